Background: an optimization exercise with open tools, aiming at small area, a short achievable clock period and few clock cycles. Do not read the settings as production practice. The RTL was checked by simulation tests, not by an equivalence proof against the original design. Order is by start time. A run may have started before the one above it ended, and the first run may already hold edits. The series may have gaps, and a smaller design here may also do less where the tests do not look.

### flow/design.v
package sm3_pkg;
    localparam logic [31:0] TJ_LOW  = 32'h79cc4519;
    localparam logic [31:0] TJ_HIGH = 32'h7a879d8a;
    localparam logic [255:0] IV = {32'h7380166f, 32'h4914b2b9, 32'h172442d7, 32'hda8a0600,
                                   32'ha96f30bc, 32'h163138aa, 32'he38dee4d, 32'hb0fb0e4e};
    function automatic logic [31:0] rol(input logic [31:0] x, input logic [4:0] n);
        logic [63:0] d;
        d = {x, x} << n;
        rol = d[63:32];
    endfunction
    function automatic logic [31:0] p0(input logic [31:0] x);
        p0 = x ^ rol(x, 5'd9) ^ rol(x, 5'd17);
    endfunction
    function automatic logic [31:0] p1(input logic [31:0] x);
        p1 = x ^ rol(x, 5'd15) ^ rol(x, 5'd23);
    endfunction
    function automatic logic [31:0] maj(input logic [31:0] x, input logic [31:0] y,
                                        input logic [31:0] z);
        maj = (x & y) | (x & z) | (y & z);
    endfunction
endpackage
module sm3_hash_core (
    input  logic        i_clk,
    input  logic        i_rst_n,
    input  logic        i_in_valid,
    output logic        i_in_ready,
    input  logic [31:0] i_in_message_word,
    input  logic [2:0]  i_in_byte_count,
    input  logic        i_in_final_word,
    output logic        o_out_valid,
    input  logic        o_out_ready,
    output logic [31:0] o_out_digest_word,
    output logic        o_out_last_word
);
    localparam logic [1:0] P_IN = 2'd0, P_PAD = 2'd1, P_ZERO = 2'd2, P_LEN = 2'd3;
    logic [3:0]  r_ph;
    logic [31:0] r_w [16];
    logic [31:0] r_va, r_vb, r_vc, r_vd, r_ve, r_vf, r_vg, r_vh;
    logic [31:0] r_ca [4];
    logic [31:0] r_ce [4];
    logic [31:0] r_t;
    logic        r_run;
    logic [5:0]  r_j;
    logic        r_ff, r_fw;
    logic        r_cfirst, r_clast;
    logic [4:0]  r_fi;
    logic [3:0]  r_s0, r_ws;
    logic        r_pfirst, r_plast;
    logic        r_new;
    logic [1:0]  r_pst;
    logic        r_late;
    logic [58:0] r_wc;
    logic [1:0]  r_nb;
    logic [31:0] r_o;
    logic        r_ov, r_more;
    logic [2:0]  r_k;
    logic [31:0] a12, s1s, s1c, ss1, ss2, ff, gg, t1s, t1c, t1x, t1y, t2s, t2c, t2x, t2y;
    logic [31:0] tt1, tt2, wp, wn;
    always_comb begin
        a12 = sm3_pkg::rol(r_va, 5'd12);
        s1s = a12 ^ r_ve ^ r_t;
        s1c = {sm3_pkg::maj(a12, r_ve, r_t), 1'b0};
        ss1 = sm3_pkg::rol(s1s + s1c, 5'd7);
        ss2 = ss1 ^ a12;
        if (r_j[5:4] == 2'd0) begin
            ff = r_va ^ r_vb ^ r_vc;
            gg = r_ve ^ r_vf ^ r_vg;
        end else begin
            ff = sm3_pkg::maj(r_va, r_vb, r_vc);
            gg = (r_ve & r_vf) | (~r_ve & r_vg);
        end
        wp  = r_w[0] ^ r_w[4];
        t1s = ff ^ r_vd ^ wp;
        t1c = {sm3_pkg::maj(ff, r_vd, wp), 1'b0};
        t1x = t1s ^ t1c ^ ss2;
        t1y = {sm3_pkg::maj(t1s, t1c, ss2), 1'b0};
        tt1 = t1x + t1y;
        t2s = gg ^ r_vh ^ r_w[0];
        t2c = {sm3_pkg::maj(gg, r_vh, r_w[0]), 1'b0};
        t2x = t2s ^ t2c ^ ss1;
        t2y = {sm3_pkg::maj(t2s, t2c, ss1), 1'b0};
        tt2 = t2x + t2y;
        wn  = sm3_pkg::p1(r_w[0] ^ r_w[7] ^ sm3_pkg::rol(r_w[13], 5'd15))
            ^ sm3_pkg::rol(r_w[3], 5'd7) ^ r_w[10];
    end
    logic [31:0] iva, ive, srca, srce, xa, xe, rina, rine, insa, inse;
    always_comb begin
        case (r_ph[1:0])
            2'd0: begin iva = sm3_pkg::rol(32'hda8a0600, 5'd23); ive = sm3_pkg::rol(32'hb0fb0e4e, 5'd13); end
            2'd1: begin iva = sm3_pkg::rol(32'h172442d7, 5'd23); ive = sm3_pkg::rol(32'he38dee4d, 5'd13); end
            2'd2: begin iva = 32'h4914b2b9; ive = 32'h163138aa; end
            default: begin iva = 32'h7380166f; ive = 32'ha96f30bc; end
        endcase
        srca = r_cfirst ? iva : r_ca[0];
        srce = r_cfirst ? ive : r_ce[0];
        xa   = srca ^ sm3_pkg::rol(r_vd, 5'd23);
        xe   = srce ^ sm3_pkg::rol(r_vh, 5'd13);
        rina = r_ff ? xa : r_ca[0];
        rine = r_ff ? xe : r_ce[0];
        if (r_fw) begin
            insa = sm3_pkg::rol(r_vd, 5'd23);
            inse = sm3_pkg::rol(r_vh, 5'd13);
        end else begin
            insa = r_pfirst ? iva : rina;
            inse = r_pfirst ? ive : rine;
        end
    end
    logic out_busy, last_rnd, ff_go, fw_go, start;
    logic win, slot_ok, can_wr, fill_wr, full;
    logic [31:0] in_word, fill_word;
    logic take, ld;
    logic [2:0] kn;
    logic [31:0] osel;
    always_comb begin
        out_busy = r_more | r_ov;
        last_rnd = r_run && (r_j == 6'd63);
        ff_go    = (last_rnd || (r_fw && r_ph[1:0] == 2'd3)) && !out_busy;
        fw_go    = last_rnd && out_busy;
        start    = !r_run && !r_fw && (r_ph + 4'd1 == r_s0)
                && (r_fi[4] || (r_fi[3:0] == 4'd15 && fill_wr));
        win      = !r_run || (r_j >= 6'd52);
        slot_ok  = (r_fi == 5'd0) ? (r_ph[1:0] == 2'd0) : (r_ph == r_ws);
        can_wr   = win && !r_fi[4] && slot_ok;
        fill_wr  = can_wr && ((r_pst != P_IN) || i_in_valid);
        full = !i_in_final_word || i_in_byte_count[2];
        if (full) begin
            in_word = i_in_message_word;
        end else begin
            case (i_in_byte_count[1:0])
                2'd0: in_word = 32'h80000000;
                2'd1: in_word = {i_in_message_word[31:24], 24'h800000};
                2'd2: in_word = {i_in_message_word[31:16], 16'h8000};
                default: in_word = {i_in_message_word[31:8], 8'h80};
            endcase
        end
        case (r_pst)
            P_IN:   fill_word = in_word;
            P_PAD:  fill_word = 32'h80000000;
            P_ZERO: fill_word = (r_fi[3:0] == 4'd14 && !r_late) ? r_wc[58:27] : 32'd0;
            default: fill_word = {r_wc[26:0], r_nb, 3'b000};
        endcase
        take = r_ov && o_out_ready;
        kn   = r_k + 3'd1;
        ld   = r_more && (!r_ov || take) && (r_ph[1:0] == ~kn[1:0]);
        case (kn[2:1])
            2'd0: osel = rina;
            2'd1: osel = sm3_pkg::rol(rina, 5'd9);
            2'd2: osel = rine;
            default: osel = sm3_pkg::rol(rine, 5'd19);
        endcase
    end
    assign i_in_ready        = can_wr && (r_pst == P_IN);
    assign o_out_valid       = r_ov;
    assign o_out_digest_word = r_o;
    assign o_out_last_word   = (r_k == 3'd7);
    always_ff @(posedge i_clk) begin
        for (int i = 0; i < 15; i++) begin
            r_w[i] <= r_w[i+1];
        end
        if (r_run && r_j < 6'd52) begin
            r_w[15] <= wn;
        end else if (fill_wr) begin
            r_w[15] <= fill_word;
        end else begin
            r_w[15] <= r_w[0];
        end
        r_va <= r_run ? tt1 : insa;
        r_vb <= r_va;
        r_vc <= sm3_pkg::rol(r_vb, 5'd9);
        r_vd <= r_vc;
        r_ve <= r_run ? sm3_pkg::p0(tt2) : inse;
        r_vf <= r_ve;
        r_vg <= sm3_pkg::rol(r_vf, 5'd19);
        r_vh <= r_vg;
        for (int i = 0; i < 3; i++) begin
            r_ca[i] <= r_ca[i+1];
            r_ce[i] <= r_ce[i+1];
        end
        r_ca[3] <= rina;
        r_ce[3] <= rine;
        if (!r_run) begin
            r_t <= sm3_pkg::TJ_LOW;
        end else if (r_j == 6'd15) begin
            r_t <= sm3_pkg::rol(sm3_pkg::TJ_HIGH, 5'd16);
        end else begin
            r_t <= sm3_pkg::rol(r_t, 5'd1);
        end
        r_j <= start ? 6'd0 : r_j + 6'd1;
        if (start) begin
            r_cfirst <= r_pfirst;
            r_clast  <= r_plast || (r_pst == P_LEN);
        end
        if (fill_wr) begin
            r_ws <= r_ph + 4'd1;
            if (r_fi == 5'd0) begin
                r_s0     <= r_ph;
                r_pfirst <= r_new;
                r_plast  <= 1'b0;
            end
            if (r_pst == P_LEN) begin
                r_plast <= 1'b1;
            end
            if (r_pst == P_IN && i_in_final_word) begin
                r_nb <= i_in_byte_count[2] ? 2'd0 : i_in_byte_count[1:0];
            end
        end
        if (ld) begin
            r_o <= osel;
        end
    end
    always_ff @(posedge i_clk) begin
        if (!i_rst_n) begin
            r_ph   <= 4'd0;
            r_run  <= 1'b0;
            r_ff   <= 1'b0;
            r_fw   <= 1'b0;
            r_fi   <= 5'd0;
            r_pst  <= P_IN;
            r_new  <= 1'b1;
            r_late <= 1'b0;
            r_wc   <= 59'd0;
            r_ov   <= 1'b0;
            r_more <= 1'b0;
            r_k    <= 3'd0;
        end else begin
            r_ph <= r_ph + 4'd1;
            if (start) begin
                r_run <= 1'b1;
            end else if (last_rnd) begin
                r_run <= 1'b0;
            end
            if (ff_go) begin
                r_ff <= 1'b1;
            end else if (r_ph[1:0] == 2'd3) begin
                r_ff <= 1'b0;
            end
            if (fw_go) begin
                r_fw <= 1'b1;
            end else if (ff_go) begin
                r_fw <= 1'b0;
            end
            if (start) begin
                r_fi <= 5'd0;
            end else if (fill_wr) begin
                r_fi <= r_fi + 5'd1;
            end
            if (fill_wr) begin
                case (r_pst)
                    P_IN: begin
                        r_new <= 1'b0;
                        if (full) begin
                            r_wc <= r_wc + 59'd1;
                        end
                        if (i_in_final_word) begin
                            r_pst  <= i_in_byte_count[2] ? P_PAD : P_ZERO;
                            r_late <= (r_fi[3:0] == 4'd14);
                        end
                    end
                    P_PAD: begin
                        r_pst  <= P_ZERO;
                        r_late <= (r_fi[3:0] == 4'd14);
                    end
                    P_ZERO: begin
                        if (r_fi[3:0] == 4'd14 && !r_late) begin
                            r_pst <= P_LEN;
                        end
                        if (r_fi[3:0] == 4'd15) begin
                            r_late <= 1'b0;
                        end
                    end
                    default: begin
                        r_pst <= P_IN;
                        r_new <= 1'b1;
                        r_wc  <= 59'd0;
                    end
                endcase
            end
            if (ff_go && r_clast) begin
                r_more <= 1'b1;
                r_k    <= 3'd7;
            end else if (ld) begin
                r_k  <= kn;
                r_ov <= 1'b1;
                if (kn == 3'd7) begin
                    r_more <= 1'b0;
                end
            end else if (take) begin
                r_ov <= 1'b0;
            end
        end
    end
endmodule
### flow/run.sh
#!/bin/bash
# synth_recipe.tcl (not shown) runs the flow's synth.tcl, then flattens the netlist and writes it again
# the make line also repeats each setting of config.mk as NAME=value (left out here)
make -C /OpenROAD-flow-scripts/flow DESIGN_CONFIG=/design/flow/config.mk WORK_HOME=/design/flow/orfs CLKGATE_MAP_FILE= SYNTH_SCRIPT=/design/flow/synth_recipe.tcl finish
### flow/config.mk
export PLATFORM = sky130hd
export DESIGN_NAME = sm3_hash_core
export DESIGN_NICKNAME = sm3_hash_core
export VERILOG_FILES = /design/flow/design.v
export SDC_FILE = /design/flow/constraint.sdc
export NUM_CORES = 4
export LEC_CHECK = 0
export CAP_MARGIN = 20
export CORE_MARGIN = 2
export CORE_UTILIZATION = 40
export SLEW_MARGIN = 20
### flow/constraint.sdc
create_clock -name core_clock -period 10.0 [get_ports {i_clk}]
set_input_delay 2.0000 -clock core_clock [delete_from_list [all_inputs] [get_ports {i_clk}]]
set_output_delay 2.0000 -clock core_clock [all_outputs]
set_load 0.01 [all_outputs]
==> out/qor.txt, run 1 <==
CP required = 10.54 ns
reg-to-reg critical path startpoint = r_ve[1]
post-layout min period = 7.31 ns
vias in the first global route = 28,900
Max Root-Sink Buffers = 3
setup_tns = 0 ns
RSZ-0062 raised after global routing = false
xor and xnor fraction of the mapped netlist area = 0.0995
first-pass GRT wire length = 204 mm
Hold Fails Final Rpt = 0
Synth Warn # = 4
mux contribution to synthesized area = 0.0240
simple-gate portion of the synthesized area = 0.0901
layout net count = 4,625
Detail Route Antenna Nets = 0
reg2reg end = r_va[30]
Worst Path Max Fanout = 6
Netlist cell types = 79
Cell Rows = 124
share of cells above drive strength 1 = 0.0682
commonest non-fill, non-tap cells in the layout = dfxtp_1 (1,139), xnor2_1 (349), nor2_1 (308)
total core area = 0.115 mm^2
Area Growth Syn to Fin = 14.2%
GRT overflow = 0
Synth async-reset ratio = 0
Detailed Place HPWL = 111 mm
Syn Inst Count = 4,217
PortBufs = 74
DR vias/cell = 5.29
Mapped Area = 0.0463 mm^2
flops & latches, synth = 1,188
first-pass iteration count of the detailed router = 7
Data arrival, critical path = 7.85 ns
number of flops mapped to enable cells by yosys = 46
FF-to-FF setup slack = 2.69 ns
DR WL/cell = 24.1 um
maximum clock frequency = 137 MHz
Synth Flop Type = dfxtp_1
most common cell after layout, fill and taps aside = dfxtp_1
# setup viols final = 0
clock latency on the worst-skew pair = 0.72 ns
Resized cells post-CTS = 0
GPL Wtd Cong = 0.997
Max Cap Viol = 0
sequential share of the synthesized area = 0.523
Endpoint, Worst Hold = r_ce[1][1]
Adder-Cell Fraction of Synth Area = 0.110
Num CTS Buffers = 116
Final Cycle Share = 0.731
DRC Markers = 0
Mean Syn Cell Area = 11.0 um^2
Worst Setup End Kind = flop
drt total wl = 142 mm
root buffer cell = clkbuf_16
Starting Density = 0.404
Compound-Gate Fraction of Synth Area = 0.127
Hold Path Cell Cnt = 0
CTS tree = done
Hold/Removal Path Class = flop to flop
initial detailed-routing violation count = 3,133
die area = 0.119 mm^2
# hold bufs at CTS = 0
H-tree depth = 3
initial antenna violation count = 6
Rel. slew slack = 0.276
vias = 31,200
die extent in y = 344 um
Boundary Pins = 75
status = timing/DRC/antenna clean
clock sinks = 1,188
tightest hold margin = 0.315 ns
Total GRT Usage = 0.238
Worst Skew = 0.0410 ns
Worst Tran Pin Value = 1.08 ns
Clock Pin Slew Worst Setup and Hold Paths = 0.07 ns
Worst setup SP type = flop
main combinational cell family by area after synthesis = compound AO/OA/AOI/OAI gates
Worst R2R Path Depth = 24
Setup Fix Bufs, Post-CTS = 0
HP Start = r_ce[2][1]
CP Class = flop to flop
max-slew violations = 0
die span in x = 344 um
largest net degree at the start of global routing = 160
==> sequential cells by signal, indices dropped and copies added (netlist names), 59 cells and up <==
register  flops
r_wc         59
r_w         512
r_ce        128
r_ca        128
==> layout make-up <==
type                            instances  area (um^2)
Fill cell                           10500        61700
Sequential cell                      1188        24300
Multi-Input combinational cell       2708        20900
Clock buffer                          153         3300
Tap cell                             1512         1890
Clock inverter                         63          960
Timing Repair Buffer                  102          960
Inverter                              170          638
Antenna cell                            2         5.00
==> worst max-delay path, stage by stage, from the launching register on <==
cell and delay [ns]:
dfxtp_1 0.37, fa_1 0.55, ha_1 0.20, inv_1 0.08, fa_1 0.46, nor2b_1 0.12
o21ai_0 0.13, a2111oi_0 0.54, a211oi_1 0.20, a2111o_1 0.45, o221ai_1 0.13, nor2_1 0.09
xnor2_1 0.49, xor2_1 0.27, fa_1 0.48, ha_1 0.31, a211oi_1 0.37, o21ai_0 0.19
a31oi_1 0.44, o211ai_1 0.20, nand2_1 0.13, o31ai_1 0.10, a31o_2 0.31, a2111oi_0 0.43
a221oi_1 0.10
==> per-layer routing <==
| metal | up-vias | GRT usage | routed length, um |
|---|---|---|---|
| met5 | - | 0 | 0 |
| met4 | 0 | 0.0808 | 5080 |
| met3 | 219 | 0.0334 | 9680 |
| met2 | 1111 | 0.374 | 63500 |
| met1 | 15300 | 0.338 | 63900 |
| li1 | 14600 | - | - |
==> synthesized netlist by cell type (52+ instances only) <==
| library cell | instances | share of area |
|---|---|---|
| xor2_1 | 149 | 0.028 |
| fa_1 | 182 | 0.079 |
| clkbuf_1 | 129 | 0.010 |
| nand3_1 | 57 | 0.0062 |
| o21a_1 | 52 | 0.0084 |
| xnor2_1 | 349 | 0.066 |
| dfxtp_1 | 1142 | 0.49 |
| nor3_1 | 62 | 0.0067 |
| o21ai_0 | 271 | 0.029 |
| nand2_1 | 243 | 0.020 |
| a211oi_1 | 76 | 0.012 |
| ha_1 | 117 | 0.032 |
| a21oi_1 | 232 | 0.025 |
| inv_1 | 166 | 0.013 |
| nor2_1 | 309 | 0.025 |
==> cells by family after synthesis <==
kind of cell | Yosys count
XOR/XNOR | 509
buffers and inverters | 321
adder cells (fa/ha/maj) | 299
flip-flops | 1188
AO/OA/AOI/OAI | 931
AND/OR/NAND/NOR | 897
multiplexers | 72
==> worst max path at each step <==
| stage | startpoint | to | slack [ns] | depth (start not counted) |
|---|---|---|---|---|
| final | r_ve[1] | r_va[30] | 2.69 | 24 |
| after global routing | r_ve[1] | r_va[31] | 2.20 | 25 |
| after CTS | r_ve[1] | r_va[30] | 2.81 | 24 |
| after detailed placement | r_ve[1] | r_va[28] | 2.87 | 24 |
| after global placement | r_ve[1] | r_va[26] | 2.93 | 24 |
| after floorplan | r_ve[1] | r_va[26] | 3.92 | 24 |
==> metrics by stage <==
stage | utilization | instances | setup slack [ns] | instance area, um^2
floorplan | - | 4217 | 3.92 | 46300
global placement | 0.424 | 5679 | 2.93 | 48700
detailed placement | 0.424 | 5680 | 2.87 | 48700
CTS | 0.462 | 5896 | 2.81 | 52900
global route | 0.462 | 5896 | 2.20 | 52900
finish | 0.462 | 5898 | 2.69 | 52900
Testbench counts, summed over its fixed seeds: cycles 40,696.
Power of run 1 is left out: the tool's default activity adds up to more than one toggle a clock period on the data nets, which glitch-free logic cannot reach.
==> run 2: changes to the inputs <==
--- a/flow/config.mk
+++ b/flow/config.mk
@@ -5,7 +5,9 @@
 export SDC_FILE = /design/flow/constraint.sdc
 export NUM_CORES = 4
 export LEC_CHECK = 0
+export ABC_CLOCK_PERIOD_IN_PS = 4000
 export CAP_MARGIN = 20
 export CORE_MARGIN = 2
 export CORE_UTILIZATION = 40
+export SETUP_SLACK_MARGIN = 5
 export SLEW_MARGIN = 20
==> run 2 against run 1 <==
Non-clock buffer count grew 118. Still clean. Critical path depth increased by 2. Maximum frequency up 20%. Core utilization rose by 2.5 points. Register-to-register slack better by 1.2 ns. Wire length grew 4.1%. Largest cell class unchanged. Via count rose by 2.4%.
==> out/qor.txt, run 2 <==
Detailed Place HPWL = 112 mm
Rel. slew slack = 0.216
Data arrival, critical path = 6.69 ns
Worst setup SP type = flop
largest cells by area after synthesis = dfxtp_1 (49%), fa_1 (7.9%), xnor2_1 (6.6%)
H-tree depth = 3
layout net count = 4,741
most instantiated cells after synthesis = dfxtp_1 (1,142), xnor2_1 (349), nor2_1 (309), o21ai_0 (271), nand2_1 (243)
largest registers = r_w x512, r_ca x128, r_ce x128
Worst Slack Setup Final = 3.89 ns
Mean Syn Cell Area = 11.0 um^2
Total GRT Usage = 0.247
register with the most flip-flops = r_w
DR vias/cell = 5.32
Detail Route Antenna Nets = 0
max-slew violations = 0
clock latency on the worst-skew pair = 0.75 ns
CP required = 10.59 ns
busiest layer in global routing = met2
RSZ-0062 raised after global routing = true
clock sinks = 1,188
GR Util met1 = 0.339
root buffer cell = clkbuf_16
max reg flops = 512
Worst Tran Pin Value = 1.17 ns
die span in x = 344 um
Num CTS Buffers = 113
post-layout min period = 6.11 ns
vias = 31,900
Post-Layout Cell Count = 6,007
Max Cap Viol = 0
share of cells above drive strength 1 = 0.153
initial detailed-routing violation count = 2,911
GRT overflow = 0
Place WS = 3.11 ns
Hold/Removal Path Class = flop to flop
total core area = 0.115 mm^2
CP Class = flop to flop
Cell Rows = 124
Mapped Area = 0.0463 mm^2
die extent in y = 344 um
Starting Density = 0.404
Final Cycle Share = 0.611
first-pass iteration count of the detailed router = 6
Worst R2R Path Depth = 26
Clock Pin Slew Worst Setup and Hold Paths = 0.07 ns
CP max-delay cell = fa_2
Hold Path Cell Cnt = 0
Boundary Pins = 75
flops & latches, synth = 1,188
Hold Fails Final Rpt = 0
Synth Warn # = 4
DP Cell Count = 5,680
WP depth = 26
# setup viols final = 0
DR WL/cell = 24.6 um
maximum clock frequency = 164 MHz
initial antenna violation count = 4
Area Growth Syn to Fin = 20.3%
crit-path leading delay family = compound AO/OA/AOI/OAI gates
top-count cell post-synth = dfxtp_1
sequential share of the synthesized area = 0.523
slowest cell delay on critical path = 0.60 ns
most common cell after layout, fill and taps aside = dfxtp_1
Max Root-Sink Buffers = 3
Synth async-reset ratio = 0
setup_tns = 0 ns
CTS tree = done
PortBufs = 74
area leader, netlist = dfxtp_1
number of flops mapped to enable cells by yosys = 46
status = timing/DRC/antenna clean
commonest non-fill, non-tap cells in the layout = dfxtp_1 (1,111), nor2_1 (301), xnor2_1 (293)
area share of the largest cell type after synthesis = 0.493
die area = 0.119 mm^2
GPL Wtd Cong = 1.01
first-pass GRT wire length = 212 mm
M2 GR Usage = 0.375
vias in the first global route = 30,400
Worst Path Max Fanout = 3
fill count = 10,300
Worst Skew = 0.0540 ns
Worst Setup End Kind = flop
Netlist cell types = 79
largest net degree at the start of global routing = 180
drt total wl = 148 mm
Syn Inst Count = 4,217
DRC Markers = 0
met3 Resource Use GR = 0.0500
crit path buf inv count = 3
Synth Flop Type = dfxtp_1
==> run 2: cell counts after synthesis <==
Identical to the previous run, type by type.
==> run 2: cell type report <==
cell class                      count  area, um^2  share of cell area
Sequential cell                  1188       24300               0.436
Multi-Input combinational cell   2709       23000               0.412
Clock buffer                      150        3160              0.0567
Timing Repair Buffer              220        2060              0.0369
Tap cell                         1512        1890              0.0339
Clock inverter                     56         718              0.0129
Inverter                          170         638              0.0114
Antenna cell                        2        5.00           0.0000898
==> run 2: per-layer routing <==
metal | vias up | routed length (um)
met3 | 300 | 11300
met2 | 1246 | 64100
li1 | 14800 | -
met5 | - | 24
met1 | 15600 | 64600
met4 | 4 | 8070
==> run 2: final timing paths <==
path | slack (ns) | to | startpoint
worst max-delay path | 3.89 | r_va[31] | r_ve[1]
worst min-delay path | 0.31 | r_w[5][29] | r_w[6][29]
worst max register to register | 3.89 | r_va[31] | r_ve[1]
worst min register to register | 0.31 | r_w[5][29] | r_w[6][29]
==> run 2: stage by stage <==
stage | utilization | cell area (um^2) | hold slack, ns
5_1_grt | 0.486 | 55700 | 0.313
4_1_cts | 0.478 | 54800 | 0.311
3_3_place_gp | 0.427 | 49000 | 0.310
2_1_floorplan | - | 46600 | 0.310
3_5_place_dp | 0.427 | 49000 | 0.312
6_report | 0.486 | 55700 | 0.313
==> run 2: logic make-up after synthesis <==
kind of cell               after synthesis  share of synthesized area
DFF                                   1188                      0.523
AOI/OAI and AO/OA                      931                      0.127
and+or+nand+nor                        897                     0.0901
xor gates and xnor gates               509                     0.0995
buffers and inverters                  321                     0.0262
adders and majority gates              299                      0.110
muxes                                   72                     0.0240
==> run 2: repair_timing <==
| action | CTS | global route |
|---|---|---|
| cloned | 2 | 1 |
| resized for setup | 259 | 99 |
| pin swaps | 154 | 100 |
| endpoints found under the setup margin | 63 | 61 |
| setup buffers | 76 | 40 |
| hold buffers | 0 | 0 |
Power of run 2 is left out for the same reason.
==> run 3: changes to the inputs <==
--- a/flow/design.v
+++ b/flow/design.v
@@ -50,6 +50,7 @@
     logic [1:0]  r_pst;
     logic        r_late;
     logic [58:0] r_wc;
+    logic        r_inc;
     logic [1:0]  r_nb;
     logic [31:0] r_o;
     logic        r_ov, r_more;
@@ -219,6 +220,7 @@
             r_new  <= 1'b1;
             r_late <= 1'b0;
             r_wc   <= 59'd0;
+            r_inc  <= 1'b0;
             r_ov   <= 1'b0;
             r_more <= 1'b0;
             r_k    <= 3'd0;
@@ -244,13 +246,12 @@
             end else if (fill_wr) begin
                 r_fi <= r_fi + 5'd1;
             end
+            r_inc <= fill_wr && (r_pst == P_IN) && full;
+            r_wc  <= r_wc + {58'd0, r_inc};
             if (fill_wr) begin
                 case (r_pst)
                     P_IN: begin
                         r_new <= 1'b0;
-                        if (full) begin
-                            r_wc <= r_wc + 59'd1;
-                        end
                         if (i_in_final_word) begin
                             r_pst  <= i_in_byte_count[2] ? P_PAD : P_ZERO;
                             r_late <= (r_fi[3:0] == 4'd14);
@@ -272,6 +273,7 @@
                         r_pst <= P_IN;
                         r_new <= 1'b1;
                         r_wc  <= 59'd0;
+                        r_inc <= 1'b0;
                     end
                 endcase
             end
--- a/flow/config.mk
+++ b/flow/config.mk
@@ -5,9 +5,8 @@
 export SDC_FILE = /design/flow/constraint.sdc
 export NUM_CORES = 4
 export LEC_CHECK = 0
-export ABC_CLOCK_PERIOD_IN_PS = 4000
 export CAP_MARGIN = 20
 export CORE_MARGIN = 2
-export CORE_UTILIZATION = 40
+export CORE_UTILIZATION = 55
 export SETUP_SLACK_MARGIN = 5
 export SLEW_MARGIN = 20
==> run 3 against run 2 <==
Highest routed layer unchanged. Hold slack got worse by 0.038 ns. Sequential share of layout area increased by 1.3 points. Cell count decreased by 9.3%.
==> out/qor.txt, run 3 <==
PortBufs = 74
RSZ-0062 raised after global routing = true
Worst Tran Pin Value = 1.14 ns
post-layout min period = 6.08 ns
sequential share of the synthesized area = 0.529
Endpoint, Worst Hold = r_ce[0][8]
max-slew violations = 0
Synth Flop Type = dfxtp_1
Rel. slew slack = 0.231
initial antenna violation count = 1
CP required = 10.61 ns
die span in x = 293 um
Place WS = 3.37 ns
commonest non-fill, non-tap cells in the layout = dfxtp_1 (1,099), nor2_1 (284), xnor2_1 (279)
Worst R2R Path Depth = 24
CP Cell Sequence = fa_2 > ha_4 > and4_4 > a311o_1 > a21oi_2 > o21ai_1 > a21o_1 > a221oi_2 > nand2b_1 > a21oi_2 > xnor2_2 > xor2_2 > fa_1 > ha_4 > nor2b_1 > o21a_1 > o21ai_2 > a21oi_2 > o21ai_4 > o41a_1 > a21oi_2 > and3_1 > or4_1 > a31o_2
flops & latches, synth = 1,189
CTS tree = done
Hold Fails Final Rpt = 0
max reg flops = 512
fill count = 6,394
Max Root-Sink Buffers = 3
Final Cycle Share = 0.608
root buffer cell = clkbuf_16
Starting Density = 0.557
Max Cap Viol = 0
vias in the first global route = 30,000
status = timing/DRC/antenna clean
CP max-delay cell = fa_2
drt total wl = 142 mm
total core area = 0.0822 mm^2
register with the most flip-flops = r_w
die extent in y = 293 um
number of flops mapped to enable cells by yosys = 46
Cell Rows = 105
GPL Wtd Cong = 1.02
Detailed Place HPWL = 109 mm
Worst Skew = 0.0524 ns
Worst Setup End Kind = flop
DRC Markers = 0
largest cells by area after synthesis = dfxtp_1 (50%), fa_1 (7.9%), xnor2_1 (6.4%)
reg-to-reg critical path startpoint = r_va[8]
vias = 30,900
layout net count = 4,618
DR WL/cell = 26.1 um
most common cell after layout, fill and taps aside = dfxtp_1
Worst setup SP type = flop
Syn Inst Count = 4,116
Mapped Area = 0.0458 mm^2
first-pass GRT wire length = 204 mm
share of cells above drive strength 1 = 0.149
Data arrival, critical path = 6.69 ns
area share of the largest cell type after synthesis = 0.499
Num CTS Buffers = 115
Netlist cell types = 74
Synth async-reset ratio = 0
initial detailed-routing violation count = 2,512
setup_tns = 0 ns
reg2reg end = r_va[31]
slowest cell delay on critical path = 0.62 ns
DR vias/cell = 5.67
first-pass iteration count of the detailed router = 5
Total GRT Usage = 0.332
HP Start = r_ce[1][8]
top-count cell post-synth = dfxtp_1
Worst Path Max Fanout = 3
H-tree depth = 3
GRT overflow = 0
Hold/Removal Path Class = flop to flop
clock latency on the worst-skew pair = 0.72 ns
Hold Path Cell Cnt = 0
FF-to-FF setup slack = 3.92 ns
Detail Route Antenna Nets = 0
footprint of the multi-input gates = 0.0221 mm^2
maximum clock frequency = 164 MHz
largest net degree at the start of global routing = 158
CP Class = flop to flop
Mean Syn Cell Area = 11.1 um^2
register area = 0.0244 mm^2
diode count = 0
# setup viols final = 0
area leader, netlist = dfxtp_1
Area Growth Syn to Fin = 18.4%
Worst Slack Setup Final = 3.92 ns
Crit path top cell by count = a21oi_2
Synth Warn # = 4
Clock Pin Slew Worst Setup and Hold Paths = 0.07 ns
die area = 0.0857 mm^2
Boundary Pins = 75
clock sinks = 1,189
most instantiated cells after synthesis = dfxtp_1 (1,143), xnor2_1 (335), nor2_1 (294), o21ai_0 (253), a21oi_1 (236)
largest registers = r_w x512, r_ca x128, r_ce x128
==> run 3: cell count changes after synthesis, moves of 15 or more <==
cell | previous run | this run
a221o_1 | 1 | 25
o21ai_0 | 271 | 253
nor2_1 | 309 | 294
o21a_1 | 52 | 67
xor2_1 | 149 | 188
a22oi_1 | 42 | 18
nand2_1 | 243 | 215
==> run 3: critical path, delay by kind of cell (launching register included) <==
kind	cells	cell delay, ns
AO/OA/AOI/OAI	13	2.49
AND/OR/NAND/NOR	5	1.07
adder cells (fa/ha/maj)	4	1.59
XOR/XNOR	2	0.49
flip-flops	1	0.35
==> run 3: layout make-up <==
cell class / instances / area share
flip-flops and latches: 1189 / 0.449
multi-input cells: 2609 / 0.407
clock buffers: 160 / 0.0612
repair buffers: 193 / 0.0318
well taps: 1070 / 0.0247
clock inverters: 57 / 0.0149
inverters: 171 / 0.0118
==> run 3: cells by family (layout without fill, tap and decap cells) <==
logic type / after synthesis / after routing / synth area share
multiplexers: 71 / 71 / 0.0238
buffers and inverters: 318 / 581 / 0.0263
flip-flops: 1189 / 1189 / 0.529
AND/OR/NAND/NOR: 800 / 800 / 0.0799
adder cells (fa/ha/maj): 299 / 299 / 0.111
XOR/XNOR: 529 / 529 / 0.103
AO/OA/AOI/OAI: 910 / 910 / 0.126
==> run 3: metal layers <==
metal / vias to the layer above / track usage / share of wire
met3: 337 / 0.0486 / 0.053
met2: 975 / 0.548 / 0.47
met4: 2 / 0.206 / 0.073
met1: 15200 / 0.412 / 0.40
met5: - / 0 / 0.000077
li1: 14300 / - / -
==> run 3: through the flow <==
step | cells | area [um^2] | util | hold slack (ns)
final | 5449 | 54300 | 0.660 | 0.276
after floorplan | 4116 | 46100 | - | 0.310
after CTS | 5437 | 53900 | 0.655 | 0.280
after global placement | 5138 | 47900 | 0.582 | 0.310
after detailed placement | 5138 | 47900 | 0.582 | 0.312
after global routing | 5449 | 54300 | 0.660 | 0.282
==> run 3: timing repair <==
action	4_1_cts	5_1_grt
cloned	0	0
resized for setup	250	50
endpoints found under the setup margin	61	61
pin swaps	158	52
hold buffers	0	0
setup buffers	82	12
==> run 3: worst max path at each step <==
stage / to / cells after the start / slack (ns) / start
floorplan: r_va[31] / 25 / 4.30 / r_t[16]
global placement: r_ve[5] / 25 / 3.32 / r_ve[1]
detailed placement: r_ve[28] / 27 / 3.37 / r_ve[1]
CTS: r_va[31] / 24 / 4.04 / r_va[7]
global route: r_va[23] / 30 / 3.71 / r_t[1]
finish: r_va[31] / 24 / 3.92 / r_va[8]
Testbench counts for the RTL of run 3, summed over its fixed seeds: cycles 40,696.
Power of run 3 is left out for the same reason.
==> run 4: changes to the inputs <==
--- a/flow/design.v
+++ b/flow/design.v
@@ -73,13 +73,19 @@
         wp  = r_w[0] ^ r_w[4];
         t1s = ff ^ r_vd ^ wp;
         t1c = {sm3_pkg::maj(ff, r_vd, wp), 1'b0};
-        t1x = t1s ^ t1c ^ ss2;
-        t1y = {sm3_pkg::maj(t1s, t1c, ss2), 1'b0};
+        t1x = (t1s ^ t1c ^ a12) ^ ss1;
+        t1y[0] = 1'b0;
+        for (int i = 0; i < 31; i++) begin
+            t1y[i+1] = ss2[i] ? (t1s[i] | t1c[i]) : (t1s[i] & t1c[i]);
+        end
         tt1 = t1x + t1y;
         t2s = gg ^ r_vh ^ r_w[0];
         t2c = {sm3_pkg::maj(gg, r_vh, r_w[0]), 1'b0};
-        t2x = t2s ^ t2c ^ ss1;
-        t2y = {sm3_pkg::maj(t2s, t2c, ss1), 1'b0};
+        t2x = (t2s ^ t2c) ^ ss1;
+        t2y[0] = 1'b0;
+        for (int i = 0; i < 31; i++) begin
+            t2y[i+1] = ss1[i] ? (t2s[i] | t2c[i]) : (t2s[i] & t2c[i]);
+        end
         tt2 = t2x + t2y;
         wn  = sm3_pkg::p1(r_w[0] ^ r_w[7] ^ sm3_pkg::rol(r_w[13], 5'd15))
             ^ sm3_pkg::rol(r_w[3], 5'd7) ^ r_w[10];
==> run 4 against run 3 <==
Register-to-register slack improved by 0.24 ns. Synthesized cell count grew 8.2%. Via count rose by 6.6%. Maximum frequency is 4.1% higher. Clock-buffer cell count shrank 15. Wire length up 5.4%. Non-clock buffer count down 14. Hold slack better by 0.033 ns. First-iteration DRC count increased by 9.0%. Sequential share of layout area is 1.1 points lower. Critical endpoint is now r_va[16].
==> out/qor.txt, run 4 <==
status = timing/DRC/antenna clean
flops & latches, synth = 1,189
GPL Wtd Cong = 0.999
Max Cap Viol = 0
Post-Layout Inst Area = 0.0557 mm^2
CP required = 10.58 ns
largest cells by area after synthesis = dfxtp_1 (48%), xnor2_1 (6.7%), ha_1 (6.1%)
CP Class = flop to flop
Area after DPL = 0.0496 mm^2
Place WS = 3.51 ns
RSZ-0062 raised after global routing = true
Cell Rows = 107
Worst Tran Pin Value = 1.16 ns
die span in x = 298 um
Synth Warn # = 4
Clock Pin Slew Worst Setup and Hold Paths = 0.07 ns
Data arrival, critical path = 6.42 ns
number of flops mapped to enable cells by yosys = 46
top-count cell post-synth = dfxtp_1
initial antenna violation count = 1
area leader, netlist = dfxtp_1
initial detailed-routing violation count = 2,738
PortBufs = 74
Synth async-reset ratio = 0
Syn Inst Count = 4,452
sequential share of the synthesized area = 0.511
vias in the first global route = 31,000
most instantiated cells after synthesis = dfxtp_1 (1,143), xnor2_1 (365), nor2_1 (339), a21oi_1 (274), o21ai_0 (274)
GRT overflow = 0
area share of the largest cell type after synthesis = 0.482
Num CTS Buffers = 115
vias = 32,900
Final Cycle Share = 0.584
drt total wl = 150 mm
Mean Syn Cell Area = 10.7 um^2
largest registers = r_w x512, r_ca x128, r_ce x128
root buffer cell = clkbuf_16
DP Cell Count = 5,545
post-layout min period = 5.84 ns
most common cell after layout, fill and taps aside = dfxtp_1
H-tree depth = 3
layout net count = 4,989
Post-Layout Cell Count = 5,837
clock sinks = 1,189
clock latency on the worst-skew pair = 0.75 ns
total core area = 0.0854 mm^2
Netlist cell types = 83
Worst Path Max Fanout = 3
Detail Route Antenna Nets = 0
max-slew violations = 0
die extent in y = 298 um
diode count = 0
setup_tns = 0 ns
Area Growth Syn to Fin = 17.2%
commonest non-fill, non-tap cells in the layout = dfxtp_1 (1,094), nor2_1 (335), xnor2_1 (327)
Detailed Place HPWL = 117 mm
Starting Density = 0.556
share of cells above drive strength 1 = 0.126
Worst setup SP type = flop
register with the most flip-flops = r_w
Hold Fails Final Rpt = 0
Worst Skew = 0.0551 ns
Rel. slew slack = 0.222
DR vias/cell = 5.64
DR WL/cell = 25.7 um
Worst Setup End Kind = flop
Synth Flop Type = dfxtp_1
max reg flops = 512
Hold/Removal Path Class = flop to flop
# setup viols final = 0
CTS tree = done
DRC Markers = 0
largest net degree at the start of global routing = 172
Mapped Area = 0.0475 mm^2
first-pass GRT wire length = 215 mm
first-pass iteration count of the detailed router = 6
Max Root-Sink Buffers = 3
die area = 0.0887 mm^2
Worst Slack Setup Final = 4.16 ns
maximum clock frequency = 171 MHz
Total GRT Usage = 0.336
Boundary Pins = 75
## run 4: changes by cell type in the layout (fill, tap and decap cells not counted), moves of 23 or more
| cell | previous run | this run |
|---|---|---|
| ha_1 | 92 | 210 |
| fa_1 | 176 | 124 |
| nor2_1 | 284 | 335 |
| o21a_1 | 66 | 16 |
| inv_1 | 166 | 215 |
| xnor2_1 | 279 | 327 |
| a21oi_1 | 200 | 243 |
| a22o_1 | 43 | 84 |
| xor2_1 | 163 | 201 |
| nand2_1 | 209 | 243 |
| o31ai_1 | 4 | 29 |
| a221o_1 | 25 | 2 |
| o21ai_0 | 234 | 257 |
## run 4: final cells by class
cell class	count	area, um^2
Inverter	218	818
Fill cell	6902	29700
Multi-Input combinational cell	2888	23200
Timing Repair Buffer	179	1630
Sequential cell	1189	24400
Clock inverter	74	1020
Tap cell	1144	1430
Clock buffer	145	3200
## run 4: routing by layer
| layer | track usage | routed length (um) | share of wire | vias to the layer above |
|---|---|---|---|---|
| li1 | - | - | - | 15400 |
| met1 | 0.440 | 62800 | 0.42 | 16000 |
| met2 | 0.541 | 68700 | 0.46 | 1165 |
| met3 | 0.0518 | 9730 | 0.065 | 289 |
| met4 | 0.173 | 8900 | 0.059 | 0 |
| met5 | 0 | 0 | 0 | - |
## run 4: what timing repair did
action,CTS,global route
setup buffers,52,21
gates resized for setup,181,93
setup endpoints to repair,60,59
pin swaps,102,70
hold buffers,0,0
## run 4: logic make-up after synthesis
| kind of cell | count (synthesis) | synth area share |
|---|---|---|
| flip-flops | 1189 | 0.511 |
| AO/OA/AOI/OAI | 970 | 0.128 |
| AND/OR/NAND/NOR | 884 | 0.0836 |
| XOR/XNOR | 599 | 0.113 |
| buffers and inverters | 375 | 0.0298 |
| adder cells (fa/ha/maj) | 358 | 0.115 |
| multiplexers | 77 | 0.0203 |
## run 4: worst max-delay path: stages, from the launching register on
cell	delay (ns)
dfxtp_4	0.36
fa_1	0.51
ha_2	0.19
inv_2	0.04
fa_2	0.36
nand2b_4	0.17
a21oi_4	0.15
o211ai_1	0.15
nand3_1	0.16
nand2_2	0.10
o21ai_4	0.26
a21oi_4	0.11
o21ai_2	0.20
xor3_2	0.37
mux2i_2	0.19
ha_1	0.34
a21o_1	0.22
nor3_2	0.13
o21ai_2	0.11
buf_4	0.15
a31o_4	0.21
a21oi_4	0.17
o21bai_1	0.12
a21o_1	0.20
a311oi_2	0.28
xor2_1	0.29
mux2i_1	0.12
## run 4: through the flow
step,utilization,hold WS (ns)
after detailed placement,0.581,0.312
after global routing,0.652,0.312
after CTS,0.644,0.309
after global placement,0.581,0.310
final,0.652,0.309
after floorplan,-,0.310
## run 4: worst paths after layout
path / to / cells after the start / start / slack (ns)
setup / recovery: r_va[16] / 26 / r_ve[1] / 4.16
setup reg to reg: r_va[16] / 26 / r_ve[1] / 4.16
hold / removal: r_w[10][14] / 0 / r_w[11][14] / 0.31
hold reg to reg: r_w[10][14] / 0 / r_w[11][14] / 0.31
Testbench counts for the RTL of run 4, summed over its fixed seeds: cycles 40,696.
Power of run 4 is left out for the same reason.
==> run 5: changes to the inputs <==
--- a/flow/config.mk
+++ b/flow/config.mk
@@ -8,5 +8,7 @@
 export CAP_MARGIN = 20
 export CORE_MARGIN = 2
 export CORE_UTILIZATION = 55
+export CTS_CLUSTER_DIAMETER = 70
+export CTS_CLUSTER_SIZE = 24
 export SETUP_SLACK_MARGIN = 5
 export SLEW_MARGIN = 20
==> run 5 against run 4 <==
Still clean on timing, DRC and antenna. Cell count decreased by 1.3%. Design area decreased by 2.5%. Area after synthesis unchanged. Critical path depth increased by 2. Wire length decreased by 0.49%. Clock skew decreased by 0.014 ns. Register-to-register slack got worse by 0.04 ns. Critical endpoint is now r_ve[16]. Highest routed layer unchanged.
==> out/qor.txt, run 5 <==
Synth Warn # = 4
Final Cycle Share = 0.589
number of flops mapped to enable cells by yosys = 46
max-slew violations = 0
Worst Skew = 0.0414 ns
die extent in y = 298 um
top-count cell post-synth = dfxtp_1
most instantiated cells after synthesis = dfxtp_1 (1,143), xnor2_1 (365), nor2_1 (339), a21oi_1 (274), o21ai_0 (274)
initial antenna violation count = 0
Total GRT Usage = 0.332
flops & latches, synth = 1,189
main combinational cell family by area after synthesis = compound AO/OA/AOI/OAI gates
Clock Pin Slew Worst Setup and Hold Paths = 0.09 ns
largest cells by area after synthesis = dfxtp_1 (48%), xnor2_1 (6.7%), ha_1 (6.1%)
Worst Tran Pin Value = 1.18 ns
GPL Wtd Cong = 0.999
Boundary Pins = 75
Crit path top cell by count = a21oi_4
status = timing/DRC/antenna clean
share of cells above drive strength 1 = 0.119
simple-gate portion of the synthesized area = 0.0836
clock latency on the worst-skew pair = 0.67 ns
root buffer cell = clkbuf_16
largest registers = r_w x512, r_ca x128, r_ce x128
area share of the largest cell type after synthesis = 0.482
CP required = 10.49 ns
PortBufs = 74
sequential share of the synthesized area = 0.511
Num CTS Buffers = 67
# hold bufs at CTS = 0
Max Cap Viol = 0
GRT overflow = 0
xor and xnor fraction of the mapped netlist area = 0.113
Data arrival, critical path = 6.38 ns
Hold Path Cell Cnt = 0
Cell Rows = 107
register with the most flip-flops = r_w
drt total wl = 149 mm
CTS tree = done
Area Growth Syn to Fin = 14.3%
setup_tns = 0 ns
Starting Density = 0.556
Rel. slew slack = 0.207
Worst Setup End Kind = flop
first-pass iteration count of the detailed router = 5
vias = 32,700
Hold/Removal Path Class = flop to flop
die area = 0.0887 mm^2
first-pass GRT wire length = 213 mm
layout net count = 4,980
Synth async-reset ratio = 0
commonest non-fill, non-tap cells in the layout = dfxtp_1 (1,098), nor2_1 (335), xnor2_1 (322)
Compound-Gate Fraction of Synth Area = 0.128
H-tree depth = 3
maximum clock frequency = 170 MHz
post-layout min period = 5.89 ns
DR WL/cell = 25.9 um
DRC Markers = 0
Detailed Place HPWL = 117 mm
RSZ-0062 raised after global routing = true
area leader, netlist = dfxtp_1
Mean Syn Cell Area = 10.7 um^2
Netlist cell types = 83
Mapped Area = 0.0475 mm^2
Hold Fails Final Rpt = 0
total core area = 0.0854 mm^2
Worst R2R Path Depth = 28
DR vias/cell = 5.68
CP max-delay cell = fa_1
die span in x = 298 um
max reg flops = 512
Adder-Cell Fraction of Synth Area = 0.115
initial detailed-routing violation count = 2,694
Worst setup SP type = flop
Syn Inst Count = 4,452
vias in the first global route = 30,700
clock sinks = 1,189
slowest cell delay on critical path = 0.55 ns
mux contribution to synthesized area = 0.0203
CP Class = flop to flop
largest net degree at the start of global routing = 172
most common cell after layout, fill and taps aside = dfxtp_1
Synth Flop Type = dfxtp_1
Max Root-Sink Buffers = 3
Detail Route Antenna Nets = 0
Worst Path Max Fanout = 3
# setup viols final = 0
run 5: cell counts after synthesis:
No cell type changed its count.
run 5: kinds of logic after synthesis:
kind of cell / Yosys count
AND/OR/NAND/NOR: 884
flip-flops: 1189
buffers and inverters: 375
XOR/XNOR: 599
AO/OA/AOI/OAI: 970
adder cells (fa/ha/maj): 358
multiplexers: 77
run 5: area by class of cell:
| class | count | area, um^2 |
|---|---|---|
| fillers | 7016 | 31100 |
| flip-flops and latches | 1189 | 24400 |
| multi-input cells | 2888 | 23500 |
| repair buffers | 218 | 1970 |
| clock buffers | 78 | 1770 |
| well taps | 1144 | 1430 |
| inverters | 218 | 818 |
| clock inverters | 24 | 380 |
| diodes | 2 | 5.00 |
run 5: final timing paths:
check	startpoint	endpoint	slack [ns]
worst min-delay path	r_w[11][17]	r_w[10][17]	0.31
worst max-delay path	r_ve[1]	r_ve[16]	4.11
worst max register to register	r_ve[1]	r_ve[16]	4.11
worst min register to register	r_w[11][17]	r_w[10][17]	0.31
run 5: layer usage:
layer / wire, um / part of all wire / track usage / vias up
li1: - / - / - / 15300
met1: 63200 / 0.42 / 0.435 / 16000
met2: 68500 / 0.46 / 0.542 / 1111
met3: 8960 / 0.060 / 0.0490 / 281
met4: 8670 / 0.058 / 0.158 / 0
met5: 0 / 0 / 0 / -
run 5: stage by stage:
stage | instance area [um^2] | util | setup slack, ns | hold slack [ns] | cells
floorplan | 47700 | - | 4.74 | 0.310 | 4452
global placement | 49600 | 0.581 | 3.68 | 0.310 | 5545
detailed placement | 49600 | 0.581 | 3.51 | 0.312 | 5545
CTS | 53500 | 0.627 | 4.29 | 0.318 | 5725
global route | 54300 | 0.636 | 3.99 | 0.323 | 5759
finish | 54300 | 0.636 | 4.11 | 0.306 | 5761
run 5: critical path, delay by kind of cell, from the launching register on:
| kind | cells | cell delay (ns) |
|---|---|---|
| muxes | 2 | 0.43 |
| and+or+nand+nor | 4 | 0.53 |
| xor gates and xnor gates | 5 | 0.92 |
| adders and majority gates | 4 | 1.41 |
| AOI/OAI and AO/OA | 9 | 1.57 |
| DFF | 1 | 0.37 |
| buffers and inverters | 4 | 0.49 |
run 5: repair_timing:
item	4_1_cts	5_1_grt
endpoints found under the setup margin	60	59
setup buffers	78	34
gates cloned	0	0
pin swaps	149	85
gates resized for setup	247	99
Power of run 5 is left out for the same reason.
==> run 6: changes to the inputs <==
--- a/flow/design.v
+++ b/flow/design.v
@@ -19,6 +19,13 @@
         maj = (x & y) | (x & z) | (y & z);
     endfunction
 endpackage
+module sm3_add32 (
+    input  logic [31:0] i_a,
+    input  logic [31:0] i_b,
+    output logic [31:0] o_s
+);
+    assign o_s = i_a + i_b;
+endmodule
 module sm3_hash_core (
     input  logic        i_clk,
     input  logic        i_rst_n,
@@ -61,7 +68,7 @@
         a12 = sm3_pkg::rol(r_va, 5'd12);
         s1s = a12 ^ r_ve ^ r_t;
         s1c = {sm3_pkg::maj(a12, r_ve, r_t), 1'b0};
-        ss1 = sm3_pkg::rol(s1s + s1c, 5'd7);
+        ss1 = sm3_pkg::rol(s1sum, 5'd7);
         ss2 = ss1 ^ a12;
         if (r_j[5:4] == 2'd0) begin
             ff = r_va ^ r_vb ^ r_vc;
@@ -78,7 +85,6 @@
         for (int i = 0; i < 31; i++) begin
             t1y[i+1] = ss2[i] ? (t1s[i] | t1c[i]) : (t1s[i] & t1c[i]);
         end
-        tt1 = t1x + t1y;
         t2s = gg ^ r_vh ^ r_w[0];
         t2c = {sm3_pkg::maj(gg, r_vh, r_w[0]), 1'b0};
         t2x = (t2s ^ t2c) ^ ss1;
@@ -86,10 +92,13 @@
         for (int i = 0; i < 31; i++) begin
             t2y[i+1] = ss1[i] ? (t2s[i] | t2c[i]) : (t2s[i] & t2c[i]);
         end
-        tt2 = t2x + t2y;
         wn  = sm3_pkg::p1(r_w[0] ^ r_w[7] ^ sm3_pkg::rol(r_w[13], 5'd15))
             ^ sm3_pkg::rol(r_w[3], 5'd7) ^ r_w[10];
     end
+    logic [31:0] s1sum;
+    sm3_add32 u_add_s1 (.i_a(s1s), .i_b(s1c), .o_s(s1sum));
+    sm3_add32 u_add_t1 (.i_a(t1x), .i_b(t1y), .o_s(tt1));
+    sm3_add32 u_add_t2 (.i_a(t2x), .i_b(t2y), .o_s(tt2));
     logic [31:0] iva, ive, srca, srce, xa, xe, rina, rine, insa, inse;
     always_comb begin
         case (r_ph[1:0])
--- a/flow/config.mk
+++ b/flow/config.mk
@@ -12,3 +12,5 @@
 export CTS_CLUSTER_SIZE = 24
 export SETUP_SLACK_MARGIN = 5
 export SLEW_MARGIN = 20
+export SYNTH_HIERARCHICAL = 1
+export SYNTH_MINIMUM_KEEP_SIZE = 0
==> run 6 against run 5 <==
First-iteration DRC count rose by 30%. Clock skew fell by 0.0081 ns. Hold slack improved by 0.015 ns. Global-route usage rose by 1.7 points. Critical endpoint is now r_ve[2].
==> out/qor.txt, run 6 <==
status = timing/DRC/antenna clean
Area Growth Syn to Fin = 15.0%
Worst Skew = 0.0333 ns
initial antenna violation count = 7
initial detailed-routing violation count = 3,510
Total GRT Usage = 0.349
Worst Slack Setup Final = 4.07 ns
Worst R2R Path Depth = 20
die span in x = 303 um
vias in the first global route = 32,600
# hold bufs at CTS = 0
Worst Setup End Kind = flop
top-count cell post-synth = dfxtp_1
Cell Rows = 109
Post-Route Utilization = 0.640
clock sinks = 1,189
drt total wl = 163 mm
largest net degree at the start of global routing = 154
first-pass iteration count of the detailed router = 6
max reg flops = 512
PortBufs = 74
Place WS = 3.23 ns
DRC Markers = 0
most instantiated cells after synthesis = dfxtp_1 (1,143), a21oi_1 (277), xnor2_1 (264), nor2_1 (262), inv_1 (260)
Starting Density = 0.556
share of cells above drive strength 1 = 0.140
Synth async-reset ratio = 0
largest cells by area after synthesis = dfxtp_1 (46%), ha_1 (6.0%), fa_1 (5.2%)
Rel. slew slack = 0.165
largest registers = r_w x512, r_ca x128, r_ce x128
CTS tree = done
Worst Path Max Fanout = 6
reg2reg end = r_ve[2]
Detailed Place HPWL = 128 mm
register with the most flip-flops = r_w
DR WL/cell = 27.8 um
clock latency on the worst-skew pair = 0.68 ns
GPL Wtd Cong = 1.01
Final Cycle Share = 0.593
Mean Syn Cell Area = 10.8 um^2
area leader, netlist = dfxtp_1
die extent in y = 303 um
Detail Route Antenna Nets = 0
commonest non-fill, non-tap cells in the layout = dfxtp_1 (1,091), inv_1 (257), a21oi_1 (254)
number of flops mapped to enable cells by yosys = 46
Synth Flop Type = dfxtp_1
Hold Fails Final Rpt = 0
Max Root-Sink Buffers = 3
Clock Pin Slew Worst Setup and Hold Paths = 0.09 ns
Max Cap Viol = 0
post-layout min period = 5.93 ns
Netlist cell types = 99
layout net count = 5,071
Hold/Removal Path Class = flop to flop
setup_tns = 0 ns
total core area = 0.0886 mm^2
fill count = 7,104
FF-to-FF setup slack = 4.07 ns
CP Class = flop to flop
Worst Tran Pin Value = 1.24 ns
Num CTS Buffers = 68
flops & latches, synth = 1,189
DR vias/cell = 5.98
Synth Warn # = 10
Mapped Area = 0.0493 mm^2
sequential share of the synthesized area = 0.492
max-slew violations = 0
Boundary Pins = 75
die area = 0.0921 mm^2
most common cell after layout, fill and taps aside = dfxtp_1
Worst setup SP type = flop
maximum clock frequency = 168 MHz
first-pass GRT wire length = 227 mm
# setup viols final = 0
GRT overflow = 0
Data arrival, critical path = 6.50 ns
root buffer cell = clkbuf_16
vias = 35,100
Endpoint, Worst Hold = r_w[5][6]
reg-to-reg critical path startpoint = r_ve[12]
Hold Path Cell Cnt = 0
Syn Inst Count = 4,554
CP required = 10.56 ns
area share of the largest cell type after synthesis = 0.464
H-tree depth = 3
HP Start = r_w[6][6]
RSZ-0062 raised after global routing = true
-- run 6: changes by cell type in the layout (fill, tap and decap cells not counted), moves of 36 or more --
cell,previous run,this run
a211oi_1,81,45
o21ai_0,253,201
inv_1,215,257
xor2_1,196,137
xnor2_1,322,216
o211ai_1,13,90
a22o_1,84,20
nor2_1,335,251
-- run 6: cell families (layout without fill, tap and decap cells) --
| logic type | count (synthesis) | after routing | share of synthesized area |
|---|---|---|---|
| mux | 98 | 98 | 0.0261 |
| fa+ha+maj | 363 | 363 | 0.112 |
| simple gates | 888 | 890 | 0.0898 |
| other cells | 1 | 4 | 0.0000761 |
| flops | 1189 | 1189 | 0.492 |
| compound gates | 1100 | 1100 | 0.151 |
| buf+inv | 442 | 591 | 0.0370 |
| xor+xnor | 473 | 473 | 0.0921 |
-- run 6: worst max-delay path by stage --
stage / end / start / slack, ns / cells past startpoint
floorplan: r_ve[6] / r_ve[4] / 4.77 / 21
global placement: r_ve[20] / r_ve[24] / 3.06 / 19
detailed placement: r_ve[20] / r_ve[10] / 3.23 / 20
CTS: r_ve[26] / r_ve[4] / 4.14 / 21
global route: r_ve[28] / r_ve[1] / 3.95 / 24
finish: r_ve[2] / r_ve[12] / 4.07 / 20
-- run 6: metrics by stage --
step	hold slack [ns]	cells	cell area, um^2
after floorplan	0.310	4556	49500
after global placement	0.310	5645	51200
after detailed placement	0.312	5645	51200
after CTS	0.319	5833	55600
after global routing	0.325	5872	56700
final	0.321	5873	56700
-- run 6: Yosys stat by module (local to each module, per instance) --
module	times used	cell area, um^2	flops+latches
sm3_add32	3	2050	0
sm3_hash_core	1	43200	1189
-- run 6: layer usage --
metal | vias up | GRT usage | part of all wire
met2 | 1414 | 0.560 | 0.45
met3 | 445 | 0.0598 | 0.068
li1 | 16100 | - | -
met1 | 17100 | 0.431 | 0.39
met4 | 4 | 0.245 | 0.087
met5 | - | 0 | 0.00017
-- run 6: area by class of cell --
type / count / area [um^2] / share of cell area
Multi-Input combinational cell: 2927 / 25600 / 0.451
Sequential cell: 1189 / 24400 / 0.430
Timing Repair Buffer: 218 / 2090 / 0.0368
Clock buffer: 81 / 1800 / 0.0317
Tap cell: 1165 / 1460 / 0.0257
Inverter: 264 / 991 / 0.0175
Clock inverter: 28 / 403 / 0.00710
Antenna cell: 1 / 2.50 / 0.0000441
-- run 6: worst max-delay path, stage by stage (launching register included) --
cell and delay, ns:
dfxtp_1 0.37, fa_1 0.53, ha_2 0.48, nand3_1 0.10, or4_4 0.53, a2111oi_4 0.40
buf_4 0.18, or4_4 0.12, nand3_4 0.17, mux2i_1 0.19, ha_2 0.34, buf_6 0.10
o211ai_1 0.07, o21a_2 0.25, a211o_1 0.27, a2111o_1 0.46, a211o_1 0.36, o311ai_4 0.19
xor2_1 0.17, xnor2_1 0.19, a22oi_2 0.33
-- run 6: repair_timing --
item,4_1_cts,5_1_grt
setup endpoints to repair,61,60
resized for setup,297,127
setup buffers,78,38
cloned,1,1
pin swaps,138,98
Testbench counts for the RTL of run 6, summed over its fixed seeds: cycles 40,696.
Power of run 6 is left out for the same reason.
==> run 7: changes to the inputs <==
--- a/flow/design.v
+++ b/flow/design.v
@@ -19,13 +19,6 @@
         maj = (x & y) | (x & z) | (y & z);
     endfunction
 endpackage
-module sm3_add32 (
-    input  logic [31:0] i_a,
-    input  logic [31:0] i_b,
-    output logic [31:0] o_s
-);
-    assign o_s = i_a + i_b;
-endmodule
 module sm3_hash_core (
     input  logic        i_clk,
     input  logic        i_rst_n,
@@ -68,7 +61,7 @@
         a12 = sm3_pkg::rol(r_va, 5'd12);
         s1s = a12 ^ r_ve ^ r_t;
         s1c = {sm3_pkg::maj(a12, r_ve, r_t), 1'b0};
-        ss1 = sm3_pkg::rol(s1sum, 5'd7);
+        ss1 = sm3_pkg::rol(s1s + s1c, 5'd7);
         ss2 = ss1 ^ a12;
         if (r_j[5:4] == 2'd0) begin
             ff = r_va ^ r_vb ^ r_vc;
@@ -85,6 +78,7 @@
         for (int i = 0; i < 31; i++) begin
             t1y[i+1] = ss2[i] ? (t1s[i] | t1c[i]) : (t1s[i] & t1c[i]);
         end
+        tt1 = t1x + t1y;
         t2s = gg ^ r_vh ^ r_w[0];
         t2c = {sm3_pkg::maj(gg, r_vh, r_w[0]), 1'b0};
         t2x = (t2s ^ t2c) ^ ss1;
@@ -92,13 +86,10 @@
         for (int i = 0; i < 31; i++) begin
             t2y[i+1] = ss1[i] ? (t2s[i] | t2c[i]) : (t2s[i] & t2c[i]);
         end
+        tt2 = t2x + t2y;
         wn  = sm3_pkg::p1(r_w[0] ^ r_w[7] ^ sm3_pkg::rol(r_w[13], 5'd15))
             ^ sm3_pkg::rol(r_w[3], 5'd7) ^ r_w[10];
     end
-    logic [31:0] s1sum;
-    sm3_add32 u_add_s1 (.i_a(s1s), .i_b(s1c), .o_s(s1sum));
-    sm3_add32 u_add_t1 (.i_a(t1x), .i_b(t1y), .o_s(tt1));
-    sm3_add32 u_add_t2 (.i_a(t2x), .i_b(t2y), .o_s(tt2));
     logic [31:0] iva, ive, srca, srce, xa, xe, rina, rine, insa, inse;
     always_comb begin
         case (r_ph[1:0])
--- a/flow/config.mk
+++ b/flow/config.mk
@@ -8,9 +8,7 @@
 export CAP_MARGIN = 20
 export CORE_MARGIN = 2
 export CORE_UTILIZATION = 55
-export CTS_CLUSTER_DIAMETER = 70
-export CTS_CLUSTER_SIZE = 24
+export CTS_CLUSTER_DIAMETER = 85
+export CTS_CLUSTER_SIZE = 30
 export SETUP_SLACK_MARGIN = 5
 export SLEW_MARGIN = 20
-export SYNTH_HIERARCHICAL = 1
-export SYNTH_MINIMUM_KEEP_SIZE = 0
==> run 7 against run 6 <==
Clock-buffer cell count shrank 21. Design area shrank 5.3%. Worst setup slack gained 0.077 ns. Global-route usage shrank 1.9 points. Still clean on timing, DRC and antenna. Hold slack gained 0.0070 ns. Highest routed layer is now met4. Core utilization shrank 1.1 points. Synthesized cell count shrank 2.2%. Area after synthesis shrank 3.6%.
==> out/qor.txt, run 7 <==
flops & latches, synth = 1,189
met3 Resource Use GR = 0.0435
Synth async-reset ratio = 0
vias = 32,300
root buffer cell = clkbuf_16
Synth Warn # = 4
Worst Tran Pin Value = 1.18 ns
GPL Wtd Cong = 0.999
H-tree depth = 2
CP max-delay cell = fa_1
area share of the largest cell type after synthesis = 0.482
Worst Path Max Fanout = 4
number of flops mapped to enable cells by yosys = 46
top-count cell post-synth = dfxtp_1
Worst setup SP type = flop
Worst Skew = 0.0308 ns
GRT overflow = 0
# setup viols final = 0
Mapped Area = 0.0475 mm^2
CTS tree = done
post-layout min period = 5.86 ns
# hold bufs at CTS = 0
Syn Inst Count = 4,452
Final Cycle Share = 0.586
Mean Syn Cell Area = 10.7 um^2
Num CTS Buffers = 52
Worst Setup End Kind = flop
sequential share of the synthesized area = 0.511
drt total wl = 148 mm
register with the most flip-flops = r_w
first-pass GRT wire length = 213 mm
largest registers = r_w x512, r_ca x128, r_ce x128
Detailed Place HPWL = 117 mm
simple-gate portion of the synthesized area = 0.0836
Boundary Pins = 75
Clock Pin Slew Worst Setup and Hold Paths = 0.11 ns
Max Root-Sink Buffers = 3
CP required = 10.57 ns
setup_tns = 0 ns
initial antenna violation count = 1
status = timing/DRC/antenna clean
total core area = 0.0854 mm^2
Detail Route Antenna Nets = 0
largest cells by area after synthesis = dfxtp_1 (48%), xnor2_1 (6.7%), ha_1 (6.1%)
RSZ-0062 raised after global routing = true
Total GRT Usage = 0.330
Netlist cell types = 83
Rel. slew slack = 0.210
xor and xnor fraction of the mapped netlist area = 0.113
share of cells above drive strength 1 = 0.112
first-pass iteration count of the detailed router = 6
Area Growth Syn to Fin = 13.0%
Post-Route Utilization = 0.629
max-slew violations = 0
die span in x = 298 um
CP Class = flop to flop
crit-path leading delay family = compound AO/OA/AOI/OAI gates
GR Util met1 = 0.436
Hold Fails Final Rpt = 0
max reg flops = 512
commonest non-fill, non-tap cells in the layout = dfxtp_1 (1,097), nor2_1 (335), xnor2_1 (323)
largest net degree at the start of global routing = 172
crit path buf inv count = 1
initial detailed-routing violation count = 2,554
Starting Density = 0.556
DR vias/cell = 5.64
die extent in y = 298 um
Data arrival, critical path = 6.43 ns
maximum clock frequency = 171 MHz
mux contribution to synthesized area = 0.0203
DR WL/cell = 25.9 um
Hold/Removal Path Class = flop to flop
die area = 0.0887 mm^2
Max Cap Viol = 0
Synth Flop Type = dfxtp_1
most common cell after layout, fill and taps aside = dfxtp_1
layout net count = 4,958
fill count = 7,092
main combinational cell family by area after synthesis = compound AO/OA/AOI/OAI gates
most instantiated cells after synthesis = dfxtp_1 (1,143), xnor2_1 (365), nor2_1 (339), a21oi_1 (274), o21ai_0 (274)
Compound-Gate Fraction of Synth Area = 0.128
PortBufs = 74
Cell Rows = 107
slowest cell delay on critical path = 0.50 ns
busiest layer in global routing = met2
DRC Markers = 0
vias in the first global route = 30,400
clock latency on the worst-skew pair = 0.68 ns
area leader, netlist = dfxtp_1
clock sinks = 1,189
Adder-Cell Fraction of Synth Area = 0.115
M2 GR Usage = 0.542
-- run 7: timing repair --
action,in CTS,in global routing
setup endpoints to repair,60,59
endpoints found under the hold margin,0,0
setup buffers,75,30
pin swaps,176,83
resized for setup,254,77
-- run 7: kinds of logic (layout without fill, tap and decap cells) --
group                    count (synthesis)  after routing
AO/OA/AOI/OAI                          970            970
XOR/XNOR                               599            599
adder cells (fa/ha/maj)                358            358
buffers and inverters                  375            510
flip-flops                            1189           1189
multiplexers                            77             77
other                                    0              2
AND/OR/NAND/NOR                        884            884
-- run 7: layout make-up --
class	count	area, um^2	area share
clock inverter	21	324	0.00603
sequential	1189	24400	0.454
clock buffer	60	1360	0.0254
multi-input combinational	2888	23500	0.437
antenna	2	5.00	0.0000932
inverter	218	818	0.0152
timing repair buffer	211	1920	0.0358
tap	1144	1430	0.0267
-- run 7: path summary, 6_finish.rpt --
check                   from          to  slack, ns  depth (start not counted)
setup reg to reg    r_va[21]     r_ve[0]       4.14                         25
hold reg to reg   r_w[1][20]  r_w[0][20]       0.33                          0
hold / removal    r_w[1][20]  r_w[0][20]       0.33                          0
setup / recovery    r_va[21]     r_ve[0]       4.14                         25
-- run 7: per-layer routing --
layer | wire length, um | vias to the layer above | part of all wire
li1 | - | 15300 | -
met1 | 63000 | 15700 | 0.42
met2 | 67900 | 1054 | 0.46
met3 | 8680 | 278 | 0.059
met4 | 8690 | 0 | 0.059
met5 | 0 | - | 0
-- run 7: worst reg2reg max path, cell delays in order, from the launching register on --
cell and delay [ns]:
dfxtp_4 0.42, fa_1 0.51, ha_2 0.19, inv_2 0.04, fa_2 0.36, nand2b_4 0.17, a21oi_4 0.14, o211ai_1 0.15
nand3_1 0.17, nand2_2 0.10, o21ai_4 0.27, a21oi_2 0.13, xnor2_2 0.21, ha_2 0.22, ha_4 0.16, fa_2 0.35
a211oi_2 0.24, o21bai_2 0.11, a211oi_4 0.30, o21ai_2 0.10, or2_4 0.28, a221oi_4 0.34, xnor2_2 0.13, xor2_1 0.18
or2_0 0.25, a31o_2 0.24
-- run 7: per-stage QoR --
stage / std cells / instance area (um^2) / setup WS (ns) / hold slack [ns]
after floorplan: 4452 / 47700 / 4.74 / 0.310
after global placement: 5545 / 49600 / 3.68 / 0.310
after detailed placement: 5545 / 49600 / 3.51 / 0.312
after CTS: 5701 / 53100 / 4.27 / 0.332
after global routing: 5731 / 53700 / 3.98 / 0.329
final: 5733 / 53700 / 4.14 / 0.328
Testbench counts for the RTL of run 7, summed over its fixed seeds: cycles 40,696.
Power of run 7 is left out for the same reason.
==> run 8: changes to the inputs <==
--- a/flow/config.mk
+++ b/flow/config.mk
@@ -7,8 +7,9 @@
 export LEC_CHECK = 0
 export CAP_MARGIN = 20
 export CORE_MARGIN = 2
-export CORE_UTILIZATION = 55
+export CORE_UTILIZATION = 65
 export CTS_CLUSTER_DIAMETER = 85
 export CTS_CLUSTER_SIZE = 30
+export PLACE_DENSITY = 0.72
 export SETUP_SLACK_MARGIN = 5
 export SLEW_MARGIN = 20
==> run 8 against run 7 <==
Die area is 15% lower. Cell count is 3.4% lower. Hold slack worse by 0.0066 ns. Register-to-register slack hardly changed. Worst setup slack worse by 0.0089 ns. Clock skew hardly changed. Non-clock buffer count is 3 lower. Wire length is 5.0% lower. Core utilization is 11 points higher. Sequential cell count stayed put.
==> out/qor.txt, run 8 <==
status = timing/DRC/antenna clean
GR Util met1 = 0.492
Worst Tran Pin Value = 1.29 ns
layout net count = 4,955
Worst Slack Setup Final = 4.13 ns
Max Root-Sink Buffers = 3
Worst setup SP type = flop
largest registers = r_w x512, r_ca x128, r_ce x128
Synth Warn # = 4
most instantiated cells after synthesis = dfxtp_1 (1,143), xnor2_1 (365), nor2_1 (339), a21oi_1 (274), o21ai_0 (274)
GPL Wtd Cong = 1.01
clock latency on the worst-skew pair = 0.67 ns
max reg flops = 512
flops & latches, synth = 1,189
Place WS = 3.63 ns
max-slew violations = 0
initial antenna violation count = 2
CP Class = flop to flop
largest cells by area after synthesis = dfxtp_1 (48%), xnor2_1 (6.7%), ha_1 (6.1%)
most common cell after layout, fill and taps aside = dfxtp_1
first-pass iteration count of the detailed router = 8
Synth Flop Type = dfxtp_1
GRT overflow = 0
CP required = 10.54 ns
Rel. slew slack = 0.133
Cell Rows = 99
Max Cap Viol = 0
Clock Pin Slew Worst Setup and Hold Paths = 0.11 ns
Worst Path Max Fanout = 6
Netlist cell types = 83
DR WL/cell = 25.4 um
M2 GR Usage = 0.569
die area = 0.0753 mm^2
drt total wl = 141 mm
DRC Markers = 0
H-tree depth = 2
Final Cycle Share = 0.587
number of flops mapped to enable cells by yosys = 46
first-pass GRT wire length = 202 mm
CTS tree = done
die span in x = 274 um
Total GRT Usage = 0.370
vias in the first global route = 30,600
Mapped Area = 0.0475 mm^2
register with the most flip-flops = r_w
post-layout min period = 5.87 ns
met3 Resource Use GR = 0.0526
Detail Route Antenna Nets = 0
Boundary Pins = 75
area share of the largest cell type after synthesis = 0.482
Worst Setup End Kind = flop
top-count cell post-synth = dfxtp_1
# setup viols final = 0
total core area = 0.0727 mm^2
largest net degree at the start of global routing = 184
clock sinks = 1,189
area leader, netlist = dfxtp_1
Hold/Removal Path Class = flop to flop
Syn Inst Count = 4,452
sequential share of the synthesized area = 0.511
Synth async-reset ratio = 0
commonest non-fill, non-tap cells in the layout = dfxtp_1 (1,095), nor2_1 (337), xnor2_1 (319)
Mean Syn Cell Area = 10.7 um^2
maximum clock frequency = 170 MHz
Detailed Place HPWL = 107 mm
vias = 32,900
initial detailed-routing violation count = 3,399
setup_tns = 0 ns
Starting Density = 0.653
PortBufs = 74
busiest layer in global routing = met2
tightest hold margin = 0.321 ns
Hold Fails Final Rpt = 0
die extent in y = 274 um
Area Growth Syn to Fin = 12.6%
Num CTS Buffers = 50
DR vias/cell = 5.93
Data arrival, critical path = 6.41 ns
share of cells above drive strength 1 = 0.111
Worst Skew = 0.0308 ns
RSZ-0062 raised after global routing = true
root buffer cell = clkbuf_16
[run 8: cell counts after synthesis]
No cell type changed its count.
[run 8: through the flow]
stage          cells  instance area, um^2   util
3_5_place_dp    5352                49300  0.678
2_1_floorplan   4452                47700      -
5_1_grt         5538                53500  0.736
3_3_place_gp    5352                49300  0.678
4_1_cts         5502                52600  0.724
6_report        5540                53500  0.736
[run 8: timing repair]
| item | in CTS | in global routing |
|---|---|---|
| cloned | 2 | 0 |
| setup buffers | 74 | 35 |
| gates resized for setup | 240 | 104 |
| endpoints found under the setup margin | 58 | 57 |
| hold buffers | 0 | 0 |
| pin swaps | 144 | 108 |
[run 8: cells by family after synthesis]
logic type,synth area share
fa+ha+maj,0.115
compound gates,0.128
simple gates,0.0836
flops,0.511
buf+inv,0.0298
mux,0.0203
xor+xnor,0.113
[run 8: routing by layer]
metal / vias to the layer above / wire length (um)
met5: - / 0
met4: 0 / 11600
met1: 15900 / 57600
li1: 15300 / -
met2: 1306 / 61200
met3: 369 / 10400
[run 8: final cells by class]
cell class	instances	area, um^2
repair buffers	208	1910
fillers	5117	19200
multi-input cells	2890	23600
clock inverters	16	256
inverters	218	818
flip-flops and latches	1189	24400
clock buffers	58	1300
diodes	2	5.00
well taps	959	1200
[run 8: worst paths after layout]
kind	start	end	slack, ns	depth (start not counted)
worst max register to register	r_va[21]	r_va[30]	4.13	22
worst min register to register	r_w[8][3]	r_w[7][3]	0.32	0
worst max-delay path	r_va[21]	r_va[30]	4.13	22
worst min-delay path	r_w[8][3]	r_w[7][3]	0.32	0
[run 8: worst max-delay path: stages (launching register included)]
cell and delay, ns:
dfxtp_2 0.40, fa_1 0.56, ha_4 0.16, inv_2 0.03, fa_2 0.34, nand2b_4 0.16, buf_4 0.13, nand2b_1 0.06
a21oi_1 0.09, xnor2_2 0.41, xor2_1 0.63, a21oi_1 0.18, ha_1 0.41, and3_1 0.29, nand4_1 0.20, nor2_1 0.07
a311oi_1 0.27, o211ai_1 0.18, a2111oi_2 0.45, nor2_2 0.13, a41oi_2 0.16, mux2i_1 0.10, a311oi_2 0.31
Power of run 8 is left out for the same reason.
==> run 9: changes to the inputs <==
--- a/flow/config.mk
+++ b/flow/config.mk
@@ -7,9 +7,9 @@
 export LEC_CHECK = 0
 export CAP_MARGIN = 20
 export CORE_MARGIN = 2
-export CORE_UTILIZATION = 65
+export CORE_UTILIZATION = 55
 export CTS_CLUSTER_DIAMETER = 85
 export CTS_CLUSTER_SIZE = 30
-export PLACE_DENSITY = 0.72
 export SETUP_SLACK_MARGIN = 5
 export SLEW_MARGIN = 20
+export TNS_END_PERCENT = 5
==> run 9 against run 8 <==
Still clean. Non-clock buffer count is 66 lower. First-iteration DRC count fell by 15%. Die area is 18% higher. Design area shrank 2.2%. Hold slack worse by 0.012 ns. Wire length rose by 4.3%. Critical path depth increased by 2. Synthesized cell count is the same. Maximum frequency shrank 3.3%. Critical path type unchanged. Highest routed layer is now met5.
==> out/qor.txt, run 9 <==
mux contribution to synthesized area = 0.0203
Detail Route Antenna Nets = 0
max-slew violations = 0
DRC Markers = 0
commonest non-fill, non-tap cells in the layout = dfxtp_1 (1,102), xnor2_1 (349), nor2_1 (337)
initial detailed-routing violation count = 2,879
Synth Flop Type = dfxtp_1
Syn Inst Count = 4,452
slowest cell delay on critical path = 0.49 ns
die area = 0.0887 mm^2
register with the most flip-flops = r_w
top-count cell post-synth = dfxtp_1
Detailed Place HPWL = 116 mm
Starting Density = 0.556
setup_tns = 0 ns
Num CTS Buffers = 53
Final Cycle Share = 0.607
CP max-delay cell = fa_1
max reg flops = 512
Worst Path Max Fanout = 6
Area Growth Syn to Fin = 10.1%
status = timing/DRC/antenna clean
first-pass iteration count of the detailed router = 6
Synth async-reset ratio = 0
most instantiated cells after synthesis = dfxtp_1 (1,143), xnor2_1 (365), nor2_1 (339), a21oi_1 (274), o21ai_0 (274)
CTS tree = done
Mapped Area = 0.0475 mm^2
Clock Pin Slew Worst Setup and Hold Paths = 0.11 ns
xor and xnor fraction of the mapped netlist area = 0.113
maximum clock frequency = 165 MHz
initial antenna violation count = 5
clock latency on the worst-skew pair = 0.70 ns
Max Root-Sink Buffers = 3
GPL Wtd Cong = 0.984
clock sinks = 1,189
first-pass GRT wire length = 210 mm
drt total wl = 147 mm
H-tree depth = 2
DR WL/cell = 25.9 um
Netlist cell types = 83
share of cells above drive strength 1 = 0.0732
Max Cap Viol = 0
CP Class = flop to flop
# setup viols final = 0
flops & latches, synth = 1,189
Adder-Cell Fraction of Synth Area = 0.115
total core area = 0.0854 mm^2
sequential share of the synthesized area = 0.511
Boundary Pins = 75
Hold/Removal Path Class = flop to flop
PortBufs = 74
Synth Warn # = 4
root buffer cell = clkbuf_16
Worst Setup End Kind = flop
area share of the largest cell type after synthesis = 0.482
Mean Syn Cell Area = 10.7 um^2
post-layout min period = 6.07 ns
main combinational cell family by area after synthesis = compound AO/OA/AOI/OAI gates
Cell Rows = 107
Compound-Gate Fraction of Synth Area = 0.128
simple-gate portion of the synthesized area = 0.0836
Worst Tran Pin Value = 1.18 ns
Rel. slew slack = 0.211
RSZ-0062 raised after global routing = true
CP required = 10.63 ns
vias = 32,100
area leader, netlist = dfxtp_1
GRT overflow = 0
largest net degree at the start of global routing = 186
largest registers = r_w x512, r_ca x128, r_ce x128
Worst Skew = 0.0509 ns
die span in x = 298 um
vias in the first global route = 30,200
number of flops mapped to enable cells by yosys = 46
CP Cell Sequence = fa_1 > ha_2 > nand4_1 > a2111o_1 > and4_1 > o31a_4 > o21bai_1 > a21oi_2 > xnor2_2 > buf_4 > xor2_1 > ha_2 > buf_4 > o21ai_1 > o21ai_2 > nand3_1 > nand2_1 > a31oi_2 > buf_4 > xnor2_1 > xnor2_1 > xnor3_1 > xnor2_1 > mux2i_1
Hold Fails Final Rpt = 0
Total GRT Usage = 0.328
Worst setup SP type = flop
DR vias/cell = 5.66
Data arrival, critical path = 6.70 ns
# hold bufs at CTS = 0
die extent in y = 298 um
largest cells by area after synthesis = dfxtp_1 (48%), xnor2_1 (6.7%), ha_1 (6.1%)
most common cell after layout, fill and taps aside = dfxtp_1
layout net count = 4,892
[run 9: cell counts after synthesis]
No cell type changed its count.
[run 9: worst paths after layout]
check | startpoint | to | slack [ns] | cells after the start
setup / recovery | r_ve[18] | r_ve[16] | 3.93 | 24
hold / removal | r_w[5][26] | r_w[4][26] | 0.31 | 0
setup reg to reg | r_ve[18] | r_ve[16] | 3.93 | 24
hold reg to reg | r_w[5][26] | r_w[4][26] | 0.31 | 0
[run 9: final cells by class]
cell class	count	area [um^2]
clock buffer	59	1360
sequential	1189	24300
multi-input combinational	2890	22600
antenna	7	17.5
fill	7155	33100
tap	1144	1430
timing repair buffer	142	1310
clock inverter	23	412
inverter	218	818
[run 9: kinds of logic (layout without fill, tap and decap cells)]
| kind of cell | count (synthesis) | count (layout) |
|---|---|---|
| buffers and inverters | 375 | 442 |
| and+or+nand+nor | 884 | 886 |
| other | 0 | 7 |
| xor gates and xnor gates | 599 | 599 |
| AOI/OAI and AO/OA | 970 | 970 |
| DFF | 1189 | 1189 |
| muxes | 77 | 77 |
| adders and majority gates | 358 | 358 |
[run 9: repair_timing]
action                                  in CTS  in global routing
setup buffers                               19                 23
endpoints found under the setup margin      59                 59
resized for setup                          113                 38
pin swaps                                   45                 51
cloned                                       1                  1
[run 9: layer usage]
layer | track usage | share of wire | vias to the layer above
li1 | - | - | 15200
met1 | 0.441 | 0.43 | 15700
met2 | 0.532 | 0.46 | 993
met3 | 0.0445 | 0.059 | 211
met4 | 0.140 | 0.050 | 2
met5 | 0 | 0.000088 | -
[run 9: through the flow]
stage / setup WS (ns) / utilization / hold slack (ns) / area [um^2] / instances
5_1_grt: 3.87 / 0.612 / 0.303 / 52300 / 5665
6_report: 3.93 / 0.612 / 0.309 / 52300 / 5672
2_1_floorplan: 4.74 / - / 0.310 / 47700 / 4452
3_3_place_gp: 3.44 / 0.579 / 0.309 / 49500 / 5539
3_5_place_dp: 3.36 / 0.580 / 0.312 / 49500 / 5539
4_1_cts: 4.11 / 0.608 / 0.294 / 51900 / 5641
[run 9: critical path: cells and delay by family (launching register included)]
| family | cells | cell delay [ns] |
|---|---|---|
| buffers and inverters | 3 | 0.47 |
| adders and majority gates | 3 | 1.26 |
| DFF | 1 | 0.37 |
| xor gates and xnor gates | 6 | 1.43 |
| muxes | 1 | 0.17 |
| and+or+nand+nor | 4 | 0.78 |
| AOI/OAI and AO/OA | 7 | 1.49 |
Power of run 9 is left out for the same reason.
==> run 10: changes to the inputs <==
==> flow/config.mk (replaced) <==
export PLATFORM = sky130hd
export DESIGN_NAME = sm3_hash_core
export DESIGN_NICKNAME = sm3_hash_core
export VERILOG_FILES = /design/flow/design.v
export SDC_FILE = /design/flow/constraint.sdc
export NUM_CORES = 4
export LEC_CHECK = 0
export CAP_MARGIN = 0
export CORE_MARGIN = 2
export CORE_UTILIZATION = 55
export CTS_CLUSTER_DIAMETER = 85
export CTS_CLUSTER_SIZE = 30
export SETUP_SLACK_MARGIN = 5
export SLEW_MARGIN = 0
==> run 10 against run 9 <==
Still clean on timing, DRC and antenna. Register-to-register slack improved by 0.13 ns. Clock skew is 0.016 ns lower. Cell count up 0.46%. Synthesized cell count stayed put. Critical path depth grew 2. Non-clock buffer count rose by 34. Area after synthesis unchanged. Core utilization grew 0.84 points. Sequential share of layout area fell by 0.61 points. Die area is the same. Maximum frequency increased by 2.3%. Highest routed layer unchanged.
==> out/qor.txt, run 10 <==
status = timing/DRC/antenna clean
Netlist cell types = 83
most instantiated cells after synthesis = dfxtp_1 (1,143), xnor2_1 (365), nor2_1 (339), a21oi_1 (274), o21ai_0 (274)
setup_tns = 0 ns
first-pass iteration count of the detailed router = 5
Worst Skew = 0.0349 ns
CP max-delay cell = fa_1
largest net degree at the start of global routing = 172
Post-Layout Cell Count = 5,698
# hold bufs at CTS = 0
Worst Path Max Fanout = 3
Max Root-Sink Buffers = 3
FF-to-FF setup slack = 4.07 ns
Worst R2R Path Depth = 26
Cell Rows = 107
Num CTS Buffers = 52
commonest non-fill, non-tap cells in the layout = dfxtp_1 (1,100), nor2_1 (335), xnor2_1 (326)
top-count cell post-synth = dfxtp_1
Starting Density = 0.556
Hold Fails Final Rpt = 0
Worst Setup SP = r_ve[1]
crit path buf inv count = 2
met3 wire len = 9.33 mm
Rel. slew slack = 0.201
H-tree depth = 2
number of flops mapped to enable cells by yosys = 46
Max Used Layer = met5
WP depth = 26
Synth Warn # = 4
flops & latches, synth = 1,189
Max Cap Viol = 0
Final Cycle Share = 0.593
DR WL/cell = 25.9 um
initial antenna violation count = 1
vias = 32,300
largest registers = r_w x512, r_ca x128, r_ce x128
Syn Inst Count = 4,452
CP Class = flop to flop
Mean Syn Cell Area = 10.7 um^2
Worst Setup End Kind = flop
Worst Tran Pin Value = 1.19 ns
die extent in y = 298 um
area leader, netlist = dfxtp_1
detailed route wirelength on metal2 = 68.6 mm
sequential share of the synthesized area = 0.511
max-slew violations = 0
Hold/Removal Path Class = flop to flop
most common cell after layout, fill and taps aside = dfxtp_1
# setup viols final = 0
Worst setup SP type = flop
Crit path top cell by count = a21oi_4
initial detailed-routing violation count = 2,567
Total GRT Usage = 0.328
clock sinks = 1,189
register with the most flip-flops = r_w
largest cells by area after synthesis = dfxtp_1 (48%), xnor2_1 (6.7%), ha_1 (6.1%)
maximum clock frequency = 169 MHz
DRC Markers = 0
GPL Wtd Cong = 0.999
RSZ-0062 raised after global routing = true
Synth async-reset ratio = 0
DR vias/cell = 5.67
first-pass GRT wire length = 211 mm
Synth Flop Type = dfxtp_1
total core area = 0.0854 mm^2
vias in the first global route = 30,200
area share of the largest cell type after synthesis = 0.482
Setup crit end = r_va[16]
Mapped Area = 0.0475 mm^2
Detail Route Antenna Nets = 0
post-layout min period = 5.93 ns
CP required = 10.54 ns
reg2reg end = r_va[16]
reg-to-reg critical path startpoint = r_ve[1]
PortBufs = 74
die span in x = 298 um
crit-path leading delay family = compound AO/OA/AOI/OAI gates
Data arrival, critical path = 6.47 ns
die area = 0.0887 mm^2
Clock Pin Slew Worst Setup and Hold Paths = 0.11 ns
root buffer cell = clkbuf_16
max reg flops = 512
drt total wl = 148 mm
slowest cell delay on critical path = 0.54 ns
layout net count = 4,923
share of cells above drive strength 1 = 0.0980
Boundary Pins = 75
GRT overflow = 0
clock latency on the worst-skew pair = 0.68 ns
Detailed Place HPWL = 117 mm
WL met1 = 62.3 mm
Area Growth Syn to Fin = 11.6%
DP Cell Count = 5,545
CTS tree = done
-- run 10: cell counts after synthesis --
Identical to the previous run, type by type.
-- run 10: metal layers --
metal	GRT usage	up-vias
met2	0.540	1124
met3	0.0467	235
met4	0.138	2
met5	0	-
li1	-	15200
met1	0.435	15700
-- run 10: how the worst min path moves through the flow --
stage | depth (start not counted) | endpoint | from | slack [ns]
floorplan | 0 | r_ca[0][0] | r_ca[1][0] | 0.31
global placement | 0 | r_w[5][30] | r_w[6][30] | 0.31
detailed placement | 0 | r_ce[0][13] | r_ce[1][13] | 0.31
CTS | 0 | r_w[1][25] | r_w[2][25] | 0.33
global route | 0 | r_ca[0][29] | r_ca[1][29] | 0.33
finish | 0 | r_ce[1][14] | r_ce[2][14] | 0.33
-- run 10: metrics by stage --
| stage | utilization | cell area [um^2] | worst slack [ns] | hold WS, ns |
|---|---|---|---|---|
| floorplan | - | 47700 | 4.74 | 0.310 |
| global placement | 0.581 | 49600 | 3.68 | 0.310 |
| detailed placement | 0.581 | 49600 | 3.50 | 0.312 |
| CTS | 0.613 | 52400 | 4.23 | 0.331 |
| global route | 0.621 | 53000 | 3.95 | 0.327 |
| finish | 0.621 | 53000 | 4.07 | 0.328 |
-- run 10: kinds of logic after synthesis --
| family | share of synthesized area |
|---|---|
| AO/OA/AOI/OAI | 0.128 |
| AND/OR/NAND/NOR | 0.0836 |
| multiplexers | 0.0203 |
| flip-flops | 0.511 |
| buffers and inverters | 0.0298 |
| XOR/XNOR | 0.113 |
| adder cells (fa/ha/maj) | 0.115 |
-- run 10: area by class of cell --
class,instances,area (um^2)
well taps,1144,1430
multi-input cells,2888,23200
repair buffers,176,1580
clock buffers,58,1330
diodes,3,7.51
inverters,218,818
flip-flops and latches,1189,24400
clock inverters,22,328
fillers,7182,32400
-- run 10: repair_timing --
item | CTS | global route
endpoints found under the setup margin | 60 | 58
pin swaps | 77 | 109
setup buffers | 44 | 26
gates resized for setup | 176 | 83
endpoints found under the hold margin | 0 | 0
Power of run 10 is left out for the same reason.
==> run 11: changes to the inputs <==
--- a/flow/config.mk
+++ b/flow/config.mk
@@ -5,10 +5,12 @@
 export SDC_FILE = /design/flow/constraint.sdc
 export NUM_CORES = 4
 export LEC_CHECK = 0
-export CAP_MARGIN = 0
+export CAP_MARGIN = 20
 export CORE_MARGIN = 2
 export CORE_UTILIZATION = 55
 export CTS_CLUSTER_DIAMETER = 85
 export CTS_CLUSTER_SIZE = 30
+export GPL_ROUTABILITY_DRIVEN = 0
+export PLACE_DENSITY = 0.68
 export SETUP_SLACK_MARGIN = 5
-export SLEW_MARGIN = 0
+export SLEW_MARGIN = 20
==> run 11 against run 10 <==
Cell count grew 0.40%. Still clean on timing, DRC and antenna. Critical path depth rose by 2. First-iteration DRC count increased by 21%. Worst setup slack better by 0.059 ns. Synthesized cell count unchanged. Maximum frequency grew 1.0%.
==> out/qor.txt, run 11 <==
status = timing/DRC/antenna clean
top-count cell post-synth = dfxtp_1
maximum clock frequency = 170 MHz
PortBufs = 74
Boundary Pins = 75
Worst Tran Pin Value = 1.30 ns
clock latency on the worst-skew pair = 0.66 ns
largest registers = r_w x512, r_ca x128, r_ce x128
Synth Warn # = 4
largest net degree at the start of global routing = 87
setup_tns = 0 ns
Detail Route Antenna Nets = 0
vias in the first global route = 30,500
area share of the largest cell type after synthesis = 0.482
Starting Density = 0.556
reg-to-reg critical path startpoint = r_va[21]
clock sinks = 1,189
initial detailed-routing violation count = 3,116
Worst Skew = 0.0328 ns
sequential share of the synthesized area = 0.511
Clock Pin Slew Worst Setup and Hold Paths = 0.11 ns
die extent in y = 298 um
most instantiated cells after synthesis = dfxtp_1 (1,143), xnor2_1 (365), nor2_1 (339), a21oi_1 (274), o21ai_0 (274)
# hold bufs at CTS = 0
share of cells above drive strength 1 = 0.106
register with the most flip-flops = r_w
number of flops mapped to enable cells by yosys = 46
FF-to-FF setup slack = 4.13 ns
Mean Syn Cell Area = 10.7 um^2
Place WS = 3.62 ns
fill count = 6,906
reg2reg end = r_ve[0]
Hold/Removal Path Class = flop to flop
DRC Markers = 0
Worst Slack Setup Final = 4.13 ns
CP max-delay cell = fa_1
Post-Layout Cell Count = 5,721
commonest non-fill, non-tap cells in the layout = dfxtp_1 (1,093), nor2_1 (337), xnor2_1 (324)
DR WL/cell = 24.4 um
Worst setup SP type = flop
Total GRT Usage = 0.309
Worst Setup End Kind = flop
root buffer cell = clkbuf_16
CP Class = flop to flop
max-slew violations = 0
Synth Flop Type = dfxtp_1
Worst R2R Path Depth = 28
die area = 0.0887 mm^2
Data arrival, critical path = 6.44 ns
Synth async-reset ratio = 0
Final Cycle Share = 0.587
post-layout min period = 5.87 ns
Worst Path Max Fanout = 4
layout net count = 4,950
RSZ-0062 raised after global routing = true
slowest cell delay on critical path = 0.56 ns
Rel. slew slack = 0.130
CP required = 10.56 ns
max reg flops = 512
Setup crit end = r_ve[0]
most common cell after layout, fill and taps aside = dfxtp_1
Cell Rows = 107
GRT overflow = 0
first-pass iteration count of the detailed router = 8
Detailed Place HPWL = 107 mm
Area Growth Syn to Fin = 12.6%
Num CTS Buffers = 50
H-tree depth = 2
DP Cell Count = 5,540
drt total wl = 140 mm
Max Root-Sink Buffers = 3
# setup viols final = 0
die span in x = 298 um
vias = 32,700
Max Cap Viol = 0
Worst Setup SP = r_va[21]
largest cells by area after synthesis = dfxtp_1 (48%), xnor2_1 (6.7%), ha_1 (6.1%)
Hold Fails Final Rpt = 0
total core area = 0.0854 mm^2
area leader, netlist = dfxtp_1
CTS tree = done
flops & latches, synth = 1,189
DR vias/cell = 5.72
Mapped Area = 0.0475 mm^2
Syn Inst Count = 4,452
initial antenna violation count = 2
first-pass GRT wire length = 202 mm
Netlist cell types = 83
==> run 11: cell types whose count changed in the layout (fill, tap and decap cells not counted), sizes merged <==
| cell | before | now |
|---|---|---|
| or2 | 8 | 10 |
| bufinv | 0 | 1 |
| buf | 102 | 129 |
| clkinv | 7 | 10 |
| inv | 233 | 223 |
==> run 11: cell families (layout without fill, tap and decap cells) <==
logic type      count (synthesis)  in the layout  synth area share
buf+inv                       375            495            0.0298
mux                            77             77            0.0203
xor+xnor                      599            599             0.113
simple gates                  884            886            0.0836
fa+ha+maj                     358            358             0.115
other cells                     0              3                 0
compound gates                970            970             0.128
flops                        1189           1189             0.511
==> run 11: area by class of cell <==
cell class / count / area [um^2] / area share
clock inverters: 16 / 253 / 0.00473
inverters: 218 / 818 / 0.0153
multi-input cells: 2890 / 23400 / 0.438
repair buffers: 203 / 1850 / 0.0345
diodes: 3 / 7.51 / 0.000140
well taps: 1144 / 1430 / 0.0268
flip-flops and latches: 1189 / 24400 / 0.456
clock buffers: 58 / 1320 / 0.0248
==> run 11: worst min-delay path by stage <==
stage,start,to,slack (ns),cells after the start
3_5_place_dp,r_ca[1][5],r_ca[0][5],0.31,0
5_1_grt,r_w[9][7],r_w[8][7],0.33,0
4_1_cts,r_w[1][21],r_w[0][21],0.33,0
3_3_place_gp,r_ca[1][4],r_ca[0][4],0.31,0
2_1_floorplan,r_ca[1][0],r_ca[0][0],0.31,0
6_report,r_w[1][21],r_w[0][21],0.32,0
==> run 11: timing repair <==
item,CTS,global route
setup buffers,85,17
pin swaps,155,66
gates cloned,2,0
setup endpoints to repair,58,58
resized for setup,253,53
==> run 11: per-stage QoR <==
| step | hold WS (ns) | area [um^2] | util |
|---|---|---|---|
| global placement | 0.309 | 49500 | 0.580 |
| detailed placement | 0.312 | 49500 | 0.580 |
| global route | 0.334 | 53500 | 0.626 |
| floorplan | 0.310 | 47700 | - |
| finish | 0.317 | 53500 | 0.626 |
| CTS | 0.327 | 53100 | 0.621 |
==> run 11: per-layer routing <==
layer  vias up  wire, um  track usage
li1      15300         -            -
met1     15700     58600        0.417
met2      1355     61100        0.480
met3       333     10500       0.0458
met4         2      9430        0.169
met5         -        15            0
==> run 11: critical path: cells and delay by family (launching register included) <==
kind | cells | cell delay (ns)
buf+inv | 4 | 0.48
flops | 1 | 0.39
simple gates | 7 | 1.01
compound gates | 9 | 1.93
mux | 1 | 0.24
xor+xnor | 3 | 0.36
fa+ha+maj | 4 | 1.40
Power of run 11 is left out for the same reason.
==> run 12: changes to the inputs <==
==> flow/flow/run.sh (new file) <==
#!/bin/bash
# The standard layout (standard.sh, ORFS from synthesis to finish), with the
# input and output port buffers made from sky130_fd_sc_hd__buf_1 cells.
set -euo pipefail
bash standard.sh "BUFFER_PORTS_ARGS=-buffer_cell sky130_fd_sc_hd__buf_1" finish > standard.log 2>&1
==> flow/standard.sh (new file) <==
#!/bin/bash
# synth_recipe.tcl (not shown) runs the flow's synth.tcl, then flattens the netlist and writes it again
# the make line also repeats each setting of config.mk as NAME=value (left out here)
make -C /OpenROAD-flow-scripts/flow DESIGN_CONFIG=/design/flow/config.mk WORK_HOME=/design/flow/orfs CLKGATE_MAP_FILE= SYNTH_SCRIPT=/design/flow/synth_recipe.tcl "${@:-finish}"
--- a/flow/config.mk
+++ b/flow/config.mk
@@ -10,7 +10,5 @@
 export CORE_UTILIZATION = 55
 export CTS_CLUSTER_DIAMETER = 85
 export CTS_CLUSTER_SIZE = 30
-export GPL_ROUTABILITY_DRIVEN = 0
-export PLACE_DENSITY = 0.68
 export SETUP_SLACK_MARGIN = 5
 export SLEW_MARGIN = 20
removed: flow/run.sh
==> run 12 against run 11 <==
Still clean on timing, DRC and antenna. Area after synthesis did not move. Die area did not move. Cell count fell by 0.10%. Wire length rose by 6.2%. Non-clock buffer count fell by 4. Global-route usage rose by 2.1 points.
==> out/qor.txt, run 12 <==
Synth Flop Type = dfxtp_1
vias in the first global route = 30,400
Mapped Area = 0.0475 mm^2
max-slew violations = 0
DR vias/cell = 5.69
initial antenna violation count = 5
top-count cell post-synth = dfxtp_1
Worst setup SP type = flop
CTS tree = done
fill count = 7,137
PortBufs = 74
HP Start = r_w[2][13]
drt total wl = 148 mm
post-layout min period = 5.88 ns
tightest hold margin = 0.316 ns
Compound-Gate Fraction of Synth Area = 0.128
total core area = 0.0854 mm^2
number of flops mapped to enable cells by yosys = 46
Boundary Pins = 75
simple-gate portion of the synthesized area = 0.0836
CP required = 10.56 ns
Clock Pin Slew Worst Setup and Hold Paths = 0.11 ns
FF-to-FF setup slack = 4.12 ns
Post-Layout Cell Count = 5,715
die area = 0.0887 mm^2
commonest non-fill, non-tap cells in the layout = dfxtp_1 (1,096), nor2_1 (333), xnor2_1 (319)
sequential share of the synthesized area = 0.511
main combinational cell family by area after synthesis = compound AO/OA/AOI/OAI gates
Worst Setup End Kind = flop
share of cells above drive strength 1 = 0.109
most common cell after layout, fill and taps aside = dfxtp_1
mux contribution to synthesized area = 0.0203
Hold Fails Final Rpt = 0
Total GRT Usage = 0.330
flops & latches, synth = 1,189
Data arrival, critical path = 6.45 ns
die extent in y = 298 um
Worst Path Max Fanout = 6
Max Cap Viol = 0
vias = 32,500
first-pass iteration count of the detailed router = 5
clock sinks = 1,189
largest net degree at the start of global routing = 160
Detail Route Antenna Nets = 0
Worst R2R Path Depth = 23
CP Class = flop to flop
GPL Wtd Cong = 0.988
Worst Tran Pin Value = 1.11 ns
DP Cell Count = 5,540
largest registers = r_w x512, r_ca x128, r_ce x128
Detailed Place HPWL = 116 mm
reg-to-reg critical path startpoint = r_ve[12]
Synth Warn # = 4
area share of the largest cell type after synthesis = 0.482
most instantiated cells after synthesis = dfxtp_1 (1,143), xnor2_1 (365), nor2_1 (339), a21oi_1 (274), o21ai_0 (274)
RSZ-0062 raised after global routing = true
layout net count = 4,946
root buffer cell = clkbuf_16
xor and xnor fraction of the mapped netlist area = 0.113
initial detailed-routing violation count = 2,858
setup_tns = 0 ns
clock latency on the worst-skew pair = 0.69 ns
Starting Density = 0.556
Mean Syn Cell Area = 10.7 um^2
Hold Path Cell Cnt = 0
reg2reg end = r_ve[0]
largest cells by area after synthesis = dfxtp_1 (48%), xnor2_1 (6.7%), ha_1 (6.1%)
Rel. slew slack = 0.253
area leader, netlist = dfxtp_1
first-pass GRT wire length = 212 mm
Max Root-Sink Buffers = 3
DR WL/cell = 25.9 um
Hold/Removal Path Class = flop to flop
Worst Skew = 0.0489 ns
# setup viols final = 0
die span in x = 298 um
maximum clock frequency = 170 MHz
Endpoint, Worst Hold = r_w[1][13]
Num CTS Buffers = 49
Area Growth Syn to Fin = 11.6%
GRT overflow = 0
Final Cycle Share = 0.588
# hold bufs at CTS = 0
Adder-Cell Fraction of Synth Area = 0.115
status = timing/DRC/antenna clean
max reg flops = 512
register with the most flip-flops = r_w
Synth async-reset ratio = 0
Netlist cell types = 83
H-tree depth = 2
Cell Rows = 107
DRC Markers = 0
Syn Inst Count = 4,452
## run 12: cell counts after synthesis
Identical to the previous run, type by type.
## run 12: per-layer routing
layer / wire [um] / track usage / part of all wire / vias up
li1: - / - / - / 15300
met1: 63700 / 0.446 / 0.43 / 15900
met2: 67700 / 0.534 / 0.46 / 1073
met3: 8850 / 0.0406 / 0.060 / 270
met4: 7990 / 0.147 / 0.054 / 2
met5: 14 / 0 / 0.000094 / -
## run 12: per-stage QoR
stage / setup WS [ns] / cell area, um^2 / util
after floorplan: 4.74 / 47700 / -
after global placement: 3.72 / 49100 / 0.575
after detailed placement: 3.71 / 49100 / 0.575
after CTS: 4.25 / 52300 / 0.612
after global routing: 3.95 / 53000 / 0.621
final: 4.12 / 53000 / 0.621
## run 12: repair_timing
action                     in CTS  in global routing
gates cloned                    3                  0
pin swaps                     155                119
setup buffers                  68                 30
gates resized for setup       239                 89
setup endpoints to repair      59                 58
## run 12: cells by family (layout without fill, tap and decap cells)
logic type	count (synthesis)	in the layout
DFF	1189	1189
adders and majority gates	358	358
buffers and inverters	375	490
AOI/OAI and AO/OA	970	970
muxes	77	77
and+or+nand+nor	884	887
other	0	1
xor gates and xnor gates	599	599
## run 12: final cells by class
class                      instances  area, um^2  share of cell area
antenna                            1        2.50           0.0000472
clock buffer                      56        1250              0.0236
clock inverter                    17         235             0.00444
inverter                         218         818              0.0154
multi-input combinational       2891       23500               0.444
sequential                      1189       24400               0.460
tap                             1144        1430              0.0270
timing repair buffer             199        1360              0.0257
## run 12: worst max-delay path by stage
stage	from	endpoint	slack, ns
6_report	r_ve[12]	r_ve[0]	4.12
3_3_place_gp	r_ve[18]	r_ve[22]	3.72
2_1_floorplan	r_ve[1]	r_ve[0]	4.74
3_5_place_dp	r_va[21]	r_va[28]	3.71
4_1_cts	r_ve[10]	r_ve[0]	4.25
5_1_grt	r_ve[1]	r_ve[0]	3.95
## run 12: worst max-delay path: stages (launching register included)
cell	delay [ns]
dfxtp_4	0.40
fa_1	0.52
ha_4	0.34
o21a_1	0.17
o32ai_2	0.11
a2111o_1	0.32
and4_4	0.20
o31a_4	0.39
buf_12	0.14
xnor2_4	0.25
xor2_1	0.16
ha_4	0.20
fa_2	0.35
a211oi_2	0.25
o21bai_2	0.12
a211oi_4	0.22
buf_6	0.16
o21ai_4	0.06
or2_4	0.27
a221oi_4	0.32
xnor2_2	0.15
xor2_1	0.19
or2_0	0.24
a31o_2	0.24
Power of run 12 is left out for the same reason.
==> run 13: changes to the inputs <==
--- a/flow/config.mk
+++ b/flow/config.mk
@@ -8,7 +8,7 @@
 export CAP_MARGIN = 20
 export CORE_MARGIN = 2
 export CORE_UTILIZATION = 55
-export CTS_CLUSTER_DIAMETER = 85
-export CTS_CLUSTER_SIZE = 30
+export CTS_CLUSTER_DIAMETER = 80
+export CTS_CLUSTER_SIZE = 28
 export SETUP_SLACK_MARGIN = 5
 export SLEW_MARGIN = 20
==> run 13 against run 12 <==
Area after synthesis did not move. Design area rose by 0.28%. Critical path type unchanged. Hold slack improved by 0.0043 ns. Die area did not move.
==> out/qor.txt, run 13 <==
RSZ-0062 raised after global routing = true
Final Cycle Share = 0.582
slowest cell delay on critical path = 0.48 ns
Mapped Area = 0.0475 mm^2
Rel. slew slack = 0.217
GPL Wtd Cong = 0.988
flops & latches, synth = 1,189
Netlist cell types = 83
die area = 0.0887 mm^2
CP required = 10.58 ns
Max Cap Viol = 0
crit path buf inv count = 2
# setup viols final = 0
Boundary Pins = 75
Synth Warn # = 4
most common cell after layout, fill and taps aside = dfxtp_1
first-pass iteration count of the detailed router = 5
status = timing/DRC/antenna clean
CP max-delay cell = fa_2
root buffer cell = clkbuf_16
vias in the first global route = 30,300
initial antenna violation count = 6
area leader, netlist = dfxtp_1
maximum clock frequency = 172 MHz
die extent in y = 298 um
fill count = 7,114
crit-path leading delay family = compound AO/OA/AOI/OAI gates
DR WL/cell = 25.9 um
Detail Route Antenna Nets = 0
commonest non-fill, non-tap cells in the layout = dfxtp_1 (1,100), nor2_1 (333), xnor2_1 (321)
post-layout min period = 5.82 ns
Worst Setup End Kind = flop
top-count cell post-synth = dfxtp_1
setup_tns = 0 ns
CP Class = flop to flop
Worst Tran Pin Value = 1.17 ns
layout net count = 4,948
Max Root-Sink Buffers = 3
max-slew violations = 0
DRC Markers = 0
Hold Fails Final Rpt = 0
Num CTS Buffers = 55
drt total wl = 148 mm
Synth async-reset ratio = 0
Cell Rows = 107
largest cells by area after synthesis = dfxtp_1 (48%), xnor2_1 (6.7%), ha_1 (6.1%)
largest net degree at the start of global routing = 160
register area = 0.0244 mm^2
CTS tree = done
Hold/Removal Path Class = flop to flop
share of cells above drive strength 1 = 0.109
Detailed Place HPWL = 116 mm
footprint of the multi-input gates = 0.0235 mm^2
max reg flops = 512
largest registers = r_w x512, r_ca x128, r_ce x128
total core area = 0.0854 mm^2
Worst Skew = 0.0293 ns
Data arrival, critical path = 6.40 ns
most instantiated cells after synthesis = dfxtp_1 (1,143), xnor2_1 (365), nor2_1 (339), a21oi_1 (274), o21ai_0 (274)
Total GRT Usage = 0.329
register with the most flip-flops = r_w
Starting Density = 0.556
clock sinks = 1,189
Area Growth Syn to Fin = 11.9%
clock latency on the worst-skew pair = 0.69 ns
Clock Pin Slew Worst Setup and Hold Paths = 0.11 ns
area share of the largest cell type after synthesis = 0.482
Synth Flop Type = dfxtp_1
Syn Inst Count = 4,452
DR vias/cell = 5.69
# hold bufs at CTS = 0
H-tree depth = 2
number of flops mapped to enable cells by yosys = 46
PortBufs = 74
Worst Path Max Fanout = 6
first-pass GRT wire length = 211 mm
Worst setup SP type = flop
sequential share of the synthesized area = 0.511
initial detailed-routing violation count = 3,029
vias = 32,500
Mean Syn Cell Area = 10.7 um^2
CP Cell Sequence = fa_2 > ha_4 > o21a_1 > o32ai_2 > a2111o_1 > and4_4 > o31a_4 > buf_12 > xnor2_4 > xor2_1 > ha_2 > fa_2 > a211oi_2 > o21bai_2 > a211oi_4 > buf_6 > o21ai_2 > or2_4 > a221oi_4 > xnor2_2 > xor2_1 > or2_0 > a31o_2
die span in x = 298 um
GRT overflow = 0
==> run 13: cell counts after synthesis <==
No cell type changed its count.
==> run 13: final cells by class <==
class                   instances  share of cell area
clock buffers                  60              0.0264
repair buffers                196              0.0251
inverters                     218              0.0154
flip-flops and latches       1189               0.458
clock inverters                23             0.00675
diodes                          3            0.000141
well taps                    1144              0.0269
multi-input cells            2890               0.441
==> run 13: cells by family (layout without fill, tap and decap cells) <==
logic type                 after synthesis  count (layout)  share of synthesized area
AOI/OAI and AO/OA                      970             970                      0.128
xor gates and xnor gates               599             599                      0.113
other                                    0               3                          0
DFF                                   1189            1189                      0.511
adders and majority gates              358             358                      0.115
buffers and inverters                  375             497                     0.0298
muxes                                   77              77                     0.0203
and+or+nand+nor                        884             886                     0.0836
==> run 13: worst paths after layout <==
kind / start / endpoint / slack (ns) / depth (start not counted)
worst max-delay path: r_ve[11] / r_ve[0] / 4.18 / 23
worst min-delay path: r_ce[1][27] / r_ce[0][27] / 0.32 / 0
worst max register to register: r_ve[11] / r_ve[0] / 4.18 / 23
worst min register to register: r_ce[1][27] / r_ce[0][27] / 0.32 / 0
==> run 13: repair_timing <==
item / 4_1_cts / 5_1_grt
gates cloned: 2 / 0
endpoints found under the setup margin: 59 / 60
setup buffers: 70 / 25
gates resized for setup: 218 / 82
pin swaps: 135 / 85
==> run 13: stage by stage <==
step | setup slack, ns | hold slack (ns) | instances | utilization | area [um^2]
after floorplan | 4.74 | 0.310 | 4452 | - | 47700
after detailed placement | 3.71 | 0.312 | 5540 | 0.575 | 49100
after global routing | 4.01 | 0.334 | 5720 | 0.622 | 53200
after CTS | 4.26 | 0.327 | 5695 | 0.615 | 52500
final | 4.18 | 0.320 | 5723 | 0.622 | 53200
after global placement | 3.72 | 0.310 | 5540 | 0.575 | 49100
==> run 13: routing by layer <==
layer,vias to the layer above,part of all wire,track usage
li1,15300,-,-
met1,15900,0.43,0.445
met2,1097,0.45,0.525
met3,281,0.059,0.0399
met4,2,0.059,0.163
met5,-,0.00010,0
Power of run 13 is left out for the same reason.
==> run 14: changes to the inputs <==
--- a/flow/config.mk
+++ b/flow/config.mk
@@ -8,7 +8,8 @@
 export CAP_MARGIN = 20
 export CORE_MARGIN = 2
 export CORE_UTILIZATION = 55
-export CTS_CLUSTER_DIAMETER = 80
-export CTS_CLUSTER_SIZE = 28
+export CTS_CLUSTER_DIAMETER = 75
+export CTS_CLUSTER_SIZE = 26
+export PLACE_DENSITY = 0.65
 export SETUP_SLACK_MARGIN = 5
 export SLEW_MARGIN = 20
==> run 14 against run 13 <==
Wire length is 3.0% lower. Clock skew grew 0.0072 ns. Synthesized cell count unchanged. Non-clock buffer count increased by 48. Area after synthesis stayed put. Global-route usage down 1.1 points. Worst setup slack worse by 0.12 ns. Highest routed layer is now met4. Sequential cell count unchanged. Register-to-register slack worse by 0.12 ns. Cell count is 0.91% higher. Die area unchanged. Critical path depth up 8.
==> out/qor.txt, run 14 <==
vias = 32,600
setup_tns = 0 ns
fill count = 6,983
status = timing/DRC/antenna clean
DRC Markers = 0
Worst Skew = 0.0364 ns
GPL Wtd Cong = 1.00
Syn Inst Count = 4,452
Crit path top cell by count = buf_6
root buffer cell = clkbuf_16
Detailed Place HPWL = 111 mm
Detail Route Antenna Nets = 0
clock latency on the worst-skew pair = 0.69 ns
RSZ-0062 raised after global routing = true
area share of the largest cell type after synthesis = 0.482
share of cells above drive strength 1 = 0.133
Worst Tran Pin Value = 1.10 ns
Netlist cell types = 83
largest cells by area after synthesis = dfxtp_1 (48%), xnor2_1 (6.7%), ha_1 (6.1%)
vias in the first global route = 30,400
die extent in y = 298 um
DR WL/cell = 24.9 um
max reg flops = 512
die span in x = 298 um
Worst Path Max Fanout = 4
sequential share of the synthesized area = 0.511
Data arrival, critical path = 6.54 ns
most instantiated cells after synthesis = dfxtp_1 (1,143), xnor2_1 (365), nor2_1 (339), a21oi_1 (274), o21ai_0 (274)
# setup viols final = 0
layout net count = 4,999
CP Class = flop to flop
maximum clock frequency = 168 MHz
footprint of the multi-input gates = 0.0240 mm^2
largest net degree at the start of global routing = 186
Hold/Removal Path Class = flop to flop
PortBufs = 74
CP max-delay cell = fa_1
Worst setup SP type = flop
H-tree depth = 2
Final Cycle Share = 0.594
Mean Syn Cell Area = 10.7 um^2
Rel. slew slack = 0.262
slowest cell delay on critical path = 0.58 ns
die area = 0.0887 mm^2
Area Growth Syn to Fin = 14.2%
Max Root-Sink Buffers = 3
area leader, netlist = dfxtp_1
Worst Setup End Kind = flop
Synth Warn # = 4
total core area = 0.0854 mm^2
CTS tree = done
drt total wl = 144 mm
first-pass iteration count of the detailed router = 8
DR vias/cell = 5.65
Hold Fails Final Rpt = 0
Clock Pin Slew Worst Setup and Hold Paths = 0.10 ns
GRT overflow = 0
first-pass GRT wire length = 206 mm
largest registers = r_w x512, r_ca x128, r_ce x128
Synth Flop Type = dfxtp_1
Boundary Pins = 75
number of flops mapped to enable cells by yosys = 46
Mapped Area = 0.0475 mm^2
Num CTS Buffers = 59
register area = 0.0244 mm^2
Starting Density = 0.556
Total GRT Usage = 0.318
max-slew violations = 0
Synth async-reset ratio = 0
# hold bufs at CTS = 0
initial antenna violation count = 2
Max Cap Viol = 0
CP required = 10.60 ns
initial detailed-routing violation count = 3,017
top-count cell post-synth = dfxtp_1
flops & latches, synth = 1,189
clock sinks = 1,189
commonest non-fill, non-tap cells in the layout = dfxtp_1 (1,090), nor2_1 (334), xnor2_1 (306)
Post-Route Utilization = 0.635
most common cell after layout, fill and taps aside = dfxtp_1
post-layout min period = 5.94 ns
register with the most flip-flops = r_w
Cell Rows = 107
==> run 14: final cells by class <==
class                   instances  share of cell area
flip-flops and latches       1189               0.450
diodes                          3            0.000138
inverters                     218              0.0151
multi-input cells            2889               0.442
well taps                    1144              0.0264
clock inverters                25             0.00613
clock buffers                  63              0.0277
repair buffers                244              0.0331
==> run 14: logic make-up after synthesis <==
logic type,count (synthesis),synth area share
multiplexers,77,0.0203
adder cells (fa/ha/maj),358,0.115
XOR/XNOR,599,0.113
buffers and inverters,375,0.0298
AO/OA/AOI/OAI,970,0.128
AND/OR/NAND/NOR,884,0.0836
flip-flops,1189,0.511
==> run 14: per-stage QoR <==
step                instance area [um^2]  setup WS (ns)  cells  hold WS (ns)
global placement                   49100           3.54   5540         0.310
global route                       54300           3.94   5772         0.331
finish                             54300           4.06   5775         0.326
CTS                                53300           4.20   5733         0.330
detailed placement                 49100           3.57   5540         0.312
floorplan                          47700           4.74   4452         0.310
==> run 14: worst max-delay path: cells and delay by family (launching register included) <==
family	cells	cell delay [ns]
buf+inv	15	1.60
fa+ha+maj	3	1.13
compound gates	6	1.30
flops	1	0.38
simple gates	3	0.56
xor+xnor	4	0.87
==> run 14: worst paths after layout <==
check                                start    endpoint  slack [ns]  cells after the start
worst max-delay path               r_ve[6]    r_va[31]        4.06                     31
worst min-delay path            r_ca[3][3]  r_ca[2][3]        0.33                      0
worst max register to register     r_ve[6]    r_va[31]        4.06                     31
worst min register to register  r_ca[3][3]  r_ca[2][3]        0.33                      0
==> run 14: repair_timing <==
item | CTS | global route
setup buffers | 104 | 39
gates resized for setup | 327 | 112
gates cloned | 1 | 0
pin swaps | 175 | 124
endpoints found under the setup margin | 57 | 58
==> run 14: metal layers <==
layer / GRT usage / part of all wire / vias to the layer above
met2: 0.495 / 0.44 / 1138
met4: 0.167 / 0.063 / 0
met1: 0.437 / 0.43 / 15800
li1: - / - / 15400
met3: 0.0378 / 0.063 / 297
met5: 0 / 0 / -
Power of run 14 is left out for the same reason.
==> run 15: changes to the inputs <==
--- a/flow/config.mk
+++ b/flow/config.mk
@@ -7,9 +7,8 @@
 export LEC_CHECK = 0
 export CAP_MARGIN = 20
 export CORE_MARGIN = 2
-export CORE_UTILIZATION = 55
-export CTS_CLUSTER_DIAMETER = 75
-export CTS_CLUSTER_SIZE = 26
-export PLACE_DENSITY = 0.65
+export CORE_UTILIZATION = 60
+export CTS_CLUSTER_DIAMETER = 80
+export CTS_CLUSTER_SIZE = 28
 export SETUP_SLACK_MARGIN = 5
 export SLEW_MARGIN = 20
==> run 15 against run 14 <==
Core utilization is 3.5 points higher. Non-clock buffer count is 62 lower. Sequential cell count stayed put. Highest routed layer is now met5.
==> out/qor.txt, run 15 <==
reg2reg end = r_ve[8]
commonest non-fill, non-tap cells in the layout = dfxtp_1 (1,095), nor2_1 (338), xnor2_1 (329)
CP required = 10.56 ns
Worst R2R Path Depth = 22
GRT overflow = 0
initial antenna violation count = 4
H-tree depth = 2
Worst Path Max Fanout = 4
busiest layer in global routing = met2
max-slew violations = 0
Hold/Removal Path Class = flop to flop
Rel. slew slack = 0.211
status = timing/DRC/antenna clean
area leader, netlist = dfxtp_1
largest net degree at the start of global routing = 186
share of cells above drive strength 1 = 0.103
flops & latches, synth = 1,189
number of flops mapped to enable cells by yosys = 46
GR Util met1 = 0.466
reg-to-reg critical path startpoint = r_ve[13]
die extent in y = 285 um
top-count cell post-synth = dfxtp_1
Place WS = 3.48 ns
Worst setup SP type = flop
root buffer cell = clkbuf_16
die area = 0.0815 mm^2
area share of the largest cell type after synthesis = 0.482
Detailed Place HPWL = 113 mm
layout net count = 4,933
Cell Rows = 103
Num CTS Buffers = 54
Starting Density = 0.603
M2 GR Usage = 0.566
Worst Tran Pin Value = 1.18 ns
Worst Slack Setup Final = 4.08 ns
RSZ-0062 raised after global routing = true
Hold Fails Final Rpt = 0
Syn Inst Count = 4,452
# hold bufs at CTS = 0
Max Cap Viol = 0
Data arrival, critical path = 6.49 ns
largest cells by area after synthesis = dfxtp_1 (48%), xnor2_1 (6.7%), ha_1 (6.1%)
CP Class = flop to flop
CTS tree = done
DR WL/cell = 25.9 um
DRC Markers = 0
PortBufs = 74
Worst Skew = 0.0504 ns
vias in the first global route = 31,000
register with the most flip-flops = r_w
GPL Wtd Cong = 1.01
first-pass GRT wire length = 209 mm
Synth Flop Type = dfxtp_1
Mapped Area = 0.0475 mm^2
HP Start = r_w[2][4]
setup_tns = 0 ns
clock sinks = 1,189
Area Growth Syn to Fin = 11.1%
total core area = 0.0787 mm^2
most common cell after layout, fill and taps aside = dfxtp_1
sequential share of the synthesized area = 0.511
Total GRT Usage = 0.353
Detail Route Antenna Nets = 0
maximum clock frequency = 169 MHz
max reg flops = 512
Synth Warn # = 4
drt total wl = 146 mm
Clock Pin Slew Worst Setup and Hold Paths = 0.11 ns
Hold Path Cell Cnt = 0
Netlist cell types = 83
fill count = 6,158
clock latency on the worst-skew pair = 0.69 ns
vias = 32,700
initial detailed-routing violation count = 3,235
Final Cycle Share = 0.592
post-layout min period = 5.92 ns
# setup viols final = 0
Max Root-Sink Buffers = 3
DR vias/cell = 5.84
most instantiated cells after synthesis = dfxtp_1 (1,143), xnor2_1 (365), nor2_1 (339), a21oi_1 (274), o21ai_0 (274)
Mean Syn Cell Area = 10.7 um^2
Boundary Pins = 75
met3 Resource Use GR = 0.0519
first-pass iteration count of the detailed router = 8
die span in x = 285 um
Synth async-reset ratio = 0
largest registers = r_w x512, r_ca x128, r_ce x128
FF-to-FF setup slack = 4.08 ns
Worst Setup End Kind = flop
Endpoint, Worst Hold = r_w[1][4]
-- run 15: final cells by class --
class                      count  area [um^2]  area share
tap                         1050         1310      0.0249
clock inverter                19          292     0.00552
multi-input combinational   2890        23400       0.443
inverter                     218          818      0.0155
antenna                        1         2.50   0.0000474
clock buffer                  63         1410      0.0266
timing repair buffer         182         1160      0.0221
sequential                  1189        24400       0.462
-- run 15: metrics by stage --
step / util / hold slack [ns] / instance area (um^2) / cells
2_1_floorplan: - / 0.310 / 47700 / 4452
3_3_place_gp: 0.622 / 0.310 / 49000 / 5444
3_5_place_dp: 0.622 / 0.312 / 49000 / 5445
4_1_cts: 0.664 / 0.325 / 52300 / 5594
5_1_grt: 0.670 / 0.311 / 52800 / 5611
6_report: 0.670 / 0.314 / 52800 / 5612
-- run 15: worst max-delay path by stage --
stage | startpoint | end | slack (ns) | cells after the start
2_1_floorplan | r_ve[1] | r_ve[0] | 4.74 | 25
3_3_place_gp | r_ve[14] | r_ve[8] | 3.34 | 21
3_5_place_dp | r_j[4] | r_ve[8] | 3.48 | 19
4_1_cts | r_ve[1] | r_ve[8] | 4.16 | 24
5_1_grt | r_ve[1] | r_ve[8] | 3.90 | 24
6_report | r_ve[13] | r_ve[8] | 4.08 | 22
-- run 15: repair_timing --
item | CTS | global route
resized for setup | 219 | 69
setup buffers | 65 | 17
cloned | 2 | 0
endpoints found under the hold margin | 0 | 0
setup endpoints to repair | 59 | 59
pin swaps | 144 | 44
-- run 15: cell families after synthesis --
logic type	synth area share
compound gates	0.128
mux	0.0203
fa+ha+maj	0.115
xor+xnor	0.113
buf+inv	0.0298
simple gates	0.0836
flops	0.511
-- run 15: worst max-delay path, cell delays in order, from the launching register on --
cell and delay [ns]:
dfxtp_4 0.40, fa_1 0.53, ha_4 0.31, o21a_1 0.18
o32ai_2 0.11, a2111o_1 0.32, and4_4 0.20, o31a_4 0.32
o21bai_1 0.19, a21oi_2 0.10, xnor2_2 0.16, buf_4 0.16
xor2_1 0.16, ha_1 0.31, a211oi_2 0.25, o21bai_2 0.14
a211oi_4 0.32, o21ai_2 0.12, or2_4 0.26, a221oi_4 0.28
xnor3_1 0.32, a21o_1 0.22, a311oi_4 0.41
-- run 15: per-layer routing --
metal / part of all wire / wire [um] / vias up
li1: - / - / 15200
met4: 0.066 / 9610 / 2
met1: 0.41 / 59900 / 16000
met5: 0.000089 / 13 / -
met3: 0.071 / 10300 / 313
met2: 0.45 / 65800 / 1236
Power of run 15 is left out for the same reason.
==> run 16: changes to the inputs <==
--- a/flow/config.mk
+++ b/flow/config.mk
@@ -7,8 +7,8 @@
 export LEC_CHECK = 0
 export CAP_MARGIN = 20
 export CORE_MARGIN = 2
-export CORE_UTILIZATION = 60
+export CORE_UTILIZATION = 55
 export CTS_CLUSTER_DIAMETER = 80
 export CTS_CLUSTER_SIZE = 28
-export SETUP_SLACK_MARGIN = 5
+export SETUP_SLACK_MARGIN = 4.3
 export SLEW_MARGIN = 20
==> run 16 against run 15 <==
Still clean. Core utilization is 5.4 points lower. Cell count up 1.3%. First-iteration DRC count is 6.4% lower. Clock skew decreased by 0.024 ns. Clock-buffer cell count decreased by 2. Synthesized cell count did not move.
==> out/qor.txt, run 16 <==
status = timing/DRC/antenna clean
Hold/Removal Path Class = flop to flop
PortBufs = 74
GRT overflow = 0
largest cells by area after synthesis = dfxtp_1 (48%), xnor2_1 (6.7%), ha_1 (6.1%)
Worst setup SP type = flop
DRC Markers = 0
crit path buf inv count = 1
fill count = 7,189
H-tree depth = 2
HP Start = r_ca[1][22]
root buffer cell = clkbuf_16
met3 wire len = 8.72 mm
RSZ-0062 raised after global routing = true
commonest non-fill, non-tap cells in the layout = dfxtp_1 (1,097), nor2_1 (338), xnor2_1 (331)
number of flops mapped to enable cells by yosys = 46
Area after DPL = 0.0489 mm^2
Data arrival, critical path = 6.45 ns
CP required = 10.50 ns
most instantiated cells after synthesis = dfxtp_1 (1,143), xnor2_1 (365), nor2_1 (339), a21oi_1 (274), o21ai_0 (274)
Endpoint, Worst Hold = r_ca[0][22]
setup_tns = 0 ns
total core area = 0.0854 mm^2
largest net degree at the start of global routing = 186
initial detailed-routing violation count = 3,027
share of cells above drive strength 1 = 0.0961
initial antenna violation count = 2
reg-to-reg critical path startpoint = r_t[1]
flops & latches, synth = 1,189
Post-Route Utilization = 0.617
vias = 32,000
CP Class = flop to flop
Detailed Place HPWL = 113 mm
layout net count = 4,911
Worst Tran Pin Value = 1.16 ns
Starting Density = 0.556
max reg flops = 512
Worst R2R Path Depth = 25
most common cell after layout, fill and taps aside = dfxtp_1
Max Used Layer = met4
FF-to-FF setup slack = 4.05 ns
die extent in y = 298 um
CTS tree = done
CP max-delay cell = fa_1
Rel. slew slack = 0.218
Max Cap Viol = 0
DR WL/cell = 25.6 um
Final Cycle Share = 0.595
crit-path leading delay family = compound AO/OA/AOI/OAI gates
register area = 0.0244 mm^2
Synth Flop Type = dfxtp_1
top-count cell post-synth = dfxtp_1
vias in the first global route = 30,000
largest registers = r_w x512, r_ca x128, r_ce x128
max-slew violations = 0
die area = 0.0887 mm^2
Synth Warn # = 4
Cell Rows = 107
# hold bufs at CTS = 0
Worst Slack Setup Final = 4.05 ns
Hold Path Cell Cnt = 0
Num CTS Buffers = 56
register with the most flip-flops = r_w
Mapped Area = 0.0475 mm^2
die span in x = 298 um
Mean Syn Cell Area = 10.7 um^2
Worst Setup End Kind = flop
reg2reg end = r_va[30]
Worst Setup SP = r_t[1]
Worst Path Max Fanout = 3
WL met1 = 63.3 mm
Clock Pin Slew Worst Setup and Hold Paths = 0.11 ns
sequential share of the synthesized area = 0.511
area leader, netlist = dfxtp_1
DR vias/cell = 5.64
Detail Route Antenna Nets = 0
first-pass GRT wire length = 209 mm
GPL Wtd Cong = 0.970
clock sinks = 1,189
Hold Fails Final Rpt = 0
Syn Inst Count = 4,452
post-layout min period = 5.95 ns
Boundary Pins = 75
first-pass iteration count of the detailed router = 5
Worst Skew = 0.0265 ns
Total GRT Usage = 0.325
detailed route wirelength on metal2 = 66.0 mm
footprint of the multi-input gates = 0.0233 mm^2
Area Growth Syn to Fin = 10.9%
area share of the largest cell type after synthesis = 0.482
Netlist cell types = 83
drt total wl = 146 mm
slowest cell delay on critical path = 0.57 ns
maximum clock frequency = 168 MHz
Post-Layout Inst Area = 0.0527 mm^2
clock latency on the worst-skew pair = 0.70 ns
Max Root-Sink Buffers = 3
Place WS = 3.41 ns
# setup viols final = 0
Synth async-reset ratio = 0
run 16: cell counts after synthesis:
Identical to the previous run, type by type.
run 16: final cells by class:
class	instances	share of cell area
sequential	1189	0.463
multi-input combinational	2890	0.442
tap	1144	0.0272
clock buffer	61	0.0272
timing repair buffer	158	0.0183
inverter	218	0.0155
clock inverter	22	0.00679
antenna	1	0.0000475
run 16: metal layers:
metal  up-vias  track usage
li1      15200            -
met2      1023        0.519
met5         -            0
met3       228       0.0384
met1     15600        0.445
met4         0        0.145
run 16: how the worst max path moves through the flow:
| stage | to | slack, ns | depth (start not counted) |
|---|---|---|---|
| 5_1_grt | r_va[30] | 3.82 | 25 |
| 3_3_place_gp | r_va[30] | 3.34 | 25 |
| 2_1_floorplan | r_ve[8] | 4.37 | 24 |
| 6_report | r_va[30] | 4.05 | 25 |
| 3_5_place_dp | r_va[30] | 3.41 | 25 |
| 4_1_cts | r_va[30] | 4.28 | 23 |
run 16: per-stage QoR:
step	hold slack, ns	cells
2_1_floorplan	0.310	4452
3_3_place_gp	0.310	5539
3_5_place_dp	0.312	5539
4_1_cts	0.323	5649
5_1_grt	0.327	5682
6_report	0.321	5683
run 16: worst reg2reg max path: stages, from the launching register on:
cell and delay [ns]:
dfxtp_2 0.35, fa_1 0.57, ha_2 0.20, inv_2 0.04, fa_2 0.34, nand2b_4 0.17
a21oi_4 0.17, o211ai_1 0.16, nand3_1 0.14, nand2_2 0.09, o21ai_4 0.22, a21oi_4 0.09
o21ai_2 0.17, xor3_2 0.53, mux2i_1 0.20, ha_1 0.28, a21o_1 0.23, nor3_2 0.15
o21ai_2 0.11, a311oi_2 0.29, o211ai_1 0.15, a2111oi_1 0.41, nor2_1 0.17, a41oi_2 0.22
mux2i_1 0.24, a311oi_2 0.07
run 16: logic make-up (layout without fill, tap and decap cells):
family          count (synthesis)  in the layout  synth area share
xor+xnor                      599            599             0.113
flops                        1189           1189             0.511
mux                            77             77            0.0203
compound gates                970            970             0.128
simple gates                  884            886            0.0836
fa+ha+maj                     358            358             0.115
buf+inv                       375            459            0.0298
other cells                     0              1                 0
run 16: repair_timing:
item / 4_1_cts / 5_1_grt
endpoints found under the hold margin: 0 / 0
pin swaps: 60 / 100
resized for setup: 177 / 137
setup endpoints to repair: 53 / 51
setup buffers: 25 / 33
cloned: 2 / 0
Power of run 16 is left out for the same reason.
==> run 17: changes to the inputs <==
--- a/flow/config.mk
+++ b/flow/config.mk
@@ -10,5 +10,5 @@
 export CORE_UTILIZATION = 55
 export CTS_CLUSTER_DIAMETER = 80
 export CTS_CLUSTER_SIZE = 28
-export SETUP_SLACK_MARGIN = 4.3
+export SETUP_SLACK_MARGIN = 4.65
 export SLEW_MARGIN = 20
==> run 17 against run 16 <==
Still clean. Synthesized cell count unchanged. Area after synthesis unchanged. Highest routed layer is now met5. Hold slack improved by 0.0039 ns. Design area increased by 0.66%. Largest cell class unchanged.
==> out/qor.txt, run 17 <==
status = timing/DRC/antenna clean
fill count = 7,157
share of cells above drive strength 1 = 0.105
Data arrival, critical path = 6.41 ns
maximum clock frequency = 170 MHz
Synth Warn # = 4
largest net degree at the start of global routing = 186
number of flops mapped to enable cells by yosys = 46
top-count cell post-synth = dfxtp_1
register with the most flip-flops = r_w
initial detailed-routing violation count = 2,742
Mapped Area = 0.0475 mm^2
RSZ-0062 raised after global routing = true
die span in x = 298 um
Area Growth Syn to Fin = 11.6%
Crit path top cell by count = a21o_1
footprint of the multi-input gates = 0.0234 mm^2
Worst setup SP type = flop
Worst Skew = 0.0334 ns
Worst Path Max Fanout = 6
Synth Flop Type = dfxtp_1
post-layout min period = 5.87 ns
Synth async-reset ratio = 0
largest cells by area after synthesis = dfxtp_1 (48%), xnor2_1 (6.7%), ha_1 (6.1%)
CP max-delay cell = xnor2_1
Detailed Place HPWL = 116 mm
Cell Rows = 107
Mean Syn Cell Area = 10.7 um^2
area leader, netlist = dfxtp_1
Max Root-Sink Buffers = 3
Hold Fails Final Rpt = 0
flops & latches, synth = 1,189
Starting Density = 0.556
Total GRT Usage = 0.329
slowest cell delay on critical path = 0.76 ns
DR vias/cell = 5.68
commonest non-fill, non-tap cells in the layout = dfxtp_1 (1,096), nor2_1 (335), xnor2_1 (321)
FF-to-FF setup slack = 4.13 ns
first-pass iteration count of the detailed router = 8
Clock Pin Slew Worst Setup and Hold Paths = 0.11 ns
GRT overflow = 0
clock latency on the worst-skew pair = 0.69 ns
max-slew violations = 0
Detail Route Antenna Nets = 0
Final Cycle Share = 0.587
Worst Setup End Kind = flop
most common cell after layout, fill and taps aside = dfxtp_1
PortBufs = 74
clock sinks = 1,189
setup_tns = 0 ns
Syn Inst Count = 4,452
CP required = 10.54 ns
total core area = 0.0854 mm^2
# setup viols final = 0
CTS tree = done
largest registers = r_w x512, r_ca x128, r_ce x128
# hold bufs at CTS = 0
Place WS = 3.56 ns
layout net count = 4,939
Rel. slew slack = 0.210
Boundary Pins = 75
area share of the largest cell type after synthesis = 0.482
vias in the first global route = 30,100
max reg flops = 512
sequential share of the synthesized area = 0.511
drt total wl = 148 mm
Num CTS Buffers = 53
Hold/Removal Path Class = flop to flop
register area = 0.0244 mm^2
Netlist cell types = 83
die extent in y = 298 um
H-tree depth = 2
DRC Markers = 0
root buffer cell = clkbuf_16
CP Class = flop to flop
first-pass GRT wire length = 211 mm
die area = 0.0887 mm^2
DR WL/cell = 25.9 um
Max Cap Viol = 0
Worst Tran Pin Value = 1.18 ns
most instantiated cells after synthesis = dfxtp_1 (1,143), xnor2_1 (365), nor2_1 (339), a21oi_1 (274), o21ai_0 (274)
GPL Wtd Cong = 0.961
CP Cell Sequence = fa_1 > ha_1 > a21o_1 > a21oi_1 > xnor2_1 > xor2_1 > xor2_1 > ha_1 > a21o_1 > a21o_1 > a21o_1 > a211oi_1 > o211ai_1 > a2111oi_1 > nor2_1 > o31ai_2 > xor2_1 > a21oi_1
initial antenna violation count = 8
Worst Slack Setup Final = 4.13 ns
vias = 32,400
run 17: final timing paths:
| check | from | endpoint | cells past startpoint |
|---|---|---|---|
| setup / recovery | r_va[22] | r_va[28] | 18 |
| hold / removal | r_w[15][17] | r_w[14][17] | 0 |
| setup reg to reg | r_va[22] | r_va[28] | 18 |
| hold reg to reg | r_w[15][17] | r_w[14][17] | 0 |
run 17: layout make-up:
type | count | area share
flip-flops and latches | 1189 | 0.460
multi-input cells | 2890 | 0.442
diodes | 2 | 0.0000944
repair buffers | 189 | 0.0245
well taps | 1144 | 0.0270
clock inverters | 20 | 0.00632
clock buffers | 57 | 0.0253
inverters | 218 | 0.0154
run 17: worst max-delay path: cells and delay by family (launching register included):
family                     cells  cell delay (ns)
AOI/OAI and AO/OA             10             2.18
xor gates and xnor gates       4             1.74
and+or+nand+nor                1             0.20
DFF                            1             0.45
adders and majority gates      3             1.15
run 17: stage by stage:
stage / std cells / util / hold slack, ns / instance area, um^2
floorplan: 4452 / - / 0.310 / 47600
global placement: 5541 / 0.574 / 0.310 / 49000
detailed placement: 5541 / 0.574 / 0.312 / 49000
CTS: 5681 / 0.612 / 0.321 / 52300
global route: 5707 / 0.621 / 0.323 / 53000
finish: 5709 / 0.621 / 0.325 / 53000
run 17: routing by layer:
metal / wire length (um) / up-vias / global-route usage / share of wire
met2: 69000 / 997 / 0.543 / 0.47
met1: 63400 / 16000 / 0.444 / 0.43
met4: 7030 / 2 / 0.130 / 0.047
met3: 8640 / 242 / 0.0376 / 0.058
li1: - / 15200 / - / -
met5: 15 / - / 0 / 0.00010
run 17: cells by family after synthesis:
| family | Yosys count | synth area share |
|---|---|---|
| AOI/OAI and AO/OA | 970 | 0.128 |
| xor gates and xnor gates | 599 | 0.113 |
| adders and majority gates | 358 | 0.115 |
| buffers and inverters | 375 | 0.0298 |
| DFF | 1189 | 0.511 |
| muxes | 77 | 0.0203 |
| and+or+nand+nor | 884 | 0.0836 |
run 17: repair_timing:
action | CTS | global route
endpoints found under the setup margin | 56 | 54
pin swaps | 140 | 88
gates resized for setup | 220 | 99
setup buffers | 61 | 26
cloned | 2 | 0
Power of run 17 is left out for the same reason.

-- what the ideal ports hide --
How much do the figures lean on ideal ports? The routed layouts below were timed once more, with nothing changed but the port constraints. Step 1 (the two cells are an assumption about what drives the block):
set clk [get_ports {i_clk}]
set_driving_cell -lib_cell sky130_fd_sc_hd__clkbuf_16 $clk
set_driving_cell -lib_cell sky130_fd_sc_hd__buf_2 [delete_from_list [all_inputs] $clk]
Step 2 also shifts input and output timing later by t, the mid clock arrival at the registers, as if the neighbouring blocks saw the same clock. Slacks: ideal / step 1 / step 2; pairs: ideal / step 1.
run | t (ns) | setup slack, ns | worst hold slack (ns) | worst data-port slew with drivers (ns)
run 1 | 0.774 | 2.688 / 2.688 / 2.688 | 0.315 / 0.315 / 0.315 | 0.05
run 2 | 0.789 | 3.895 / 3.895 / 3.895 | 0.313 / 0.313 / 0.313 | 0.05
run 3 | 0.760 | 3.918 / 3.918 / 3.918 | 0.276 / 0.276 / 0.276 | 0.03
run 4 | 0.790 | 4.155 / 4.155 / 4.155 | 0.309 / 0.309 / 0.309 | 0.04
run 5 | 0.718 | 4.112 / 4.112 / 4.112 | 0.306 / 0.306 / 0.306 | 0.04
run 6 | 0.738 | 4.065 / 4.065 / 4.065 | 0.321 / 0.321 / 0.321 | 0.04
run 7 | 0.734 | 4.142 / 4.142 / 4.142 | 0.328 / 0.328 / 0.328 | 0.04
run 8 | 0.723 | 4.133 / 4.133 / 4.133 | 0.321 / 0.321 / 0.321 | 0.04
run 9 | 0.747 | 3.932 / 3.932 / 3.932 | 0.309 / 0.309 / 0.309 | 0.04
run 10 | 0.736 | 4.066 / 4.066 / 4.066 | 0.328 / 0.328 / 0.328 | 0.04
run 11 | 0.711 | 4.125 / 4.125 / 4.125 | 0.317 / 0.317 / 0.317 | 0.07
run 12 | 0.738 | 4.119 / 4.119 / 4.119 | 0.316 / 0.316 / 0.316 | 0.04
run 13 | 0.745 | 4.184 / 4.184 / 4.184 | 0.320 / 0.320 / 0.320 | 0.04
run 14 | 0.743 | 4.061 / 4.061 / 4.061 | 0.326 / 0.326 / 0.326 | 0.05
run 15 | 0.740 | 4.076 / 4.076 / 4.076 | 0.314 / 0.314 / 0.314 | 0.04
run 16 | 0.758 | 4.054 / 4.054 / 4.054 | 0.321 / 0.321 / 0.321 | 0.04
run 17 | 0.747 | 4.128 / 4.128 / 4.128 | 0.325 / 0.325 / 0.325 | 0.04
After both steps setup and hold are still met in every run listed.
